Source: an optimization exercise on an open RTL-to-GDS flow (aim: small area and a short achievable clock period). Production flows keep margins and buffers that such runs may drop.
Where RTL was checked, it was by simulation tests only, not by an equivalence proof against the original.
The runs stand in the order in which they began. Some may have run side by side, so a run need not build on the results above it, and the first need not be the original design.
Not every run is shown, and edits may drop behaviour that the tests do not exercise.
Only the layout flow was run in runs 1 and 2; the RTL was not checked for function there.
Power and IR drop assume default switching activity.

<file path="flow/config.mk">
export PLATFORM = sky130hd
export DESIGN_NAME = rvSliceTop
export DESIGN_NICKNAME = rvSliceTop
export VERILOG_FILES = /design/flow/design.v
export SDC_FILE = /design/flow/constraint.sdc
export NUM_CORES = 4
export LEC_CHECK = 0
export CAP_MARGIN = 20
export CORE_MARGIN = 2
export CORE_UTILIZATION = 40
export SLEW_MARGIN = 20
</file>
<file path="flow/constraint.sdc">
create_clock -name core_clock -period 6.0 [get_ports {clk}]
set_input_delay 1.2000 -clock core_clock [delete_from_list [all_inputs] [get_ports {clk}]]
set_output_delay 1.2000 -clock core_clock [all_outputs]
set_load 0.01 [all_outputs]
</file>
<file path="flow/design.v">
package rvSlicePkg;
    typedef struct packed {
        logic [6:0]             funct7;
        logic [5-1:0] rs2;
        logic [5-1:0] rs1;
        logic [2:0]             funct3;
        logic [5-1:0] rd;
        logic [6:0]             opcode;
    } rTypeFieldsT;
    typedef struct packed {
        logic [11:0]            imm;
        logic [5-1:0] rs1;
        logic [2:0]             funct3;
        logic [5-1:0] rd;
        logic [6:0]             opcode;
    } iTypeFieldsT;
    typedef struct packed {
        logic [19:0]            imm;
        logic [5-1:0] rd;
        logic [6:0]             opcode;
    } uTypeFieldsT;
    typedef union packed {
        rTypeFieldsT      r;
        iTypeFieldsT      i;
        uTypeFieldsT      u;
        logic [32-1:0] raw;
    } instrWordU;
    typedef enum logic [3:0] {
        ALU_ADD,
        ALU_SUB,
        ALU_AND,
        ALU_OR,
        ALU_XOR,
        ALU_SLT,
        ALU_SLL,
        ALU_SRL,
        ALU_PASSB
    } aluOpT;
endpackage
`timescale 1ns/10ps
import rvSlicePkg::*;
module rvDecode (
    input  logic                   clk,
    input  logic                   reset,
    input  logic                   instrValid_i,
    input  logic [32-1:0]       instr_i,
    input  logic                   wbValid_i,
    input  logic [5-1:0] wbRd_i,
    input  logic [32-1:0]       wbData_i,
    output logic                   decValid_o,
    output logic [5-1:0] decRd_o,
    output logic [5-1:0] decRs1_o,
    output logic [5-1:0] decRs2_o,
    output logic [32-1:0]       decOpA_o,
    output logic [32-1:0]       decOpB_o,
    output logic [32-1:0]       decImm_o,
    output logic                   decUseImm_o,
    output rvSlicePkg::aluOpT                  decAluOp_o,
    output logic                   decWrites_o
);
    rvSlicePkg::instrWordU        instrW;
    logic [32-1:0] regFile [32];
    logic [32-1:0] rs1Data;
    logic [32-1:0] rs2Data;
    logic [32-1:0] imm;
    logic             useImm;
    logic             isSupported;
    rvSlicePkg::aluOpT            aluOp;
    assign instrW = instr_i;
    assign rs1Data = (wbValid_i && wbRd_i == instrW.r.rs1) ? wbData_i : regFile[instrW.r.rs1];
    assign rs2Data = (wbValid_i && wbRd_i == instrW.r.rs2) ? wbData_i : regFile[instrW.r.rs2];
    always_ff @(posedge clk) begin
        if (reset) begin
            for (int i = 0; i < 32; i++) begin
                regFile[i] <= '0;
            end
        end else if (wbValid_i) begin
            regFile[wbRd_i] <= wbData_i;
        end
    end
    always_comb begin
        aluOp       = ALU_ADD;
        useImm      = 1'b0;
        isSupported = 1'b0;
        imm         = {{(32-12){instrW.i.imm[11]}}, instrW.i.imm};
        case (instrW.r.opcode)
            7'b0110011: begin
                isSupported = 1'b1;
                case (instrW.r.funct3)
                    3'b000: aluOp = (instrW.r.funct7[5] == 1'b1) ? ALU_SUB : ALU_ADD;
                    3'b001: aluOp = ALU_SLL;
                    3'b010: aluOp = ALU_SLT;
                    3'b100: aluOp = ALU_XOR;
                    3'b110:  aluOp = ALU_OR;
                    3'b111: aluOp = ALU_AND;
                    3'b101: begin
                        aluOp = ALU_SRL;
                        isSupported = (instrW.r.funct7[5] != 1'b1);
                    end
                    default: isSupported = 1'b0;
                endcase
            end
            7'b0010011: begin
                isSupported = 1'b1;
                useImm      = 1'b1;
                case (instrW.i.funct3)
                    3'b000: aluOp = ALU_ADD;
                    3'b010: aluOp = ALU_SLT;
                    3'b100: aluOp = ALU_XOR;
                    3'b110:  aluOp = ALU_OR;
                    3'b111: aluOp = ALU_AND;
                    default: isSupported = 1'b0;
                endcase
            end
            7'b0110111: begin
                isSupported = 1'b1;
                useImm      = 1'b1;
                aluOp       = ALU_PASSB;
                imm         = {instrW.u.imm, {(32-20){1'b0}}};
            end
            default: isSupported = 1'b0;
        endcase
    end
    always_ff @(posedge clk) begin
        if (reset) begin
            decValid_o  <= 1'b0;
            decWrites_o <= 1'b0;
        end else begin
            decValid_o  <= instrValid_i && isSupported;
            decWrites_o <= instrValid_i && isSupported && (instrW.r.rd != '0);
        end
    end
    always_ff @(posedge clk) begin
        decRd_o     <= instrW.r.rd;
        decRs1_o    <= instrW.r.rs1;
        decRs2_o    <= instrW.r.rs2;
        decOpA_o    <= rs1Data;
        decOpB_o    <= rs2Data;
        decImm_o    <= imm;
        decUseImm_o <= useImm;
        decAluOp_o  <= aluOp;
    end
endmodule
`timescale 1ns/10ps
import rvSlicePkg::*;
module rvExecute (
    input  logic                   clk,
    input  logic                   reset,
    input  logic                   decValid_i,
    input  logic [5-1:0] decRd_i,
    input  logic [5-1:0] decRs1_i,
    input  logic [5-1:0] decRs2_i,
    input  logic [32-1:0]       decOpA_i,
    input  logic [32-1:0]       decOpB_i,
    input  logic [32-1:0]       decImm_i,
    input  logic                   decUseImm_i,
    input  rvSlicePkg::aluOpT                  decAluOp_i,
    input  logic                   decWrites_i,
    input  logic                   wbValid_i,
    input  logic [5-1:0] wbRd_i,
    input  logic [32-1:0]       wbData_i,
    output logic                   exValid_o,
    output logic [5-1:0] exRd_o,
    output logic [32-1:0]       exResult_o,
    output logic                   exWrites_o
);
    logic             exLive;
    logic [32-1:0] srcA;
    logic [32-1:0] regB;
    logic [32-1:0] srcB;
    logic [32-1:0] aluResult;
    logic [4:0]       shamt;
    assign exLive = exValid_o && exWrites_o;
    always_comb begin
        if (exLive && exRd_o == decRs1_i) begin
            srcA = exResult_o;
        end else if (wbValid_i && wbRd_i == decRs1_i) begin
            srcA = wbData_i;
        end else begin
            srcA = decOpA_i;
        end
        if (exLive && exRd_o == decRs2_i) begin
            regB = exResult_o;
        end else if (wbValid_i && wbRd_i == decRs2_i) begin
            regB = wbData_i;
        end else begin
            regB = decOpB_i;
        end
    end
    assign srcB  = decUseImm_i ? decImm_i : regB;
    assign shamt = srcB[4:0];
    always_comb begin
        case (decAluOp_i)
            ALU_ADD:   aluResult = srcA + srcB;
            ALU_SUB:   aluResult = srcA - srcB;
            ALU_AND:   aluResult = srcA & srcB;
            ALU_OR:    aluResult = srcA | srcB;
            ALU_XOR:   aluResult = srcA ^ srcB;
            ALU_SLT:   aluResult = {{(32-1){1'b0}}, $signed(srcA) < $signed(srcB)};
            ALU_SLL:   aluResult = srcA << shamt;
            ALU_SRL:   aluResult = srcA >> shamt;
            ALU_PASSB: aluResult = srcB;
            default:   aluResult = '0;
        endcase
    end
    always_ff @(posedge clk) begin
        if (reset) begin
            exValid_o  <= 1'b0;
            exWrites_o <= 1'b0;
        end else begin
            exValid_o  <= decValid_i;
            exWrites_o <= decWrites_i;
        end
    end
    always_ff @(posedge clk) begin
        exRd_o     <= decRd_i;
        exResult_o <= aluResult;
    end
endmodule
`timescale 1ns/10ps
module rvResult (
    input  logic                   clk,
    input  logic                   reset,
    input  logic                   exValid_i,
    input  logic [5-1:0] exRd_i,
    input  logic [32-1:0]       exResult_i,
    input  logic                   exWrites_i,
    output logic                   wbValid_o,
    output logic [5-1:0] wbRd_o,
    output logic [32-1:0]       wbData_o
);
    logic wbEnable;
    assign wbEnable = exValid_i && exWrites_i;
    always_ff @(posedge clk) begin
        if (reset) begin
            wbValid_o <= 1'b0;
        end else begin
            wbValid_o <= wbEnable;
        end
    end
    always_ff @(posedge clk) begin
        if (wbEnable) begin
            wbRd_o   <= exRd_i;
            wbData_o <= exResult_i;
        end
    end
endmodule
`timescale 1ns/10ps
import rvSlicePkg::*;
module rvSliceTop (
    input  logic                   clk,
    input  logic                   reset,
    input  logic                   instrValid_i,
    input  logic [32-1:0]       instr_i,
    output logic                   wbValid_o,
    output logic [5-1:0] wbRd_o,
    output logic [32-1:0]       wbData_o
);
    logic                   decValid;
    logic [5-1:0] decRd;
    logic [5-1:0] decRs1;
    logic [5-1:0] decRs2;
    logic [32-1:0]       decOpA;
    logic [32-1:0]       decOpB;
    logic [32-1:0]       decImm;
    logic                   decUseImm;
    rvSlicePkg::aluOpT                  decAluOp;
    logic                   decWrites;
    logic                   exValid;
    logic [5-1:0] exRd;
    logic [32-1:0]       exResult;
    logic                   exWrites;
    rvDecode decode_i (
        .clk(clk), .reset(reset),
        .instrValid_i(instrValid_i), .instr_i(instr_i),
        .wbValid_i(wbValid_o), .wbRd_i(wbRd_o), .wbData_i(wbData_o),
        .decValid_o(decValid), .decRd_o(decRd),
        .decRs1_o(decRs1), .decRs2_o(decRs2),
        .decOpA_o(decOpA), .decOpB_o(decOpB), .decImm_o(decImm),
        .decUseImm_o(decUseImm), .decAluOp_o(decAluOp), .decWrites_o(decWrites)
    );
    rvExecute execute_i (
        .clk(clk), .reset(reset),
        .decValid_i(decValid), .decRd_i(decRd),
        .decRs1_i(decRs1), .decRs2_i(decRs2),
        .decOpA_i(decOpA), .decOpB_i(decOpB), .decImm_i(decImm),
        .decUseImm_i(decUseImm), .decAluOp_i(decAluOp), .decWrites_i(decWrites),
        .wbValid_i(wbValid_o), .wbRd_i(wbRd_o), .wbData_i(wbData_o),
        .exValid_o(exValid), .exRd_o(exRd), .exResult_o(exResult), .exWrites_o(exWrites)
    );
    rvResult result_i (
        .clk(clk), .reset(reset),
        .exValid_i(exValid), .exRd_i(exRd), .exResult_i(exResult), .exWrites_i(exWrites),
        .wbValid_o(wbValid_o), .wbRd_o(wbRd_o), .wbData_o(wbData_o)
    );
endmodule
</file>
<file path="flow/run.sh">
#!/bin/bash
# synth_recipe.tcl (not shown) runs the flow's synth.tcl, then flattens the netlist and writes it again
# the make line also repeats each setting of config.mk as NAME=value (left out here)
make -C /OpenROAD-flow-scripts/flow DESIGN_CONFIG=/design/flow/config.mk WORK_HOME=/design/flow/orfs CLKGATE_MAP_FILE= SYNTH_SCRIPT=/design/flow/synth_recipe.tcl finish
</file>
==> metrics.json, run 1 <==
{
  "setup_path": {
    "regToRegSetupSlack_ns": 0.29,
    "critPathMostFrequentCell": "sky130_fd_sc_hd__buf_4",
    "crit_family": "compound AO/OA/AOI/OAI gates",
    "critical_path.startpoint_type": "register",
    "end_kind": "register",
    "worst-path-buf-inv": 3,
    "crit_path_top_delay_cell": "sky130_fd_sc_hd__ha_1",
    "critical-path-max-stage-delay_ns": 0.61,
    "worst-path-max-fanout": 14,
    "crit_path_arrival_time_ns": 6.37,
    "crit_chain": "xor2_1 -> or4_4 -> buf_4 -> buf_4 -> o21ai_1 -> a31oi_1 -> ha_1 -> nor2_1 -> o31ai_1 -> a211oi_1 -> o211ai_1 -> nand4b_1 -> a211oi_1 -> buf_4 -> o21ai_0 -> a221o_1 -> o21ai_0 -> nand3_1",
    "worst-setup-path-type": "reg2reg",
    "worst-endpoint-required_ns": 6.66
  },
  "power": {
    "seq_power_share": 0.450,
    "ir_drop_v": 0.000316,
    "p_leak_nw": 27.9,
    "pwr-share-clk": 0.368,
    "internal_power_mw": 15.7,
    "pwr-share-comb": 0.182,
    "switching_share": 0.295,
    "switchingPower_mw": 6.55,
    "cell_pwr_density_nw_per_um2": 284
  },
  "job": {
    "cap_violations": 0
  },
  "clock_network": {
    "cts_setup_buffers": 0,
    "clkLatencyLatePin_ns": 0.80,
    "postCtsHoldBufs": 0,
    "clkTransAtPathRegs_ns": 0.06,
    "cts_root_buf": "sky130_fd_sc_hd__clkbuf_16",
    "tritoncts_clock_tree": "done",
    "numClockSinks": 1219,
    "numCtsBuffers": 137,
    "htree_num_levels": 4,
    "cts.path.max_buffers": 3
  },
  "cells_and_area": {
    "num-fill-cells": 15510,
    "stdcell_area_um2": 78100,
    "finalCoreUtilization": 0.450,
    "share_of_layout_cells_above_drive_strength_1": 0.222,
    "finish.cell_count_without_fillers": 7699,
    "layout.nets": 5396,
    "syn2layout_area_growth_pct": 11.9
  },
  "floorplan": {
    "fp.dieArea_um2": 178000,
    "floorplan.core_area_um2": 174000,
    "die_w_um": 422,
    "initial_utilization": 0.402,
    "row_count": 153,
    "die_h_um": 422,
    "ioPinCount": 73
  },
  "logic_synthesis": {
    "count_of_synthesis_stage_warnings_from_yosys": 3,
    "synth_comb_area_leader": "multiplexers",
    "yosys_most_used_dff": "sky130_fd_sc_hd__edfxtp_1",
    "synth_fa_ha_area_frac": 0.0180,
    "synth_xor_xnor_area_share": 0.00425,
    "synth_seq_area_share": 0.502,
    "post_synth.cell_area_avg_um2": 13.1,
    "yosys.cell_types.count": 89,
    "post_synth_inst_count": 5320,
    "ys_ff_latch": 1219,
    "area_fraction_in_and_or_nand_and_nor_cells_after_synthesis": 0.149,
    "post_synth_instance_area_um2": 69800,
    "synth_compound_area_frac": 0.0704,
    "async_set_reset_flop_share_out_of_synthesis": 0,
    "mux_cell_area_share_after_synthesis": 0.222,
    "synthesized_net_count": 5454,
    "synth_edf_count": 1061
  },
  "routing": {
    "met3_wire_len_um": 28200,
    "drtAntennaViolNets": 0,
    "detailedRoute.firstPassIterationCount": 9,
    "postRouteWirelength_um": 259000,
    "detail_route.vias_per_cell": 6.38,
    "highest_layer": "met5",
    "dr_wl_met2_um": 119000,
    "detail_route.wirelength.met1_um": 97700,
    "detailroute.via_count": 49104,
    "drtIter0Drc": 7014,
    "average_wire_length_per_cell_after_detail_routing_um": 33.7,
    "route.detailed.drc": 0
  },
  "placement": {
    "placed_area_um2": 73800,
    "port_buffer_count": 72,
    "place_congestion": 0.995,
    "dp.final_hpwl_um": 167000,
    "place.detailed.instances": 7448
  },
  "global_route": {
    "grt_usage": 0.289,
    "grt_overflow": 0,
    "grt_max_degree": 69,
    "via_count_of_the_first_global_routing_pass": 48694,
    "grt_antenna_before_repair": 16,
    "grt_first_pass_wirelength_um": 368000
  },
  "sta": {
    "max_freq_ghz": 0.175,
    "fin_crit_ns": 5.71,
    "timing.final.crit_share": 0.951,
    "worst_pin_slew_ns": 1.20,
    "timing.setup.tns_ns": 0,
    "timing.slew.headroom": 0.194,
    "grt_setup_unrepaired": "false",
    "finClkSkew_ns": 0.0307,
    "setup_violators_final": 0,
    "maxSlewViolCount": 0,
    "finalHoldViolCount": 0
  },
  "outcome": {
    "outcome": "finished clean"
  },
  "hold_path": {
    "worst_hold_path_type": "reg2reg"
  }
}
==> power by group through the flow <==
stage	combinational, mW	sequential (mW)	clock, mW
detailed placement	3.91	10.1	0
floorplan	2.47	9.95	0
global placement	3.93	10.1	0
CTS	3.93	9.98	8.26
finish	4.04	9.99	8.18
global route	4.23	10.0	8.59
==> flip-flops by register name (all words and copies together) (netlist names), 32 cells and up <==
signal	count
decode_i.regFile	1024
decode_i.decImm_o	32
decode_i.decOpA_o	32
decode_i.decOpB_o	32
execute_i.exResult_o	32
result_i.wbData_o	32
==> synth_stat cells, types with 13 or more instances <==
cell / instances / area [um^2]
sky130_fd_sc_hd__nor3_1: 73 / 365
sky130_fd_sc_hd__nand2_1: 202 / 758
sky130_fd_sc_hd__buf_2: 25 / 125
sky130_fd_sc_hd__o22ai_1: 26 / 163
sky130_fd_sc_hd__a21oi_1: 104 / 521
sky130_fd_sc_hd__a221oi_1: 39 / 342
sky130_fd_sc_hd__o21ai_0: 209 / 1050
sky130_fd_sc_hd__o221ai_1: 30 / 263
sky130_fd_sc_hd__or2_2: 41 / 257
sky130_fd_sc_hd__mux4_2: 641 / 14400
sky130_fd_sc_hd__nand2b_1: 16 / 100
sky130_fd_sc_hd__nor2b_1: 26 / 163
sky130_fd_sc_hd__mux2i_1: 104 / 1040
sky130_fd_sc_hd__dfxtp_1: 158 / 3160
sky130_fd_sc_hd__and2_1: 1040 / 6510
sky130_fd_sc_hd__o21ai_1: 38 / 190
sky130_fd_sc_hd__a21o_1: 38 / 285
sky130_fd_sc_hd__edfxtp_1: 1061 / 31900
sky130_fd_sc_hd__nand4_1: 23 / 144
sky130_fd_sc_hd__clkbuf_1: 406 / 1520
sky130_fd_sc_hd__and3_1: 15 / 93.8
sky130_fd_sc_hd__nand3_1: 167 / 836
sky130_fd_sc_hd__nor2_1: 205 / 769
sky130_fd_sc_hd__buf_1: 81 / 304
sky130_fd_sc_hd__o211ai_1: 27 / 203
sky130_fd_sc_hd__xnor2_1: 20 / 175
sky130_fd_sc_hd__a31oi_1: 47 / 294
sky130_fd_sc_hd__inv_1: 92 / 345
sky130_fd_sc_hd__nor4_1: 17 / 106
sky130_fd_sc_hd__ha_1: 97 / 1210
sky130_fd_sc_hd__a211oi_1: 44 / 330
sky130_fd_sc_hd__a22oi_1: 13 / 97.6
==> placed cells by master (no fill, tap or decap), types with 44 or more instances in the layout <==
| cell | n |
|---|---|
| sky130_fd_sc_hd__edfxtp_1 | 1061 |
| sky130_fd_sc_hd__and2_1 | 1039 |
| sky130_fd_sc_hd__mux4_2 | 641 |
| sky130_fd_sc_hd__buf_4 | 232 |
| sky130_fd_sc_hd__o21ai_0 | 208 |
| sky130_fd_sc_hd__nand2_1 | 200 |
| sky130_fd_sc_hd__nor2_1 | 169 |
| sky130_fd_sc_hd__nand3_1 | 167 |
| sky130_fd_sc_hd__dfxtp_1 | 157 |
| sky130_fd_sc_hd__clkbuf_16 | 141 |
| sky130_fd_sc_hd__mux2i_1 | 104 |
| sky130_fd_sc_hd__a21oi_1 | 104 |
| sky130_fd_sc_hd__ha_1 | 97 |
| sky130_fd_sc_hd__inv_1 | 92 |
| sky130_fd_sc_hd__nor3_1 | 70 |
| sky130_fd_sc_hd__clkdlybuf4s50_1 | 62 |
| sky130_fd_sc_hd__a31oi_1 | 47 |
| sky130_fd_sc_hd__a211oi_1 | 44 |
==> path summary, 6_finish.rpt <==
| kind | end | depth (start not counted) | start |
|---|---|---|---|
| max | execute_i.exResult_o[26] | 18 | result_i.wbRd_o[0] |
| min | execute_i.exRd_o[0] | 0 | decode_i.decRd_o[0] |
| max reg2reg | execute_i.exResult_o[26] | 18 | result_i.wbRd_o[0] |
| min reg2reg | execute_i.exRd_o[0] | 0 | decode_i.decRd_o[0] |
==> layout make-up <==
cell class / instances / area [um^2] / area share
sequential: 1219 / 35000 / 0.448
multi-input combinational: 3488 / 32700 / 0.419
clock buffer: 181 / 3710 / 0.0475
tap: 2325 / 2910 / 0.0373
timing repair buffer: 322 / 2860 / 0.0366
clock inverter: 67 / 551 / 0.00705
inverter: 94 / 353 / 0.00452
antenna: 3 / 7.51 / 0.0000961
==> repair_timing <==
action,CTS,global route
endpoints found under the setup margin,0,7
endpoints found under the hold margin,0,0
gates resized for setup,0,2
==> logic make-up after synthesis <==
logic type | after synthesis
xor gates and xnor gates | 33
AOI/OAI and AO/OA | 746
DFF | 1219
and+or+nand+nor | 1863
muxes | 747
adders and majority gates | 99
buffers and inverters | 613
==> per-layer routing <==
metal  track usage  vias to the layer above
li1              -                    20254
met1         0.373                    25235
met2         0.453                     2970
met3        0.0750                      643
met4         0.138                        2
met5             0                        -
==> stage by stage <==
step                      hold slack, ns  power, mW  worst slack (ns)
after floorplan                    0.310       12.4             0.374
after global placement             0.311       14.1             0.164
after detailed placement           0.312       14.1            0.0631
after CTS                          0.325       22.2            0.0542
after global routing               0.329       22.8          0.000158
final                              0.324       22.2             0.291
==> run 2: changes to the inputs <==
==> flow/design.v (replaced) <==
package rvSlicePkg;
    typedef struct packed {
        logic [6:0]             funct7;
        logic [5-1:0] rs2;
        logic [5-1:0] rs1;
        logic [2:0]             funct3;
        logic [5-1:0] rd;
        logic [6:0]             opcode;
    } rTypeFieldsT;
    typedef struct packed {
        logic [11:0]            imm;
        logic [5-1:0] rs1;
        logic [2:0]             funct3;
        logic [5-1:0] rd;
        logic [6:0]             opcode;
    } iTypeFieldsT;
    typedef struct packed {
        logic [19:0]            imm;
        logic [5-1:0] rd;
        logic [6:0]             opcode;
    } uTypeFieldsT;
    typedef union packed {
        rTypeFieldsT      r;
        iTypeFieldsT      i;
        uTypeFieldsT      u;
        logic [32-1:0] raw;
    } instrWordU;
    typedef enum logic [3:0] {
        ALU_ADD,
        ALU_SUB,
        ALU_AND,
        ALU_OR,
        ALU_XOR,
        ALU_SLT,
        ALU_SLL,
        ALU_SRL,
        ALU_PASSB
    } aluOpT;
endpackage
`timescale 1ns/10ps
module rvDecode (
    input  logic             instrValid_i,
    input  logic [32-1:0] instr_i,
    output logic             writes_o
);
    logic [2:0] f3;
    logic       supported;
    assign f3 = instr_i[14:12];
    always_comb begin
        case (instr_i[6:0])
            7'b0110011: supported = f3 != 3'b011 && !(f3 == 3'b101 && instr_i[30]);
            7'b0010011: supported = f3 == 3'b000 || f3 == 3'b010 || f3 == 3'b100
                                || f3 == 3'b110 || f3 == 3'b111;
            7'b0110111:   supported = 1'b1;
            default:   supported = 1'b0;
        endcase
    end
    assign writes_o = instrValid_i && supported && instr_i[11:7] != '0;
endmodule
`timescale 1ns/10ps
module rvExecute (
    input  logic [31:0] opA_i,
    input  logic [31:0] opB_i,
    input  logic        inv_i,
    input  logic [6:0]  sel_i,     
    output logic [31:0] result_o
);
    logic [32:0] sum;
    logic        lt;
    logic [4:0]  shamt;
    assign sum   = {opA_i, inv_i} + {opB_i, inv_i};
    assign lt    = (opA_i[31] == opB_i[31]) ? opA_i[31] : sum[32];
    assign shamt = opB_i[4:0];
    assign result_o = ({32{sel_i[0]}} & sum[32:1])
                    | {31'b0, sel_i[1] & lt}
                    | ({32{sel_i[2]}} & (opA_i ^ opB_i))
                    | ({32{sel_i[3]}} & (opA_i | opB_i))
                    | ({32{sel_i[4]}} & (opA_i & opB_i))
                    | ({32{sel_i[5]}} & (opA_i << shamt))
                    | ({32{sel_i[6]}} & (opA_i >> shamt));
endmodule
`timescale 1ns/10ps
module rvResult (
    input  logic        clk,
    input  logic        reset,
    input  logic        wbValid_i,
    input  logic [4:0]  wbRd_i,
    input  logic [31:0] wbData_i,
    input  logic [4:0]  rs1_i,
    input  logic [4:0]  rs2_i,
    input  logic        rs1En_i,
    input  logic        rs2En_i,
    output logic [31:0] rs1Data_o,
    output logic [31:0] rs2Data_o
);
    logic [31:1] we;
    logic [31:1] regValid;
    logic [31:0] regData [1:31];
    logic        hit1;
    logic        hit2;
    always_comb begin
        for (int i = 1; i < 32; i++) begin
            we[i] = wbValid_i && wbRd_i == i[4:0];
        end
    end
    always_ff @(posedge clk) begin
        if (reset) begin
            regValid <= '0;
        end else begin
            regValid <= regValid | we;
        end
    end
    always_ff @(posedge clk) begin
        for (int i = 1; i < 32; i++) begin
            if (we[i]) begin
                regData[i] <= wbData_i;
            end
        end
    end
    assign hit1 = rs1En_i && wbValid_i && wbRd_i == rs1_i;
    assign hit2 = rs2En_i && wbValid_i && wbRd_i == rs2_i;
    always_comb begin
        rs1Data_o = {32{hit1}} & wbData_i;
        rs2Data_o = {32{hit2}} & wbData_i;
        for (int i = 1; i < 32; i++) begin
            rs1Data_o |= {32{rs1En_i && !hit1 && regValid[i] && rs1_i == i[4:0]}} & regData[i];
            rs2Data_o |= {32{rs2En_i && !hit2 && regValid[i] && rs2_i == i[4:0]}} & regData[i];
        end
    end
endmodule
`timescale 1ns/10ps
module rvSliceTop (
    input  logic                   clk,
    input  logic                   reset,
    input  logic                   instrValid_i,
    input  logic [32-1:0]       instr_i,
    output logic                   wbValid_o,
    output logic [5-1:0] wbRd_o,
    output logic [32-1:0]       wbData_o
);
    logic             s1Valid;    
    logic             s1IsR;
    logic             s1IsLui;
    logic [31:7]      s1Instr;
    logic             inWrites;
    logic             s2Valid;
    logic [4:0]       s2Rd;
    logic [31:0]      s2OpA;
    logic [31:0]      s2OpB;      
    logic             s2Inv;
    logic [6:0]       s2Sel;
    logic [31:0]      rdA;
    logic [31:0]      rdB;
    logic             fwdA;
    logic             fwdB;
    logic             dInv;
    logic [6:0]       dSel;
    logic [31:0]      dImm;
    logic             dUseImm;
    logic             dZeroA;
    logic [31:0]      aluResult;
    rvDecode decode_i (
        .instrValid_i(instrValid_i), .instr_i(instr_i), .writes_o(inWrites)
    );
    always_ff @(posedge clk) begin
        if (reset) begin
            s1Valid <= 1'b0;
        end else begin
            s1Valid <= inWrites;
        end
        s1IsR   <= instr_i[6:0] == 7'b0110011;
        s1IsLui <= instr_i[6:0] == 7'b0110111;
        s1Instr <= instr_i[31:7];
    end
    rvResult regs_i (
        .clk(clk), .reset(reset),
        .wbValid_i(wbValid_o), .wbRd_i(wbRd_o), .wbData_i(wbData_o),
        .rs1_i(s1Instr[19:15]), .rs2_i(s1Instr[24:20]),
        .rs1En_i(!s1IsLui), .rs2En_i(s1IsR),
        .rs1Data_o(rdA), .rs2Data_o(rdB)
    );
    always_comb begin
        logic [2:0] f3;
        f3      = s1Instr[14:12];
        dUseImm = !s1IsR;
        dZeroA  = s1IsLui;
        dImm    = s1IsLui ? {s1Instr[31:12], 12'b0}
                          : {{20{s1Instr[31]}}, s1Instr[31:20]};
        fwdA    = s2Valid && s2Rd == s1Instr[19:15] && !s1IsLui;
        fwdB    = s2Valid && s2Rd == s1Instr[24:20] && s1IsR;
        dSel[0] = s1IsLui || f3 == 3'b000;
        dSel[1] = !s1IsLui && f3 == 3'b010;
        dSel[2] = !s1IsLui && f3 == 3'b100;
        dSel[3] = !s1IsLui && f3 == 3'b110;
        dSel[4] = !s1IsLui && f3 == 3'b111;
        dSel[5] = s1IsR && f3 == 3'b001;
        dSel[6] = s1IsR && f3 == 3'b101;
        dInv    = !s1IsLui && (f3 == 3'b010 || (s1IsR && f3 == 3'b000 && s1Instr[30]));
    end
    always_ff @(posedge clk) begin
        if (reset) begin
            s2Valid <= 1'b0;
        end else begin
            s2Valid <= s1Valid;
        end
        s2Rd  <= s1Instr[11:7];
        s2Inv <= dInv;
        s2Sel <= dSel;
        s2OpA <= fwdA ? aluResult : rdA;
        s2OpB <= (dUseImm ? dImm : (fwdB ? aluResult : rdB)) ^ {32{dInv}};
    end
    rvExecute execute_i (
        .opA_i(s2OpA), .opB_i(s2OpB), .inv_i(s2Inv), .sel_i(s2Sel),
        .result_o(aluResult)
    );
    always_ff @(posedge clk) begin
        if (reset) begin
            wbValid_o <= 1'b0;
        end else begin
            wbValid_o <= s2Valid;
        end
        wbRd_o   <= s2Rd;
        wbData_o <= aluResult;
    end
endmodule
==> metrics.json, run 2 <==
{
  "outcome": {
    "outcome": "finished clean"
  },
  "sta": {
    "max_freq_ghz": 0.186,
    "whs_ns": 0.332,
    "timing.slew.headroom": 0.0758,
    "setup_violators_final": 0,
    "worst_pin_slew_ns": 1.37,
    "grt_setup_unrepaired": "false",
    "finalHoldViolCount": 0,
    "fin_crit_ns": 5.37,
    "timing.final.crit_share": 0.895,
    "finClkSkew_ns": 0.0698,
    "timing.setup.tns_ns": 0,
    "final_critical_path_setup_slack_ns": 0.631,
    "maxSlewViolCount": 0
  },
  "clock_network": {
    "postCtsHoldBufs": 0,
    "clkTransAtPathRegs_ns": 0.06,
    "numClockSinks": 1167,
    "clkLatencyLatePin_ns": 0.80,
    "numCtsBuffers": 117,
    "tritoncts_clock_tree": "done",
    "cts_repair_resize_count": 0,
    "cts_root_buf": "sky130_fd_sc_hd__clkbuf_16",
    "htree_num_levels": 3,
    "cts_setup_buffers": 0,
    "cts.path.max_buffers": 3
  },
  "floorplan": {
    "initial_utilization": 0.404,
    "ioPinCount": 73,
    "fp.dieArea_um2": 138000,
    "die_w_um": 371,
    "row_count": 134,
    "die_h_um": 371,
    "floorplan.core_area_um2": 134000
  },
  "global_route": {
    "via_count_of_the_first_global_routing_pass": 44735,
    "grt_first_pass_wirelength_um": 386000,
    "grt_max_degree": 57,
    "grt_antenna_before_repair": 26,
    "grt_overflow": 0,
    "grt_usage": 0.412
  },
  "routing": {
    "detailroute.via_count": 48530,
    "drtIter0Drc": 12799,
    "postRouteWirelength_um": 293000,
    "average_wire_length_per_cell_after_detail_routing_um": 47.1,
    "drtAntennaViolNets": 0,
    "route.detailed.drc": 0,
    "detail_route.vias_per_cell": 7.81,
    "detailedRoute.firstPassIterationCount": 14
  },
  "setup_path": {
    "crit_path_arrival_time_ns": 6.00,
    "worst-path-buf-inv": 1,
    "crit_family": "compound AO/OA/AOI/OAI gates",
    "worst-path-max-fanout": 26,
    "worst-endpoint-required_ns": 6.63,
    "crit_chain": "and2_1 -> nand3_1 -> a21oi_4 -> buf_4 -> a22oi_1 -> nand4_1 -> o31a_1 -> o21ai_1 -> xnor2_1",
    "critical_path.reg2reg.startpoint": "s1Instr[20]",
    "worst-setup-path-type": "reg2reg",
    "r2r_end": "s2OpB[27]",
    "end_kind": "register",
    "reg2reg_depth": 9,
    "critical_path.startpoint_type": "register",
    "critical-path-max-stage-delay_ns": 1.12,
    "regToRegSetupSlack_ns": 0.63,
    "crit_path_top_delay_cell": "sky130_fd_sc_hd__dfxtp_1"
  },
  "cells_and_area": {
    "layout.nets": 4425,
    "finalCoreUtilization": 0.465,
    "layout.cells.most_common_list": "sky130_fd_sc_hd__edfxtp_1, sky130_fd_sc_hd__a22oi_1, sky130_fd_sc_hd__nor2_1",
    "stdcell_area_um2": 62100,
    "syn2layout_area_growth_pct": 15.2,
    "largest_register_ffs": 992,
    "finish.cell_count_without_fillers": 6212,
    "most_frequent_standard_cell_in_the_layout_excluding_fill_and_tap_cells": "sky130_fd_sc_hd__edfxtp_1",
    "top_register": "regs_i.regData",
    "share_of_layout_cells_above_drive_strength_1": 0.144
  },
  "logic_synthesis": {
    "synth.largest_area_cell": "sky130_fd_sc_hd__edfxtp_1",
    "synthesized_net_count": 4343,
    "ys_ff_latch": 1167,
    "async_set_reset_flop_share_out_of_synthesis": 0,
    "yosys.cell_types.count": 86,
    "yosys_most_used_dff": "sky130_fd_sc_hd__edfxtp_1",
    "most_used_standard_cells_in_the_synthesized_netlist": "sky130_fd_sc_hd__edfxtp_1, sky130_fd_sc_hd__a22oi_1, sky130_fd_sc_hd__nor2_1, sky130_fd_sc_hd__clkbuf_1, sky130_fd_sc_hd__nand4_1",
    "post-synth-top-count-cell": "sky130_fd_sc_hd__edfxtp_1",
    "yosys.area.top_type_share": 0.552,
    "post_synth.cell_area_avg_um2": 12.7,
    "count_of_synthesis_stage_warnings_from_yosys": 4,
    "synth_seq_area_share": 0.617,
    "ys_top_cells_by_area": "sky130_fd_sc_hd__edfxtp_1, sky130_fd_sc_hd__a22oi_1, sky130_fd_sc_hd__dfxtp_1",
    "synth_edf_count": 992,
    "post_synth_instance_area_um2": 53900,
    "post_synth_inst_count": 4242
  },
  "placement": {
    "placed_area_um2": 58100,
    "dp.final_hpwl_um": 180000,
    "detailedPlace.worstSlack_ns": 1.12,
    "port_buffer_count": 72,
    "place.detailed.instances": 5970,
    "place_congestion": 1.03
  },
  "power": {
    "ir_drop_v": 0.000246,
    "cell_pwr_density_nw_per_um2": 284,
    "p_leak_nw": 20.3,
    "finalPower_mw": 17.6
  },
  "hold_path": {
    "worst_hold_path_type": "reg2reg",
    "min_delay_worst_endpoint": "s2Rd[2]",
    "min_delay_src": "s1Instr[9]",
    "min_path_cells": 0
  },
  "job": {
    "cap_violations": 0
  }
}
## run 2: area by class of cell
| class | instances | area (um^2) |
|---|---|---|
| clock inverters | 75 | 771 |
| diodes | 17 | 42.5 |
| multi-input cells | 2601 | 19500 |
| fillers | 11874 | 71500 |
| inverters | 118 | 443 |
| flip-flops and latches | 1167 | 33300 |
| well taps | 1768 | 2210 |
| clock buffers | 147 | 3140 |
| repair buffers | 319 | 2710 |
## run 2: cells by family after synthesis
kind of cell,share of synthesized area
adders and majority gates,0.0155
AOI/OAI and AO/OA,0.196
xor gates and xnor gates,0.0102
muxes,0.0326
buffers and inverters,0.0351
DFF,0.617
and+or+nand+nor,0.0932
## run 2: layer usage
metal  global-route usage  wire (um)  vias to the layer above  part of all wire
li1                     -          -                    17612                 -
met2                0.576     118000                     5718              0.40
met5             0.000699        229                        -           0.00078
met4                0.314      29200                       30              0.10
met1                0.489      95300                    23380              0.33
met3                0.196      50400                     1790              0.17
## run 2: power breakdown
part	internal (mW)	total (mW)	switching, mW
clock	4.24	7.63	3.39
combinational	0.282	0.962	0.679
sequential	8.93	9.05	0.115
## run 2: worst max-delay path by stage
stage | depth (start not counted) | start | endpoint
final | 9 | s1Instr[20] | s2OpB[27]
after global routing | 10 | s1Instr[21] | s2OpB[24]
after CTS | 11 | s1Instr[20] | s2OpB[12]
after detailed placement | 11 | s1Instr[20] | s2OpB[3]
after global placement | 10 | s1Instr[21] | s2OpB[24]
after floorplan | 13 | s2OpB[2] | s2OpB[23]
## run 2: worst register-to-register path, stage by stage, from the launching register on
cell	delay, ns
sky130_fd_sc_hd__dfxtp_1	1.12
sky130_fd_sc_hd__and2_1	0.66
sky130_fd_sc_hd__nand3_1	0.56
sky130_fd_sc_hd__a21oi_4	0.47
sky130_fd_sc_hd__buf_4	0.70
sky130_fd_sc_hd__a22oi_1	0.30
sky130_fd_sc_hd__nand4_1	0.14
sky130_fd_sc_hd__o31a_1	0.61
sky130_fd_sc_hd__o21ai_1	0.48
sky130_fd_sc_hd__xnor2_1	0.23
==> run 3: changes to the inputs <==
==> flow/design.v (replaced) <==
package rvSlicePkg;
    typedef struct packed {
        logic [6:0]             funct7;
        logic [5-1:0] rs2;
        logic [5-1:0] rs1;
        logic [2:0]             funct3;
        logic [5-1:0] rd;
        logic [6:0]             opcode;
    } rTypeFieldsT;
    typedef struct packed {
        logic [11:0]            imm;
        logic [5-1:0] rs1;
        logic [2:0]             funct3;
        logic [5-1:0] rd;
        logic [6:0]             opcode;
    } iTypeFieldsT;
    typedef struct packed {
        logic [19:0]            imm;
        logic [5-1:0] rd;
        logic [6:0]             opcode;
    } uTypeFieldsT;
    typedef union packed {
        rTypeFieldsT      r;
        iTypeFieldsT      i;
        uTypeFieldsT      u;
        logic [32-1:0] raw;
    } instrWordU;
    typedef enum logic [3:0] {
        ALU_ADD,
        ALU_SUB,
        ALU_AND,
        ALU_OR,
        ALU_XOR,
        ALU_SLT,
        ALU_SLL,
        ALU_SRL,
        ALU_PASSB
    } aluOpT;
endpackage
`timescale 1ns/10ps
module rvDecode (
    input  logic             instrValid_i,
    input  logic [32-1:0] instr_i,
    output logic             writes_o,
    output logic             isLui_o,
    output logic             useImm_o,
    output logic             rs1En_o,
    output logic             rs2En_o,
    output logic             inv_o,      
    output logic [6:0]       sel_o       
);
    logic [2:0] f3;
    logic       isR;
    logic       isI;
    logic       supported;
    assign f3      = instr_i[14:12];
    assign isR     = instr_i[6:0] == 7'b0110011;
    assign isI     = instr_i[6:0] == 7'b0010011;
    assign isLui_o = instr_i[6:0] == 7'b0110111;
    always_comb begin
        supported = isLui_o;
        if (isR) supported = f3 != 3'b011 && !(f3 == 3'b101 && instr_i[30]);
        if (isI) supported = f3 == 3'b000 || f3 == 3'b010 || f3 == 3'b100
                          || f3 == 3'b110 || f3 == 3'b111;
    end
    assign writes_o = instrValid_i && supported && instr_i[11:7] != '0;
    assign useImm_o = !isR;
    assign rs1En_o  = !isLui_o;
    assign rs2En_o  = isR;
    assign sel_o[0] = isLui_o || f3 == 3'b000;
    assign sel_o[1] = !isLui_o && f3 == 3'b010;
    assign sel_o[2] = !isLui_o && f3 == 3'b100;
    assign sel_o[3] = !isLui_o && f3 == 3'b110;
    assign sel_o[4] = !isLui_o && f3 == 3'b111;
    assign sel_o[5] = isR && f3 == 3'b001;
    assign sel_o[6] = isR && f3 == 3'b101;
    assign inv_o    = !isLui_o && (f3 == 3'b010 || (isR && f3 == 3'b000 && instr_i[30]));
endmodule
`timescale 1ns/10ps
module rvExecute (
    input  logic [31:0] opA_i,
    input  logic [31:0] opB_i,
    input  logic        inv_i,
    input  logic [6:0]  sel_i,     
    input  logic [31:0] opSh_i,    
    input  logic [4:0]  sh_i,      
    output logic [31:0] result_o
);
    logic [32:0] sum;
    logic        lt;
    logic [31:0] shl;
    logic [31:0] shlRev;
    assign shl = opSh_i << sh_i;
    always_comb begin
        for (int i = 0; i < 32; i++) begin
            shlRev[i] = shl[31 - i];
        end
    end
    assign sum   = {opA_i, inv_i} + {opB_i, inv_i};
    assign lt    = (opA_i[31] == opB_i[31]) ? opA_i[31] : sum[32];
    assign result_o = ({32{sel_i[0]}} & sum[32:1])
                    | {31'b0, sel_i[1] & lt}
                    | ({32{sel_i[2]}} & (opA_i ^ opB_i))
                    | ({32{sel_i[3]}} & (opA_i | opB_i))
                    | ({32{sel_i[4]}} & (opA_i & opB_i))
                    | ({32{sel_i[5]}} & shl)
                    | ({32{sel_i[6]}} & shlRev);
endmodule
`timescale 1ns/10ps
module rvResult (
    input  logic        clk,
    input  logic        reset,
    input  logic        wbValid_i,
    input  logic [4:0]  wbRd_i,
    input  logic [31:0] wbData_i,
    output logic [31:1] regValidNext_o,
    input  logic [31:1] sel1_i,
    input  logic [31:1] sel2_i,
    input  logic        hit1_i,
    input  logic        hit2_i,
    output logic [31:0] rs1Data_o,
    output logic [31:0] rs2Data_o
);
    logic [31:1] we;
    logic [31:1] regValid;
    logic [31:0] regData [1:31];
    always_comb begin
        for (int i = 1; i < 32; i++) begin
            we[i] = wbValid_i && wbRd_i == i[4:0];
        end
    end
    assign regValidNext_o = reset ? '0 : (regValid | we);
    always_ff @(posedge clk) begin
        regValid <= regValidNext_o;
    end
    always_ff @(posedge clk) begin
        for (int i = 1; i < 32; i++) begin
            if (we[i]) begin
                regData[i] <= wbData_i;
            end
        end
    end
    always_comb begin
        rs1Data_o = {32{hit1_i}} & wbData_i;
        rs2Data_o = {32{hit2_i}} & wbData_i;
        for (int i = 1; i < 32; i++) begin
            rs1Data_o |= {32{sel1_i[i]}} & regData[i];
            rs2Data_o |= {32{sel2_i[i]}} & regData[i];
        end
    end
endmodule
`timescale 1ns/10ps
module rvSliceTop (
    input  logic                   clk,
    input  logic                   reset,
    input  logic                   instrValid_i,
    input  logic [32-1:0]       instr_i,
    output logic                   wbValid_o,
    output logic [5-1:0] wbRd_o,
    output logic [32-1:0]       wbData_o
);
    logic             dWrites;
    logic             dIsLui;
    logic             dUseImm;
    logic             dInv;
    logic [6:0]       dSel;
    logic             dRs1En;
    logic             dRs2En;
    logic [31:1]      regValidNext;
    logic             dHitA;
    logic             dHitB;
    logic             dFwdA;
    logic             dFwdB;
    logic             s1Valid;    
    logic [4:0]       s1Rd;
    logic             s1IsLui;
    logic             s1UseImm;
    logic             s1Inv;
    logic [6:0]       s1Sel;
    logic [31:12]     s1ImmBits;
    logic [31:1]      s1SelA;
    logic [31:1]      s1SelB;
    logic             s1HitA;
    logic             s1HitB;
    logic             s1FwdA;
    logic             s1FwdB;
    logic             s2Valid;
    logic [4:0]       s2Rd;
    logic [31:0]      s2OpA;
    logic [31:0]      s2OpB;      
    logic             s2Inv;
    logic [6:0]       s2Sel;
    logic [31:0]      s2OpSh;     
    logic [4:0]       s2Sh;       
    logic [31:0]      rdA;
    logic [31:0]      rdB;
    logic [31:0]      imm;
    logic [31:0]      srcA;
    logic [31:0]      srcB;
    logic [31:0]      srcARev;
    logic [31:0]      aluResult;
    rvDecode decode_i (
        .instrValid_i(instrValid_i), .instr_i(instr_i),
        .writes_o(dWrites), .isLui_o(dIsLui), .useImm_o(dUseImm),
        .rs1En_o(dRs1En), .rs2En_o(dRs2En),
        .inv_o(dInv), .sel_o(dSel)
    );
    assign dFwdA = s1Valid && s1Rd == instr_i[19:15] && dRs1En;
    assign dFwdB = s1Valid && s1Rd == instr_i[24:20] && dRs2En;
    assign dHitA = s2Valid && s2Rd == instr_i[19:15] && dRs1En;
    assign dHitB = s2Valid && s2Rd == instr_i[24:20] && dRs2En;
    always_ff @(posedge clk) begin
        if (reset) begin
            s1Valid <= 1'b0;
        end else begin
            s1Valid <= dWrites;
        end
        s1Rd      <= instr_i[11:7];
        s1IsLui   <= dIsLui;
        s1UseImm  <= dUseImm;
        s1Inv     <= dInv;
        s1Sel     <= dSel;
        s1ImmBits <= instr_i[31:12];
        s1HitA    <= dHitA;
        s1HitB    <= dHitB;
        s1FwdA    <= dFwdA;
        s1FwdB    <= dFwdB;
        for (int i = 1; i < 32; i++) begin
            s1SelA[i] <= dRs1En && !dHitA && regValidNext[i] && instr_i[19:15] == i[4:0];
            s1SelB[i] <= dRs2En && !dHitB && regValidNext[i] && instr_i[24:20] == i[4:0];
        end
    end
    rvResult regs_i (
        .clk(clk), .reset(reset),
        .wbValid_i(wbValid_o), .wbRd_i(wbRd_o), .wbData_i(wbData_o),
        .regValidNext_o(regValidNext),
        .sel1_i(s1SelA), .sel2_i(s1SelB), .hit1_i(s1HitA), .hit2_i(s1HitB),
        .rs1Data_o(rdA), .rs2Data_o(rdB)
    );
    assign imm = s1IsLui ? {s1ImmBits[31:12], 12'b0}
                         : {{20{s1ImmBits[31]}}, s1ImmBits[31:20]};
    assign srcA = s1FwdA ? aluResult : rdA;
    assign srcB = s1UseImm ? imm : (s1FwdB ? aluResult : rdB);
    always_comb begin
        for (int i = 0; i < 32; i++) begin
            srcARev[i] = srcA[31 - i];
        end
    end
    always_ff @(posedge clk) begin
        if (reset) begin
            s2Valid <= 1'b0;
        end else begin
            s2Valid <= s1Valid;
        end
        s2Rd  <= s1Rd;
        s2Inv <= s1Inv;
        s2Sel <= s1Sel;
        s2OpA  <= srcA;
        s2OpB  <= srcB ^ {32{s1Inv}};
        s2OpSh <= ({32{s1Sel[5]}} & srcA) | ({32{s1Sel[6]}} & srcARev);
        s2Sh   <= srcB[4:0] & {5{s1Sel[5] || s1Sel[6]}};
    end
    rvExecute execute_i (
        .opA_i(s2OpA), .opB_i(s2OpB), .inv_i(s2Inv), .sel_i(s2Sel),
        .opSh_i(s2OpSh), .sh_i(s2Sh),
        .result_o(aluResult)
    );
    always_ff @(posedge clk) begin
        if (reset) begin
            wbValid_o <= 1'b0;
        end else begin
            wbValid_o <= s2Valid;
        end
        wbRd_o   <= s2Rd;
        wbData_o <= aluResult;
    end
endmodule
--- a/flow/config.mk
+++ b/flow/config.mk
@@ -7,5 +7,6 @@
 export LEC_CHECK = 0
 export CAP_MARGIN = 20
 export CORE_MARGIN = 2
-export CORE_UTILIZATION = 40
+export CORE_UTILIZATION = 45
+export SETUP_SLACK_MARGIN = 3.0
 export SLEW_MARGIN = 20
==> metrics.json, run 3 <==
{
  "power": {
    "ir_drop_v": 0.000303,
    "cell_pwr_density_nw_per_um2": 296,
    "p_leak_nw": 21.6
  },
  "logic_synthesis": {
    "yosys.area.top_type_share": 0.541,
    "most_used_standard_cells_in_the_synthesized_netlist": "sky130_fd_sc_hd__edfxtp_1, sky130_fd_sc_hd__a22oi_1, sky130_fd_sc_hd__dfxtp_1, sky130_fd_sc_hd__clkbuf_1, sky130_fd_sc_hd__a22o_1",
    "ys_top_cells_by_area": "sky130_fd_sc_hd__edfxtp_1, sky130_fd_sc_hd__dfxtp_1, sky130_fd_sc_hd__a22oi_1",
    "yosys_most_used_dff": "sky130_fd_sc_hd__edfxtp_1",
    "synth_seq_area_share": 0.646,
    "count_of_synthesis_stage_warnings_from_yosys": 5,
    "post-synth-top-count-cell": "sky130_fd_sc_hd__edfxtp_1",
    "synth.largest_area_cell": "sky130_fd_sc_hd__edfxtp_1",
    "synthesized_net_count": 4287,
    "async_set_reset_flop_share_out_of_synthesis": 0,
    "post_synth_instance_area_um2": 55000,
    "ys_ff_latch": 1278,
    "synth_edf_count": 992,
    "post_synth.cell_area_avg_um2": 13.1,
    "post_synth_inst_count": 4187,
    "yosys.cell_types.count": 77
  },
  "setup_path": {
    "worst-setup-path-type": "reg2reg",
    "end_kind": "register",
    "crit_path_arrival_time_ns": 3.96,
    "critPathMostFrequentCell": "sky130_fd_sc_hd__a22oi_1",
    "crit_chain": "buf_4 -> a22oi_1 -> nand3_1 -> nor3_1 -> a21oi_2 -> a22oi_1 -> nor2_1",
    "crit_path_top_delay_cell": "sky130_fd_sc_hd__dfxtp_2",
    "worst-endpoint-required_ns": 6.66,
    "worst-path-buf-inv": 1,
    "crit_family": "flip-flops",
    "critical-path-max-stage-delay_ns": 1.20,
    "worst-path-max-fanout": 21,
    "critical_path.startpoint_type": "register"
  },
  "sta": {
    "timing.final.crit_share": 0.551,
    "maxSlewViolCount": 0,
    "finClkSkew_ns": 0.0351,
    "finalHoldViolCount": 0,
    "fin_crit_ns": 3.30,
    "setup_violators_final": 0,
    "worst_pin_slew_ns": 1.40,
    "grt_setup_unrepaired": "true",
    "timing.setup.tns_ns": 0,
    "max_freq_ghz": 0.303,
    "timing.slew.headroom": 0.0636
  },
  "cells_and_area": {
    "num-fill-cells": 10164,
    "stdcell_area_um2": 64800,
    "seq_area_um2": 35700,
    "layout.nets": 4442,
    "most_frequent_standard_cell_in_the_layout_excluding_fill_and_tap_cells": "sky130_fd_sc_hd__edfxtp_1",
    "share_of_layout_cells_above_drive_strength_1": 0.172,
    "largest_register_ffs": 992,
    "syn2layout_area_growth_pct": 17.7,
    "multi_input_gate_area_in_the_final_layout_um2": 18900,
    "layout.cells.most_common_list": "sky130_fd_sc_hd__edfxtp_1, sky130_fd_sc_hd__a22oi_1, sky130_fd_sc_hd__a22o_1",
    "top_register": "regs_i.regData"
  },
  "routing": {
    "average_wire_length_per_cell_after_detail_routing_um": 46.8,
    "drtAntennaViolNets": 0,
    "postRouteWirelength_um": 285000,
    "drtIter0Drc": 11594,
    "detailedRoute.firstPassIterationCount": 12,
    "route.detailed.drc": 0,
    "detail_route.vias_per_cell": 8.04,
    "detailroute.via_count": 48940
  },
  "floorplan": {
    "fp.dieArea_um2": 125000,
    "row_count": 128,
    "initial_utilization": 0.453,
    "die_h_um": 354,
    "die_w_um": 354,
    "floorplan.core_area_um2": 122000,
    "ioPinCount": 73
  },
  "placement": {
    "place_congestion": 1.04,
    "port_buffer_count": 72,
    "dp.final_hpwl_um": 168000,
    "placed_area_um2": 58400
  },
  "outcome": {
    "outcome": "finished clean"
  },
  "global_route": {
    "grt_usage": 0.441,
    "grt_overflow": 0,
    "grt_antenna_before_repair": 10,
    "grt_max_degree": 36,
    "via_count_of_the_first_global_routing_pass": 45063,
    "grt_first_pass_wirelength_um": 378000
  },
  "clock_network": {
    "tritoncts_clock_tree": "done",
    "postCtsHoldBufs": 0,
    "cts_root_buf": "sky130_fd_sc_hd__clkbuf_16",
    "numClockSinks": 1278,
    "clkLatencyLatePin_ns": 0.80,
    "cts.path.max_buffers": 3,
    "numCtsBuffers": 134,
    "clkTransAtPathRegs_ns": 0.06,
    "htree_num_levels": 4
  },
  "job": {
    "cap_violations": 0
  },
  "hold_path": {
    "worst_hold_path_type": "reg2reg"
  }
}
[run 3: changes by cell type after synthesis, moves of 51 or more]
cell and change:
sky130_fd_sc_hd__a22oi_1 -180, sky130_fd_sc_hd__buf_2 -51, sky130_fd_sc_hd__a21oi_1 +82, sky130_fd_sc_hd__nand4_1 -81, sky130_fd_sc_hd__a22o_1 +127, sky130_fd_sc_hd__dfxtp_1 +111, sky130_fd_sc_hd__nor2_1 -117, sky130_fd_sc_hd__a221oi_1 +75
[run 3: worst paths after layout]
check,startpoint,end,slack [ns],cells past startpoint
setup / recovery,s1SelB[10],s2Sh[0],2.70,7
hold / removal,s1Sel[4],s2Sel[4],0.33,0
setup reg to reg,s1SelB[10],s2Sh[0],2.70,7
hold reg to reg,s1Sel[4],s2Sel[4],0.33,0
[run 3: per-layer routing]
layer  vias to the layer above  global-route usage  share of wire
met5                         -             0.00415         0.0013
met1                     23623               0.537           0.32
met3                      1818               0.234           0.19
met2                      5988               0.600           0.39
li1                      17495                   -              -
met4                        16               0.299          0.095
[run 3: power by group]
| group | switching (mW) | total (mW) | internal [mW] | leakage (nW) |
|---|---|---|---|---|
| Clock | 3.73 | 8.65 | 4.92 | 2.18 |
| Combinational | 0.539 | 0.793 | 0.254 | 8.04 |
| Sequential | 0.0746 | 9.74 | 9.66 | 11.4 |
| Total | 4.34 | 19.2 | 14.8 | 21.6 |
[run 3: layout make-up]
cell class                      instances  area share
Tap cell                             1625      0.0314
Antenna cell                           15    0.000580
Timing Repair inverter                  1   0.0000773
Timing Repair Buffer                  324      0.0482
Multi-Input combinational cell       2475       0.292
Inverter                              128     0.00767
Clock buffer                          174      0.0566
Sequential cell                      1278       0.551
Clock inverter                         69      0.0129
[run 3: metrics by stage]
| step | utilization | std cells | total power [mW] | hold slack, ns | setup slack, ns |
|---|---|---|---|---|---|
| floorplan | - | 4187 | 10.2 | 0.310 | 3.25 |
| global placement | 0.480 | 5770 | 10.6 | 0.312 | 0.970 |
| detailed placement | 0.481 | 5772 | 10.6 | 0.314 | 1.27 |
| CTS | 0.527 | 6052 | 19.1 | 0.327 | 2.98 |
| global route | 0.533 | 6075 | 19.5 | 0.332 | 2.90 |
| finish | 0.533 | 6089 | 19.2 | 0.326 | 2.70 |
[run 3: logic make-up (layout without fill, tap and decap cells)]
family	Yosys count	count (layout)	share of synthesized area
adder cells (fa/ha/maj)	65	65	0.0149
other	0	15	0
XOR/XNOR	67	67	0.0107
multiplexers	86	86	0.0226
AND/OR/NAND/NOR	781	781	0.0727
buffers and inverters	434	696	0.0305
flip-flops	1278	1278	0.646
AO/OA/AOI/OAI	1476	1476	0.203
[run 3: repair_timing]
item	CTS	global route
endpoints found under the hold margin	0	0
gates resized for setup	215	115
endpoints found under the setup margin	189	97
setup buffers	32	20
pin swaps	20	29
cloned	5	0
==> run 4: changes to the inputs <==
==> flow/flow/run.sh (new file) <==
#!/bin/bash
# The standard layout (standard.sh, which runs the standard flow's own ORFS flow and
# synthesis unchanged) with a leaner clock tree: sink clusters of up to 30
# flip-flops within 50 um, and no dummy loads added to balance the tree.
set -o pipefail
CTS_ARGS="-sink_clustering_enable -repair_clock_nets -sink_clustering_size 30 -sink_clustering_max_diameter 50 -dont_use_dummy_load"
export CTS_ARGS
echo "export CTS_ARGS = $CTS_ARGS" >> config.mk
bash standard.sh finish > standard.log 2>&1
status=$?
cp standard.sh standard_sh.txt 2>/dev/null
exit $status
==> flow/standard.sh (new file) <==
#!/bin/bash
# synth_recipe.tcl (not shown) runs the flow's synth.tcl, then flattens the netlist and writes it again
# the make line also repeats each setting of config.mk as NAME=value (left out here)
make -C /OpenROAD-flow-scripts/flow DESIGN_CONFIG=/design/flow/config.mk WORK_HOME=/design/flow/orfs CLKGATE_MAP_FILE= SYNTH_SCRIPT=/design/flow/synth_recipe.tcl "${@:-finish}"
--- a/flow/config.mk
+++ b/flow/config.mk
@@ -10,3 +10,4 @@
 export CORE_UTILIZATION = 45
 export SETUP_SLACK_MARGIN = 3.0
 export SLEW_MARGIN = 20
+export CTS_ARGS = -sink_clustering_enable -repair_clock_nets -sink_clustering_size 30 -sink_clustering_max_diameter 50 -dont_use_dummy_load
removed: flow/run.sh
==> metrics.json, run 4 <==
{
  "floorplan": {
    "row_count": 128,
    "die_h_um": 354,
    "floorplan.core_area_um2": 122000,
    "fp.dieArea_um2": 125000,
    "die_w_um": 354,
    "ioPinCount": 73,
    "initial_utilization": 0.453
  },
  "global_route": {
    "grt_overflow": 0,
    "grt_antenna_before_repair": 14,
    "via_count_of_the_first_global_routing_pass": 44592,
    "grt_usage": 0.438,
    "grt_first_pass_wirelength_um": 376000,
    "grt_max_degree": 36
  },
  "logic_synthesis": {
    "yosys.area.top_type_share": 0.541,
    "post_synth_instance_area_um2": 55000,
    "post_synth.cell_area_avg_um2": 13.1,
    "yosys.cell_types.count": 77,
    "post_synth_inst_count": 4187,
    "ys_top_cells_by_area": "sky130_fd_sc_hd__edfxtp_1, sky130_fd_sc_hd__dfxtp_1, sky130_fd_sc_hd__a22oi_1",
    "synth.largest_area_cell": "sky130_fd_sc_hd__edfxtp_1",
    "async_set_reset_flop_share_out_of_synthesis": 0,
    "ys_ff_latch": 1278,
    "synth_edf_count": 992,
    "synthesized_net_count": 4287,
    "count_of_synthesis_stage_warnings_from_yosys": 5,
    "synth_seq_area_share": 0.646,
    "yosys_most_used_dff": "sky130_fd_sc_hd__edfxtp_1",
    "most_used_standard_cells_in_the_synthesized_netlist": "sky130_fd_sc_hd__edfxtp_1, sky130_fd_sc_hd__a22oi_1, sky130_fd_sc_hd__dfxtp_1, sky130_fd_sc_hd__clkbuf_1, sky130_fd_sc_hd__a22o_1",
    "post-synth-top-count-cell": "sky130_fd_sc_hd__edfxtp_1"
  },
  "clock_network": {
    "htree_num_levels": 3,
    "tritoncts_clock_tree": "done",
    "clkLatencyLatePin_ns": 0.77,
    "numCtsBuffers": 117,
    "cts_root_buf": "sky130_fd_sc_hd__clkbuf_16",
    "clkTransAtPathRegs_ns": 0.06,
    "numClockSinks": 1278,
    "postCtsHoldBufs": 0,
    "cts.path.max_buffers": 3
  },
  "cells_and_area": {
    "layout.nets": 4447,
    "finalCoreUtilization": 0.520,
    "largest_register_ffs": 992,
    "share_of_layout_cells_above_drive_strength_1": 0.159,
    "num-fill-cells": 10245,
    "layout.cells.most_common_list": "sky130_fd_sc_hd__edfxtp_1, sky130_fd_sc_hd__a22oi_1, sky130_fd_sc_hd__a22o_1",
    "top_register": "regs_i.regData",
    "most_frequent_standard_cell_in_the_layout_excluding_fill_and_tap_cells": "sky130_fd_sc_hd__edfxtp_1",
    "syn2layout_area_growth_pct": 14.9
  },
  "setup_path": {
    "worst-setup-path-type": "reg2reg",
    "critical_path.startpoint_type": "register",
    "crit_path_arrival_time_ns": 3.96,
    "end_kind": "register",
    "worst-endpoint-required_ns": 6.61,
    "worst-path-max-fanout": 21
  },
  "routing": {
    "postRouteWirelength_um": 283000,
    "drtIter0Drc": 11474,
    "detail_route.vias_per_cell": 8.12,
    "drtAntennaViolNets": 0,
    "detailedRoute.firstPassIterationCount": 13,
    "average_wire_length_per_cell_after_detail_routing_um": 47.4,
    "route.detailed.drc": 0,
    "detailroute.via_count": 48599
  },
  "power": {
    "seq_power_share": 0.572,
    "switchingPower_mw": 3.72,
    "internal_power_mw": 13.3,
    "switching_share": 0.219,
    "cell_pwr_density_nw_per_um2": 269,
    "ir_drop_v": 0.000254,
    "pwr-share-comb": 0.046,
    "finalPower_mw": 17.0,
    "p_leak_nw": 21.0,
    "pwr-share-clk": 0.382
  },
  "sta": {
    "maxSlewViolCount": 0,
    "finalHoldViolCount": 0,
    "max_freq_ghz": 0.298,
    "timing.final.crit_share": 0.559,
    "timing.slew.headroom": 0.0792,
    "fin_crit_ns": 3.36,
    "grt_setup_unrepaired": "true",
    "finClkSkew_ns": 0.0646,
    "worst_pin_slew_ns": 1.38,
    "timing.setup.tns_ns": 0,
    "setup_violators_final": 0,
    "whs_ns": 0.325
  },
  "job": {
    "cap_violations": 0
  },
  "placement": {
    "place_congestion": 1.04,
    "port_buffer_count": 72,
    "dp.final_hpwl_um": 168000
  },
  "outcome": {
    "outcome": "finished clean"
  },
  "hold_path": {
    "worst_hold_path_type": "reg2reg"
  }
}
[run 4: logic make-up after synthesis]
logic type / synth area share
adders and majority gates: 0.0149
DFF: 0.646
muxes: 0.0226
buffers and inverters: 0.0305
xor gates and xnor gates: 0.0107
and+or+nand+nor: 0.0727
AOI/OAI and AO/OA: 0.203
[run 4: worst paths after layout]
path | to | startpoint | slack (ns) | depth (start not counted)
max | s2Sh[0] | s1SelB[10] | 2.64 | 7
min reg2reg | s2Sel[0] | s1Sel[0] | 0.33 | 0
min | s2Sel[0] | s1Sel[0] | 0.33 | 0
max reg2reg | s2Sh[0] | s1SelB[10] | 2.64 | 7
[run 4: power groups by stage]
stage | Sequential [mW] | Combinational [mW] | Clock (mW)
6_report | 9.74 | 0.780 | 6.50
4_1_cts | 9.74 | 0.734 | 6.44
2_1_floorplan | 10.0 | 0.236 | 0
5_1_grt | 9.74 | 0.813 | 6.78
3_3_place_gp | 9.93 | 0.668 | 0
3_5_place_dp | 9.93 | 0.670 | 0
[run 4: what timing repair did]
action / CTS / global route
pin swaps: 18 / 33
endpoints found under the setup margin: 200 / 156
setup buffers: 33 / 43
resized for setup: 201 / 93
gates cloned: 5 / 0
[run 4: layout make-up]
cell class	instances	area (um^2)	share of cell area
flip-flops and latches	1278	35700	0.565
multi-input cells	2475	18800	0.297
repair buffers	346	3270	0.0517
clock buffers	117	2930	0.0463
well taps	1625	2030	0.0322
inverters	128	492	0.00778
diodes	13	32.5	0.000515
repair inverters	1	5.00	0.0000792
[run 4: worst max-delay path, stage by stage (launching register included)]
cell                      delay, ns
sky130_fd_sc_hd__dfxtp_2       1.21
sky130_fd_sc_hd__buf_4         0.49
sky130_fd_sc_hd__a22oi_1       0.16
sky130_fd_sc_hd__nand3_1       0.13
sky130_fd_sc_hd__nor3_1        0.08
sky130_fd_sc_hd__a21oi_2       0.56
sky130_fd_sc_hd__a22oi_1       0.24
sky130_fd_sc_hd__nor2_1        0.28
[run 4: per-stage QoR]
step	cell area (um^2)	cells	worst slack [ns]
5_1_grt	63200	5973	2.88
3_5_place_dp	58400	5772	1.27
2_1_floorplan	55000	4187	3.25
6_report	63200	5983	2.64
3_3_place_gp	58400	5770	0.970
4_1_cts	62500	5927	2.93
[run 4: metal layers]
metal,GRT usage,vias up,part of all wire
met3,0.232,1804,0.19
met2,0.591,5923,0.38
li1,-,17421,-
met5,0.0121,-,0.0017
met1,0.535,23423,0.32
met4,0.303,28,0.098
==> run 5: changes to the inputs <==
==> flow/run.sh (new file) <==
#!/bin/bash
# synth_recipe.tcl (not shown) runs the flow's synth.tcl, then flattens the netlist and writes it again
# the make line also repeats each setting of config.mk as NAME=value (left out here)
make -C /OpenROAD-flow-scripts/flow DESIGN_CONFIG=/design/flow/config.mk WORK_HOME=/design/flow/orfs CLKGATE_MAP_FILE= SYNTH_SCRIPT=/design/flow/synth_recipe.tcl finish
==> flow/config.mk (replaced) <==
export PLATFORM = sky130hd
export DESIGN_NAME = rvSliceTop
export DESIGN_NICKNAME = rvSliceTop
export VERILOG_FILES = /design/flow/design.v
export SDC_FILE = /design/flow/constraint.sdc
export NUM_CORES = 4
export LEC_CHECK = 0
export CAP_MARGIN = 20
export CORE_MARGIN = 2
export CORE_UTILIZATION = 45
export CTS_CLUSTER_DIAMETER = 50
export CTS_CLUSTER_SIZE = 25
export SETUP_SLACK_MARGIN = 3.3
export SLEW_MARGIN = 20
removed: flow/flow/run.sh
removed: flow/standard.sh
==> metrics.json, run 5 <==
{
  "cells_and_area": {
    "share_of_layout_cells_above_drive_strength_1": 0.253,
    "layout.nets": 4591,
    "layout.cells.most_common_list": "sky130_fd_sc_hd__edfxtp_1, sky130_fd_sc_hd__a22oi_1, sky130_fd_sc_hd__buf_4",
    "syn2layout_area_growth_pct": 24.2,
    "stdcell_area_um2": 68300,
    "top_register": "regs_i.regData",
    "largest_register_ffs": 992,
    "most_frequent_standard_cell_in_the_layout_excluding_fill_and_tap_cells": "sky130_fd_sc_hd__edfxtp_1",
    "finalCoreUtilization": 0.562,
    "num-fill-cells": 9774
  },
  "logic_synthesis": {
    "async_set_reset_flop_share_out_of_synthesis": 0,
    "post_synth_instance_area_um2": 55000,
    "yosys.area.top_type_share": 0.541,
    "synth.largest_area_cell": "sky130_fd_sc_hd__edfxtp_1",
    "ys_ff_latch": 1278,
    "yosys_most_used_dff": "sky130_fd_sc_hd__edfxtp_1",
    "synthesized_net_count": 4287,
    "post-synth-top-count-cell": "sky130_fd_sc_hd__edfxtp_1",
    "post_synth.cell_area_avg_um2": 13.1,
    "synth_seq_area_share": 0.646,
    "synth_edf_count": 992,
    "post_synth_inst_count": 4187,
    "count_of_synthesis_stage_warnings_from_yosys": 5,
    "yosys.cell_types.count": 77,
    "ys_top_cells_by_area": "sky130_fd_sc_hd__edfxtp_1, sky130_fd_sc_hd__dfxtp_1, sky130_fd_sc_hd__a22oi_1",
    "most_used_standard_cells_in_the_synthesized_netlist": "sky130_fd_sc_hd__edfxtp_1, sky130_fd_sc_hd__a22oi_1, sky130_fd_sc_hd__dfxtp_1, sky130_fd_sc_hd__clkbuf_1, sky130_fd_sc_hd__a22o_1"
  },
  "clock_network": {
    "clkLatencyLatePin_ns": 0.76,
    "postCtsHoldBufs": 0,
    "numClockSinks": 1278,
    "numCtsBuffers": 116,
    "cts_root_buf": "sky130_fd_sc_hd__clkbuf_16",
    "tritoncts_clock_tree": "done",
    "clkTransAtPathRegs_ns": 0.08,
    "htree_num_levels": 3,
    "cts.path.max_buffers": 3
  },
  "setup_path": {
    "regToRegSetupSlack_ns": 2.89,
    "r2r_end": "s2OpSh[7]",
    "crit_path_arrival_time_ns": 3.76,
    "worst-setup-path-type": "reg2reg",
    "worst-path-max-fanout": 17,
    "reg2reg_depth": 6,
    "critical_path.startpoint_type": "register",
    "critical_path.reg2reg.startpoint": "s1SelA[7]",
    "worst-endpoint-required_ns": 6.65,
    "end_kind": "register"
  },
  "hold_path": {
    "worst_hold_path_type": "reg2reg",
    "min_path_cells": 0,
    "min_delay_src": "s1Sel[4]",
    "min_delay_worst_endpoint": "s2Sel[4]"
  },
  "placement": {
    "detailedPlace.worstSlack_ns": 1.74,
    "place_congestion": 1.03,
    "placed_area_um2": 58400,
    "dp.final_hpwl_um": 169000,
    "port_buffer_count": 72
  },
  "floorplan": {
    "initial_utilization": 0.453,
    "fp.dieArea_um2": 125000,
    "row_count": 128,
    "ioPinCount": 73,
    "die_h_um": 354,
    "floorplan.core_area_um2": 122000,
    "die_w_um": 354
  },
  "power": {
    "ir_drop_v": 0.000273,
    "cell_pwr_density_nw_per_um2": 278,
    "p_leak_nw": 23.0
  },
  "routing": {
    "detail_route.vias_per_cell": 8.03,
    "highest_layer": "met5",
    "dr_wl_met2_um": 114000,
    "average_wire_length_per_cell_after_detail_routing_um": 47.2,
    "detailroute.via_count": 50059,
    "detail_route.wirelength.met1_um": 93800,
    "met3_wire_len_um": 56000,
    "route.detailed.drc": 0,
    "postRouteWirelength_um": 294000,
    "drtAntennaViolNets": 0,
    "drtIter0Drc": 12336,
    "detailedRoute.firstPassIterationCount": 15
  },
  "global_route": {
    "grt_usage": 0.454,
    "grt_first_pass_wirelength_um": 388000,
    "grt_max_degree": 37,
    "grt_antenna_before_repair": 16,
    "via_count_of_the_first_global_routing_pass": 45510,
    "grt_overflow": 0
  },
  "sta": {
    "timing.setup.tns_ns": 0,
    "grt_setup_unrepaired": "true",
    "timing.slew.headroom": 0.128,
    "timing.final.crit_share": 0.518,
    "max_freq_ghz": 0.322,
    "whs_ns": 0.339,
    "finClkSkew_ns": 0.0442,
    "setup_violators_final": 0,
    "fin_crit_ns": 3.11,
    "final_critical_path_setup_slack_ns": 2.89,
    "worst_pin_slew_ns": 1.31,
    "maxSlewViolCount": 0,
    "finalHoldViolCount": 0
  },
  "job": {
    "cap_violations": 0
  },
  "outcome": {
    "outcome": "finished clean"
  }
}
## run 5: cell counts after synthesis
No cell type changed its count.
## run 5: area by class of cell
| type | count | area, um^2 | area share |
|---|---|---|---|
| Timing Repair Buffer | 491 | 5570 | 0.0816 |
| Inverter | 128 | 489 | 0.00716 |
| Multi-Input combinational cell | 2475 | 20100 | 0.295 |
| Sequential cell | 1278 | 35800 | 0.524 |
| Clock buffer | 126 | 3010 | 0.0441 |
| Clock inverter | 96 | 1180 | 0.0173 |
| Tap cell | 1625 | 2030 | 0.0298 |
| Timing Repair inverter | 1 | 7.51 | 0.000110 |
| Antenna cell | 17 | 42.5 | 0.000623 |
## run 5: kinds of logic after synthesis
logic type | count (synthesis) | synth area share
flops | 1278 | 0.646
mux | 86 | 0.0226
fa+ha+maj | 65 | 0.0149
compound gates | 1476 | 0.203
buf+inv | 434 | 0.0305
simple gates | 781 | 0.0727
xor+xnor | 67 | 0.0107
## run 5: stage by stage
stage               power [mW]  instances
floorplan                 10.2       4187
detailed placement        10.6       5762
global route              19.3       6225
global placement          10.6       5752
finish                    19.0       6237
CTS                       18.8       6158
## run 5: worst max-delay path by stage
stage / endpoint / start / cells after the start
after global placement: s2OpSh[30] / s2Sh[1] / 9
after detailed placement: s2OpSh[30] / s2Sh[1] / 9
after global routing: s2OpSh[28] / s2Sh[0] / 11
after CTS: s2OpSh[21] / s2Sh[1] / 11
final: s2OpSh[7] / s1SelA[7] / 6
after floorplan: s1SelA[11] / wbRd_o[0] / 5
## run 5: layer usage
| layer | vias up | GRT usage |
|---|---|---|
| met2 | 6171 | 0.620 |
| met5 | - | 0.0128 |
| met4 | 12 | 0.318 |
| met1 | 24048 | 0.547 |
| met3 | 1989 | 0.240 |
| li1 | 17839 | - |
## run 5: critical path, cell delays in order, from the launching register on
cell and delay (ns):
sky130_fd_sc_hd__dfxtp_2 1.09, sky130_fd_sc_hd__buf_4 0.59, sky130_fd_sc_hd__a22oi_1 0.17, sky130_fd_sc_hd__nand4_1 0.66
sky130_fd_sc_hd__o22ai_2 0.14, sky130_fd_sc_hd__buf_6 0.18, sky130_fd_sc_hd__o22ai_1 0.14
## run 5: timing repair
item                                    in CTS  in global routing
gates cloned                                31                  3
setup buffers                              143                 59
endpoints found under the setup margin     449                196
resized for setup                          670                171
pin swaps                                  120                 92
## run 5: power by group
part / leakage, nW / switching (mW) / total, mW / internal, mW
registers: 11.4 / 0.0816 / 9.73 / 9.65
logic: 9.56 / 0.638 / 1.11 / 0.475
clock network: 2.02 / 3.96 / 8.13 / 4.17

re-timing with driven ports:
The flow's constraints put no driver on any port. The routed layouts listed below were extracted and timed again, unchanged, in two steps. Step 1: set_driving_cell puts a clkbuf_16 on clk and a buf_2 on each other input, an assumption about the parent block. Step 2 times the ports against the registers' clock, not the clock port: input delays grow and output delays shrink by t, the midpoint of the rising clock arrivals with the driver on. Three values: ideal, step 1, step 2; two values: the first two.
run | shift t [ns] | setup WS [ns] | worst slew at a driven data input, ns
run 1 | 0.867 | 0.291 / 0.291 / 0.291 | 0.06
run 2 | 0.842 | 0.631 / 0.631 / 0.631 | 0.07
run 3 | 0.865 | 2.696 / 2.696 / 2.307 | 0.04
run 4 | 0.811 | 2.645 / 2.645 / 2.412 | 0.04
run 5 | 0.830 | 2.894 / 2.894 / 2.634 | 0.08
After both steps setup and hold are still met in every run listed. The setup slack of run 3, which loses most, moves by 0.000 ns with the drivers and by -0.389 ns with both steps.
